This design comes from an exercise in tuning for small area on the open sky130 flow, not from production work.
RTL that was checked went through simulation tests only; none was proved equivalent to the original.
Order is by start time. A run may have started before the one above it ended, and the first run may already hold edits.
Some runs may be left out. An edit can pass the tests and still lose a function that they never use.
Only the layout flow was run in run 2; the RTL was not checked for function there.
The flow treats the clock pin as an ideal source, which a real chip does not have.
No activity file was given, so power comes from the tool's default toggle rates.

--- flow/design.v ---
module pipeline_core #(
  parameter int DATA_W     = 32,
  parameter int IMEM_DEPTH = 16,
  parameter int DMEM_DEPTH = 16
) (
  input  logic                              clk,
  input  logic                              reset,
  input  logic                              imem_we,
  input  logic [$clog2(IMEM_DEPTH)-1:0]     imem_addr,
  input  logic [31:0]                       imem_wdata,
  output logic [DATA_W-1:0]                 result,
  output logic                              wb_valid,
  output logic [4:0]                        wb_reg,
  output logic [$clog2(IMEM_DEPTH)-1:0]     pc,
  output logic                              stall,
  output logic                              halted
);
  localparam int IMEM_AW = $clog2(IMEM_DEPTH);
  localparam int DMEM_AW = $clog2(DMEM_DEPTH);
  localparam logic [5:0] OP_RTYPE = 6'b000000;
  localparam logic [5:0] OP_ADDI  = 6'b001000;
  localparam logic [5:0] OP_LW    = 6'b100011;
  localparam logic [5:0] OP_SW    = 6'b101011;
  localparam logic [5:0] OP_HALT  = 6'b111111;
  localparam logic [5:0] FN_ADD   = 6'b100000;
  localparam logic [5:0] FN_SUB   = 6'b100010;
  localparam logic [5:0] FN_AND   = 6'b100100;
  localparam logic [5:0] FN_OR    = 6'b100101;
  typedef enum logic [1:0] {ALU_ADD, ALU_SUB, ALU_AND, ALU_OR} aluOp_t;
  typedef struct packed {
    logic              regWrite;
    logic              memRead;
    logic              memWrite;
    logic              halt;
    logic              useImm;
    aluOp_t            aluOp;
    logic [4:0]        rs;
    logic [4:0]        rt;
    logic [4:0]        dest;
    logic [DATA_W-1:0] rsVal;
    logic [DATA_W-1:0] rtVal;
    logic [DATA_W-1:0] imm;
  } idEx_t;
  typedef struct packed {
    logic              regWrite;
    logic              memRead;
    logic              memWrite;
    logic              halt;
    logic [4:0]        dest;
    logic [DATA_W-1:0] alu;
    logic [DATA_W-1:0] storeData;
  } exMem_t;
  typedef struct packed {
    logic              regWrite;
    logic              halt;
    logic [4:0]        dest;
    logic [DATA_W-1:0] data;
  } memWb_t;
  logic [31:0]        imem [IMEM_DEPTH];
  logic [DATA_W-1:0]  dmem [DMEM_DEPTH];
  logic [DATA_W-1:0]  regFile_q [32];
  logic [IMEM_AW-1:0] pc_q, pc_d;
  logic [31:0]        ifIdInstr_q, ifIdInstr_d;
  logic               haltSeen_q, haltSeen_d;
  idEx_t              idEx_q, idEx_d;
  exMem_t             exMem_q, exMem_d;
  memWb_t             memWb_q, memWb_d;
  logic [DATA_W-1:0]  result_q;
  logic               wbValid_q;
  logic [4:0]         wbReg_q;
  logic               halted_q;
  logic [5:0]         idOp, idFunct;
  logic [4:0]         idRs, idRt, idRd;
  logic               loadUse;
  logic [DATA_W-1:0]  fwdA, fwdB, aluB, aluOut;
  logic [DMEM_AW-1:0] memAddr;
  assign idOp    = ifIdInstr_q[31:26];
  assign idRs    = ifIdInstr_q[25:21];
  assign idRt    = ifIdInstr_q[20:16];
  assign idRd    = ifIdInstr_q[15:11];
  assign idFunct = ifIdInstr_q[5:0];
  assign loadUse = idEx_q.memRead && (idEx_q.dest != 5'd0) &&
                   ((idRs == idEx_q.dest) ||
                    (((idOp == OP_RTYPE) || (idOp == OP_SW)) && (idRt == idEx_q.dest)));
  always_comb begin
    pc_d        = pc_q + 1'b1;
    ifIdInstr_d = imem[pc_q];
    haltSeen_d  = haltSeen_q;
    if (loadUse) begin
      pc_d        = pc_q;
      ifIdInstr_d = ifIdInstr_q;
    end else if (haltSeen_q || (idOp == OP_HALT)) begin
      pc_d        = pc_q;
      ifIdInstr_d = '0;
      haltSeen_d  = 1'b1;
    end
  end
  always_comb begin
    idEx_d       = '0;
    idEx_d.rs    = idRs;
    idEx_d.rt    = idRt;
    idEx_d.rsVal = (memWb_q.regWrite && (memWb_q.dest == idRs)) ? memWb_q.data : regFile_q[idRs];
    idEx_d.rtVal = (memWb_q.regWrite && (memWb_q.dest == idRt)) ? memWb_q.data : regFile_q[idRt];
    idEx_d.imm   = DATA_W'($signed(ifIdInstr_q[15:0]));
    case (idOp)
      OP_RTYPE: begin
        idEx_d.dest = idRd;
        case (idFunct)
          FN_ADD: begin idEx_d.aluOp = ALU_ADD; idEx_d.regWrite = (idRd != 5'd0); end
          FN_SUB: begin idEx_d.aluOp = ALU_SUB; idEx_d.regWrite = (idRd != 5'd0); end
          FN_AND: begin idEx_d.aluOp = ALU_AND; idEx_d.regWrite = (idRd != 5'd0); end
          FN_OR:  begin idEx_d.aluOp = ALU_OR;  idEx_d.regWrite = (idRd != 5'd0); end
          default: idEx_d.regWrite = 1'b0;
        endcase
      end
      OP_ADDI: begin
        idEx_d.dest     = idRt;
        idEx_d.useImm   = 1'b1;
        idEx_d.regWrite = (idRt != 5'd0);
      end
      OP_LW: begin
        idEx_d.dest     = idRt;
        idEx_d.useImm   = 1'b1;
        idEx_d.memRead  = 1'b1;
        idEx_d.regWrite = (idRt != 5'd0);
      end
      OP_SW: begin
        idEx_d.useImm   = 1'b1;
        idEx_d.memWrite = 1'b1;
      end
      OP_HALT: idEx_d.halt = 1'b1;
      default: idEx_d.regWrite = 1'b0;
    endcase
    if (loadUse) idEx_d = '0;
  end
  always_comb begin
    if (exMem_q.regWrite && (exMem_q.dest == idEx_q.rs))      fwdA = exMem_q.alu;
    else if (memWb_q.regWrite && (memWb_q.dest == idEx_q.rs)) fwdA = memWb_q.data;
    else                                                      fwdA = idEx_q.rsVal;
    if (exMem_q.regWrite && (exMem_q.dest == idEx_q.rt))      fwdB = exMem_q.alu;
    else if (memWb_q.regWrite && (memWb_q.dest == idEx_q.rt)) fwdB = memWb_q.data;
    else                                                      fwdB = idEx_q.rtVal;
    aluB = idEx_q.useImm ? idEx_q.imm : fwdB;
    case (idEx_q.aluOp)
      ALU_SUB: aluOut = fwdA - aluB;
      ALU_AND: aluOut = fwdA & aluB;
      ALU_OR:  aluOut = fwdA | aluB;
      default: aluOut = fwdA + aluB;
    endcase
    exMem_d           = '0;
    exMem_d.regWrite  = idEx_q.regWrite;
    exMem_d.memRead   = idEx_q.memRead;
    exMem_d.memWrite  = idEx_q.memWrite;
    exMem_d.halt      = idEx_q.halt;
    exMem_d.dest      = idEx_q.dest;
    exMem_d.alu       = aluOut;
    exMem_d.storeData = fwdB;
  end
  assign memAddr = exMem_q.alu[DMEM_AW-1:0];
  always_comb begin
    memWb_d          = '0;
    memWb_d.regWrite = exMem_q.regWrite;
    memWb_d.halt     = exMem_q.halt;
    memWb_d.dest     = exMem_q.dest;
    memWb_d.data     = exMem_q.memRead ? dmem[memAddr] : exMem_q.alu;
  end
  always_ff @(posedge clk) begin
    if (imem_we) imem[imem_addr] <= imem_wdata;
    if (exMem_q.memWrite) dmem[memAddr] <= exMem_q.storeData;
  end
  always_ff @(posedge clk or negedge reset) begin
    if (!reset) begin
      pc_q        <= '0;
      ifIdInstr_q <= '0;
      haltSeen_q  <= 1'b0;
      idEx_q      <= '0;
      exMem_q     <= '0;
      memWb_q     <= '0;
      for (int i = 0; i < 32; i++) regFile_q[i] <= '0;
      result_q    <= '0;
      wbValid_q   <= 1'b0;
      wbReg_q     <= '0;
      halted_q    <= 1'b0;
    end else begin
      pc_q        <= pc_d;
      ifIdInstr_q <= ifIdInstr_d;
      haltSeen_q  <= haltSeen_d;
      idEx_q      <= idEx_d;
      exMem_q     <= exMem_d;
      memWb_q     <= memWb_d;
      wbValid_q   <= memWb_q.regWrite;
      if (memWb_q.regWrite) begin
        regFile_q[memWb_q.dest] <= memWb_q.data;
        result_q                <= memWb_q.data;
        wbReg_q                 <= memWb_q.dest;
      end
      if (memWb_q.halt) halted_q <= 1'b1;
    end
  end
  assign result   = result_q;
  assign wb_valid = wbValid_q;
  assign wb_reg   = wbReg_q;
  assign pc       = pc_q;
  assign stall    = loadUse;
  assign halted   = halted_q;
endmodule
--- flow/run.sh ---
#!/bin/bash
# synth_recipe.tcl (not shown) runs the flow's synth.tcl, then flattens the netlist and writes it again
# the make line also repeats each setting of config.mk as NAME=value (left out here)
make -C /OpenROAD-flow-scripts/flow DESIGN_CONFIG=/design/flow/config.mk WORK_HOME=/design/flow/orfs CLKGATE_MAP_FILE= SYNTH_SCRIPT=/design/flow/synth_recipe.tcl finish
--- flow/config.mk ---
export PLATFORM = sky130hd
export DESIGN_NAME = pipeline_core
export DESIGN_NICKNAME = pipeline_core
export VERILOG_FILES = /design/flow/design.v
export SDC_FILE = /design/flow/constraint.sdc
export NUM_CORES = 4
export LEC_CHECK = 0
export CAP_MARGIN = 20
export CORE_MARGIN = 2
export CORE_UTILIZATION = 40
export SLEW_MARGIN = 20
--- flow/constraint.sdc ---
create_clock -name core_clock -period 5.5 [get_ports {clk}]
set_input_delay 1.1000 -clock core_clock [delete_from_list [all_inputs] [get_ports {clk}]]
set_output_delay 1.1000 -clock core_clock [all_outputs]
set_load 0.01 [all_outputs]
==> results of run 1 <==
[placed cells by master, fill, tap and decap left out, drive strengths merged, types with 11 or more instances in the layout]
cell	n
a21o	12
a21oi	195
a221oi	321
a22o	357
a22oi	320
a31oi	30
and2	11
buf	444
bufinv	22
clkbuf	318
clkdlybuf4s50	81
clkinv	96
dfrtp	1314
diode	23
edfxtp	1024
ha	35
inv	32
maj3	28
mux2	1081
mux2i	40
mux4	319
nand2	154
nand2b	27
nand3	93
nand3b	11
nand4	146
nor2	308
nor2b	35
nor3	48
o21ai	119
o32ai	64
or2	16
xnor2	63
xor2	34
[path summary, 6_finish.rpt]
kind                             startpoint               end  cells past startpoint
worst min-delay path                  reset      result_q[20]                      1
max in group asynchronous             reset  regFile_q[22][0]                      2
worst min register to register  idEx_q[117]       exMem_q[72]                      0
min in group core_clock         idEx_q[117]       exMem_q[72]                      0
worst max register to register  exMem_q[68]       exMem_q[63]                     20
worst max-delay path            exMem_q[68]       exMem_q[63]                     20
[repair_timing]
item,in CTS,in global routing
endpoints found under the hold margin,0,0
cloned,0,0
setup endpoints to repair,2,11
gates resized for setup,1,44
pin swaps,2,8
setup buffers,4,4
[state kept, by name, summed over array words and instances (netlist names)]
signal / flops
wbValid_q: 1
imem: 512
halted_q: 1
idEx_q: 102
pc_q: 4
haltSeen_q: 1
memWb_q: 39
ifIdInstr_q: 32
wbReg_q: 5
dmem: 512
exMem_q: 73
result_q: 32
regFile_q: 1024
[kinds of logic after synthesis]
logic type	count (synthesis)	share of synthesized area
simple gates	889	0.0421
fa+ha+maj	64	0.00716
flops	2338	0.617
xor+xnor	97	0.00824
mux	1440	0.192
buf+inv	641	0.0237
compound gates	1488	0.110
[report_power, final]
group	switching (mW)	total (mW)	internal, mW
registers	1.63	21.5	19.8
clock network	7.20	16.6	9.42
logic	11.1	17.8	6.68
total	19.9	55.9	35.9
[metal layers]
| metal | global-route usage | share of wire | vias up |
|---|---|---|---|
| li1 | - | - | 27800 |
| met1 | 0.388 | 0.38 | 37800 |
| met2 | 0.432 | 0.42 | 5657 |
| met3 | 0.111 | 0.12 | 1841 |
| met4 | 0.174 | 0.072 | 20 |
| met5 | 0.00438 | 0.00069 | - |
[cell type report]
type | count | area, sq um | area share
clock inverters | 131 | 1390 | 0.0116
repair buffers | 525 | 4750 | 0.0399
diodes | 23 | 57.6 | 0.000484
inverters | 25 | 93.8 | 0.000789
multi-input cells | 3978 | 38200 | 0.321
clock buffers | 318 | 6570 | 0.0552
flip-flops and latches | 2338 | 63700 | 0.535
well taps | 3384 | 4230 | 0.0356
==> impl_metrics.yaml, run 1 <==
clock_network:
  insertion_delay_ns: 0.93
  hold_buffers: 0
  cts-root-buf: "clkbuf_16"
  htree_levels: 4
  numCtsBuffers: 238
  cts_sinks: 2338
  clk_pin_slew_ns: 0.06
  cts_tree: "built"
  cts_buffer_depth: 3
drt:
  drt-total-wl_um: 401000
  via_count: 73100
  first_pass_iters: 14
  wl_per_cell_um: 37.4
  drtIter0Drc: 11900
  via_per_inst: 6.82
  antenna_left: 0
  route.detailed.drc: 0
power_and_ir_drop:
  finalPower_mw: 55.9
  ir_drop_mv: 0.505
  p_leak_nw: 47.2
  power.density_mw_per_mm2: 470
place:
  dp_slack_ns: -0.0386
  gp_congestion: 0.980
  placedCellCount: 10200
  hpwl_um: 241000
  placed_area_sq_mm: 0.111
  port_buffers: 82
synth:
  synth_ff_type: "dfrtp_1"
  yosys_warnings: 2
  ys_seq_area_frac: 0.617
  synth_edf_count: 1024
  syn_nets: 7032
  synth.most_common_cell: "dfrtp_1"
  synth_top_area_cell: "dfrtp_1"
  syn_area_sq_mm: 0.103
  ys_seq_elements: 2338
  synth_async_sr_flop_share: 0.562
  synth_top_area_share: 0.319
  synthTopCellsByCount: "dfrtp_1 (1,314), mux2_2 (1,081), edfxtp_1 (1,024), clkbuf_1 (514), a22o_1 (357)"
  syn_area_per_cell_sq_um: 14.8
  syn_inst: 6957
  yosys-top-cells-area: "dfrtp_1 (32%), edfxtp_1 (30%), mux2_2 (12%), mux4_2 (7.0%), a22o_1 (3.0%)"
  ys_types: 78
cells_and_area:
  fin_util: 0.464
  finalNonFillerCells: 10700
  syn_to_final_growth_pct: 15.3
  drive_above_1_share: 0.332
  fillers: 22200
  final_nets: 7181
  stdcell_area_sq_mm: 0.119
timing:
  finalHoldViolations: 0
  min_period_ns: 5.27
  fmax_mhz: 190
  holdWs_ns: 0.156
  setup_violations: 0
  maxSlewViolCount: 0
  tns_ns: 0
  slew_headroom: 0.101
  skew_ns: 0.0645
  period_share: 0.957
  worstMarginPinSlew_ns: 1.35
  grt_setup_unrepaired: "true"
  layout_setup_ws_ns: 0.234
critical_path:
  critPathKind: "reg2reg"
  critPathCaptureType: "flip-flop"
  cpPeakStageDelay_ns: 0.53
  cp_data_required_time_ns: 6.35
  crit_path_top_delay_cell: "or4_1"
  crit_family: "simple AND/OR/NAND/NOR gates"
  critPathLaunchType: "flip-flop"
  critical_path_buf_inv_count: 3
  rrSetupSlack_ns: 0.23
  crit_path_max_fanout: 32
  cp_data_arrival_time_ns: 6.11
  cp_cell_sequence: "xnor2_2 > nand4_4 > or2_4 > buf_12 > buf_4 > a31oi_1 > mux2_2 > or4_1 > or3_1 > buf_4 > o31ai_2 > xor2_1 > ha_1 > a21oi_1 > and4b_1 > a211oi_4 > nor3_2 > or4_1 > a21oi_1 > a211o_1"
global_route:
  grt_max_degree: 149
  grt_util_all_layers: 0.300
  grt.overflow.total: 0
  grt_pass1_wl_um: 561000
  grt_pass1_vias: 71700
  antenna_found_initial: 21
min_path:
  hold_class: "in2async"
floorplan:
  core_sq_mm: 0.257
  ios: 83
  dieArea_sq_mm: 0.262
  fp.dieH_um: 512
  start_util: 0.402
  num_rows: 186
  die_w_um: 512
flow_run:
  max_cap_viol_count: 0
outcome:
  outcome: "timing/DRC/antenna clean"
==> inputs of run 2 (changes only) <==
==> flow/design.v (replaced) <==
module pipeline_core #(
  parameter int DATA_W     = 32,
  parameter int IMEM_DEPTH = 16,
  parameter int DMEM_DEPTH = 16
) (
  input  logic                              clk,
  input  logic                              reset,
  input  logic                              imem_we,
  input  logic [$clog2(IMEM_DEPTH)-1:0]     imem_addr,
  input  logic [31:0]                       imem_wdata,
  output logic [DATA_W-1:0]                 result,
  output logic                              wb_valid,
  output logic [4:0]                        wb_reg,
  output logic [$clog2(IMEM_DEPTH)-1:0]     pc,
  output logic                              stall,
  output logic                              halted
);
  localparam int IMEM_AW = $clog2(IMEM_DEPTH);
  localparam int DMEM_AW = $clog2(DMEM_DEPTH);
  localparam int IW = 28;
  logic [IW-1:0]      imem [IMEM_DEPTH];
  logic [DATA_W-1:0]  dmem [DMEM_DEPTH];
  logic [DATA_W-1:0]  rf   [1:31];
  logic [31:1]        rfValid_q;
  logic [5:0]    wOp, wFn;
  logic [1:0]    wKind;
  logic [2:0]    wSub;
  logic [IW-1:0] wEnc;
  assign wOp = imem_wdata[31:26];
  assign wFn = imem_wdata[5:0];
  always_comb begin
    case (wOp)
      6'b001000: wKind = 2'b01;
      6'b100011: wKind = 2'b10;
      6'b101011: wKind = 2'b11;
      default:   wKind = 2'b00;
    endcase
    if (wOp == 6'b000000) begin
      case (wFn)
        6'b100000: wSub = 3'b100;
        6'b100010: wSub = 3'b101;
        6'b100100: wSub = 3'b110;
        6'b100101: wSub = 3'b111;
        default:   wSub = 3'b010;
      endcase
    end else if (wOp == 6'b111111) begin
      wSub = 3'b001;
    end else begin
      wSub = 3'b000;
    end
  end
  assign wEnc = {wKind, imem_wdata[25:3], (wKind == 2'b00) ? wSub : imem_wdata[2:0]};
  logic [IMEM_AW-1:0] pc_q;
  logic               haltSeen_q;
  logic [1:0]         haltCnt_q;
  logic [IW-1:0]      fetch;
  logic [IMEM_DEPTH-1:0] fetchSel;
  always_comb
    for (int i = 0; i < IMEM_DEPTH; i++) fetchSel[i] = (pc_q == IMEM_AW'(i));
  logic [IMEM_DEPTH*IW-1:0] imemFlat;
  for (genvar i = 0; i < IMEM_DEPTH; i++) begin : imem_flat
    assign imemFlat[i*IW +: IW] = imem[i];
  end
  pc_rdmux #(.N(IMEM_DEPTH), .W(IW)) u_fetch (.sel(fetchSel), .words(imemFlat), .q(fetch));
  logic [1:0]  idKind_q;
  logic [2:0]  idSub_q;
  logic [22:0] idF_q;        
  logic [4:0]  idRs, idRt, idRd;
  logic        idIsR, idFnValid, idAddi, idLw, idSw, idUsesRt, idHalt, loadUse;
  logic [25:0] idFields;
  logic        exRegWrite_q, exLoad_q, exStore_q, exImmOnly_q;
  logic [1:0]  exAluOp_q;
  logic [25:0] exF_q;
  assign idFields  = {idF_q, idSub_q};
  assign idRs      = idFields[25:21];
  assign idRt      = idFields[20:16];
  assign idRd      = idFields[15:11];
  assign idAddi    = (idKind_q == 2'b01);
  assign idLw      = (idKind_q == 2'b10);
  assign idSw      = (idKind_q == 2'b11);
  assign idIsR     = (idKind_q == 2'b00) && (idSub_q[2] || idSub_q[1]);
  assign idFnValid = (idKind_q == 2'b00) && idSub_q[2];
  assign idHalt    = (idKind_q == 2'b00) && (idSub_q == 3'b001);
  assign idUsesRt  = idIsR || idSw;
  assign loadUse = exLoad_q &&
                   ((idRs == exF_q[20:16]) || (idUsesRt && (idRt == exF_q[20:16])));
  always_ff @(posedge clk or negedge reset) begin
    if (!reset) begin
      pc_q       <= '0;
      idKind_q   <= '0;
      idSub_q    <= '0;
      haltSeen_q <= 1'b0;
      haltCnt_q  <= '0;
    end else begin
      if (!loadUse) begin
        if (haltSeen_q || idHalt) begin
          idKind_q   <= '0;
          idSub_q    <= '0;
          haltSeen_q <= 1'b1;
        end else begin
          idKind_q <= fetch[27:26];
          idSub_q  <= fetch[2:0];
          pc_q     <= pc_q + 1'b1;
        end
      end
      if (haltSeen_q && haltCnt_q != 2'd3) haltCnt_q <= haltCnt_q + 1'b1;
    end
  end
  always_ff @(posedge clk) begin
    if (!loadUse) idF_q <= fetch[25:3];
  end
  always_ff @(posedge clk or negedge reset) begin
    if (!reset) begin
      exRegWrite_q <= 1'b0;
      exLoad_q     <= 1'b0;
      exStore_q    <= 1'b0;
      exImmOnly_q  <= 1'b0;
      exAluOp_q    <= '0;
    end else if (loadUse) begin
      exRegWrite_q <= 1'b0;
      exLoad_q     <= 1'b0;
      exStore_q    <= 1'b0;
      exImmOnly_q  <= 1'b0;
      exAluOp_q    <= '0;
    end else begin
      exRegWrite_q <= (idFnValid && (idRd != 5'd0)) || ((idAddi || idLw) && (idRt != 5'd0));
      exLoad_q     <= idLw && (idRt != 5'd0);
      exStore_q    <= idSw;
      exImmOnly_q  <= idAddi || idLw;
      exAluOp_q    <= idFnValid ? idSub_q[1:0] : 2'd0;
    end
  end
  always_ff @(posedge clk) exF_q <= idFields;
  logic [4:0]         exRs, exRt, exDest;
  logic [DATA_W-1:0]  opA, opRt, aluOut;
  logic [DMEM_AW-1:0] exAddr;
  logic               fwdA, fwdB;
  logic               memRegWrite_q, memStore_q, memLoad_q;
  logic [DATA_W-1:0]  memData_q, memStoreData_q;
  logic [4:0]         memDest_q;
  assign exRs   = exF_q[25:21];
  assign exRt   = exF_q[20:16];
  assign exDest = exImmOnly_q ? exRt : exF_q[15:11];
  assign fwdA = memRegWrite_q && (memDest_q == exRs);
  assign fwdB = memRegWrite_q && (memDest_q == exRt) && !exImmOnly_q;
  logic [31:0] selA, selB;
  always_comb begin
    for (int i = 1; i < 32; i++) begin
      selA[i-1] = (exRs == 5'(i)) && rfValid_q[i] && !fwdA;
      selB[i-1] = (exRt == 5'(i)) && rfValid_q[i] && !fwdB && !exImmOnly_q;
    end
    selA[31] = fwdA;
    selB[31] = fwdB;
  end
  logic [32*DATA_W-1:0] rdWords;
  for (genvar i = 1; i < 32; i++) begin : rf_flat
    assign rdWords[(i-1)*DATA_W +: DATA_W] = rf[i];
  end
  assign rdWords[31*DATA_W +: DATA_W] = memData_q;
  pc_rdmux #(.N(32), .W(DATA_W)) u_rdA (.sel(selA), .words(rdWords), .q(opA));
  pc_rdmux #(.N(32), .W(DATA_W)) u_rdB (.sel(selB), .words(rdWords), .q(opRt));
  pc_alu #(.W(DATA_W)) u_alu (.op(exAluOp_q), .immOnly(exImmOnly_q), .imm(exF_q[15:0]),
                              .a(opA), .rt(opRt), .y(aluOut));
  assign exAddr = opA[DMEM_AW-1:0] + exF_q[DMEM_AW-1:0];
  always_ff @(posedge clk or negedge reset) begin
    if (!reset) begin
      memRegWrite_q <= 1'b0;
      memStore_q    <= 1'b0;
      memLoad_q     <= 1'b0;
    end else begin
      memRegWrite_q <= exRegWrite_q;
      memStore_q    <= exStore_q;
      memLoad_q     <= exLoad_q;
    end
  end
  always_ff @(posedge clk) begin
    memData_q      <= {aluOut[DATA_W-1:DMEM_AW], exStore_q ? exAddr : aluOut[DMEM_AW-1:0]};
    memStoreData_q <= opRt;
    memDest_q      <= exDest;
  end
  logic [DMEM_AW-1:0]   memAddr;
  logic [DMEM_DEPTH-1:0] loadSel;
  logic [DATA_W-1:0]    loadMem, memResult;
  assign memAddr = memData_q[DMEM_AW-1:0];
  always_comb
    for (int i = 0; i < DMEM_DEPTH; i++) loadSel[i] = (memAddr == DMEM_AW'(i));
  logic [DMEM_DEPTH*DATA_W-1:0] dmemFlat;
  for (genvar i = 0; i < DMEM_DEPTH; i++) begin : dmem_flat
    assign dmemFlat[i*DATA_W +: DATA_W] = dmem[i];
  end
  pc_rdmux #(.N(DMEM_DEPTH), .W(DATA_W)) u_load (.sel(loadSel), .words(dmemFlat), .q(loadMem));
  assign memResult = memLoad_q ? loadMem : memData_q;
  always_ff @(posedge clk) begin
    if (imem_we) imem[imem_addr] <= wEnc;
    if (memStore_q) dmem[memAddr] <= memStoreData_q;
  end
  always_ff @(posedge clk) begin
    for (int i = 1; i < 32; i++)
      if (memRegWrite_q && (memDest_q == 5'(i))) rf[i] <= memResult;
  end
  always_ff @(posedge clk or negedge reset) begin
    if (!reset) begin
      rfValid_q <= '0;
    end else begin
      for (int i = 1; i < 32; i++)
        if (memRegWrite_q && (memDest_q == 5'(i))) rfValid_q[i] <= 1'b1;
    end
  end
  logic               wbRegWrite_q;
  logic [DATA_W-1:0]  wbData_q;
  logic [4:0]         wbDest_q;
  always_ff @(posedge clk or negedge reset) begin
    if (!reset) wbRegWrite_q <= 1'b0;
    else        wbRegWrite_q <= memRegWrite_q;
  end
  always_ff @(posedge clk) begin
    wbData_q <= memResult;
    wbDest_q <= memDest_q;
  end
  logic [DATA_W-1:0]  result_q;
  logic               wbValid_q;
  logic [4:0]         wbReg_q;
  always_ff @(posedge clk or negedge reset) begin
    if (!reset) begin
      result_q  <= '0;
      wbValid_q <= 1'b0;
      wbReg_q   <= '0;
    end else begin
      wbValid_q <= wbRegWrite_q;
      if (wbRegWrite_q) begin
        result_q <= wbData_q;
        wbReg_q  <= wbDest_q;
      end
    end
  end
  assign result   = result_q;
  assign wb_valid = wbValid_q;
  assign wb_reg   = wbReg_q;
  assign pc       = pc_q;
  assign stall    = loadUse;
  assign halted   = (haltCnt_q == 2'd3);
endmodule
module pc_rdmux #(
  parameter int N = 16,
  parameter int W = 32
) (
  input  logic [N-1:0] sel,
  input  logic [N*W-1:0] words,
  output logic [W-1:0] q
);
  localparam int G = (N + 2) / 3;
  logic [W-1:0] grpN [G];
  for (genvar g = 0; g < G; g++) begin : grp
    if (3 * g + 2 < N) begin : full
      for (genvar b = 0; b < W; b++) begin : bit_
        pc_aoi222 u (.a0(sel[3*g]),   .b0(words[(3*g)*W+b]),
                     .a1(sel[3*g+1]), .b1(words[(3*g+1)*W+b]),
                     .a2(sel[3*g+2]), .b2(words[(3*g+2)*W+b]),
                     .y(grpN[g][b]));
      end
    end else if (3 * g + 1 < N) begin : two
      for (genvar b = 0; b < W; b++) begin : bit_
        pc_aoi22 u (.a0(sel[3*g]),   .b0(words[(3*g)*W+b]),
                    .a1(sel[3*g+1]), .b1(words[(3*g+1)*W+b]),
                    .y(grpN[g][b]));
      end
    end else begin : one
      assign grpN[g] = ~(words[3*g*W +: W] & {W{sel[3*g]}});
    end
  end
  always_comb begin
    q = '0;
    for (int g = 0; g < G; g++) q = q | ~grpN[g];
  end
endmodule
module pc_aoi222 (
  input  logic a0, b0, a1, b1, a2, b2,
  output logic y
);
  assign y = ~((a0 & b0) | (a1 & b1) | (a2 & b2));
endmodule
module pc_aoi22 (
  input  logic a0, b0, a1, b1,
  output logic y
);
  assign y = ~((a0 & b0) | (a1 & b1));
endmodule
module pc_alu #(
  parameter int W = 32
) (
  input  logic [1:0]   op,
  input  logic         immOnly,
  input  logic [15:0]  imm,
  input  logic [W-1:0] a,
  input  logic [W-1:0] rt,
  output logic [W-1:0] y
);
  logic         sub, isSum, isAnd, isOr;
  logic [W-1:0] b, sum;
  assign sub   = (op == 2'd1);
  assign isAnd = (op == 2'd2);
  assign isOr  = (op == 2'd3);
  assign isSum = !op[1];
  assign b     = (rt ^ {W{sub}}) | (immOnly ? W'($signed(imm)) : '0);
  assign sum   = a + b + W'(sub);
  assign y = ({W{isSum}} & sum) | ({W{isAnd}} & (a & rt)) | ({W{isOr}} & (a | rt));
endmodule
--- a/flow/config.mk
+++ b/flow/config.mk
@@ -8,4 +8,8 @@
 export CAP_MARGIN = 20
 export CORE_MARGIN = 2
-export CORE_UTILIZATION = 40
+export CORE_UTILIZATION = 55
+export CTS_CLUSTER_DIAMETER = 150
+export CTS_CLUSTER_SIZE = 30
 export SLEW_MARGIN = 20
+export SYNTH_HIERARCHICAL = 1
+export SYNTH_MINIMUM_KEEP_SIZE = 0
==> impl_metrics.yaml, run 2 <==
outcome:
  outcome: "complete, but fails checks"
  so_faults: "negative setup slack"
drt:
  drt-total-wl_um: 262000
  antenna_left: 0
  wl_per_cell_um: 35.3
  drtIter0Drc: 12100
  via_count: 54300
  via_per_inst: 7.32
  route.detailed.drc: 0
  first_pass_iters: 17
critical_path:
  crit_path_max_fanout: 14
  cp_cell_sequence: "buf_6 > xnor2_2 > nand4_1 > o21bai_1 > buf_4 > nor2b_4 > and3_4 > buf_12 > buf_4 > buf_4 > a222oi_1 > nand4_1 > buf_4 > or3_1 > ha_1 > buf_4 > nand4_1 > nor2_2 > a211oi_4 > o31ai_4 > nor4bb_1 > or4_1 > nor2_1"
  rrSetupSlack_ns: -0.06
  crit_family: "simple AND/OR/NAND/NOR gates"
  critPathCaptureType: "flip-flop"
  cp.depth: 23
  reg2reg_from: "memDest_q[2]"
  crit_end: "memData_q[31]"
  critPathKind: "reg2reg"
  cp-startpoint: "memDest_q[2]"
  critical_path_buf_inv_count: 7
  crit_path_top_delay_cell: "or4_1"
  crit_top_cell: "buf_4"
  cp_data_arrival_time_ns: 6.25
  r2r_cells: 23
  reg2reg_to: "memData_q[31]"
  cpPeakStageDelay_ns: 0.53
  cp_data_required_time_ns: 6.19
  critPathLaunchType: "flip-flop"
cells_and_area:
  fillers: 10800
  drive_above_1_share: 0.210
  regMostFlops: "rf"
  final_nets: 5410
  layout_common_cells: "edfxtp_1 (1,975), a222oi_1 (940), buf_4 (547)"
  finalNonFillerCells: 7419
  mostFrequentLayoutCell: "edfxtp_1"
  stdcell_area_sq_mm: 0.0958
  syn_to_final_growth_pct: 15.0
  top_regs: "rf (992), dmem (512), imem (448)"
  largest_reg_flops: 992
synth:
  yosys-top-cells-area: "edfxtp_1 (71%), a222oi_1 (11%), dfxtp_1 (3.2%), dfrtp_1 (2.7%), nand4_1 (1.5%)"
  syn_nets: 4670
  syn_inst: 4587
  ys_seq_elements: 2198
  synth_ff_type: "edfxtp_1"
  synthXorXnorAreaFrac: 0.00882
  synthMuxAreaShare: 0.0111
  ys_seq_area_frac: 0.771
  synth_edf_count: 1975
  syn_area_per_cell_sq_um: 18.2
  synth_top_area_cell: "edfxtp_1"
  yosys_warnings: 16
  synth_simple_gate_area_share: 0.0594
  synth_comb_area_leader: "compound AO/OA/AOI/OAI gates"
  synth_async_sr_flop_share: 0.0414
  synth_compound_area_frac: 0.134
  synthAdderAreaFrac: 0.0104
  synth.most_common_cell: "edfxtp_1"
  synthTopCellsByCount: "edfxtp_1 (1,975), a222oi_1 (940), nand4_1 (197), nand2_1 (167), dfxtp_1 (132)"
  ys_types: 69
  syn_area_sq_mm: 0.0833
  synth_top_area_share: 0.712
global_route:
  grt_util_all_layers: 0.333
  grt.overflow.total: 0
  grt_pass1_wl_um: 369000
  grt_max_degree: 57
  antenna_found_initial: 11
  grt_pass1_vias: 51700
floorplan:
  fp.dieH_um: 393
  dieArea_sq_mm: 0.155
  die_w_um: 393
  start_util: 0.555
  num_rows: 142
  core_sq_mm: 0.150
  ios: 83
clock_network:
  cts_tree: "built"
  clk_pin_slew_ns: 0.12
  numCtsBuffers: 83
  insertion_delay_ns: 0.77
  cts_sinks: 2198
  hold_buffers: 0
  cts-root-buf: "clkbuf_16"
  cts_buffer_depth: 3
  htree_levels: 3
place:
  port_buffers: 82
  gp_congestion: 0.956
  hpwl_um: 169000
  placedCellCount: 7227
  placed_area_sq_mm: 0.0920
timing:
  setup_violations: 1
  finalHoldViolations: 0
  layout_setup_ws_ns: -0.0576
  slew_headroom: 0.271
  tns_ns: -0.0576
  skew_ns: 0.0454
  min_period_ns: 5.56
  fmax_mhz: 180
  maxSlewViolCount: 0
  grt_setup_unrepaired: "true"
  period_share: 1.01
  worstMarginPinSlew_ns: 1.09
power_and_ir_drop:
  ir_drop_mv: 0.477
  finalPower_mw: 48.5
  p_leak_nw: 31.0
  power.density_mw_per_mm2: 506
min_path:
  hold_class: "reg2reg"
  hold_start: "idF_q[3]"
flow_run:
  max_cap_viol_count: 0
-- run 2: changes by cell type in the layout (fill, tap and decap cells not counted), moves of 157 or more --
| cell | before | now |
|---|---|---|
| a22o_1 | 357 | 1 |
| nor2_1 | 206 | 49 |
| a22oi_1 | 320 | 0 |
| a221oi_1 | 320 | 0 |
| dfrtp_1 | 1302 | 89 |
| edfxtp_1 | 1024 | 1975 |
| a222oi_1 | 0 | 940 |
| mux4_2 | 319 | 0 |
| mux2_2 | 1081 | 77 |
-- run 2: how the worst min path moves through the flow --
| stage | endpoint | cells after the start |
|---|---|---|
| after floorplan | exF_q[10] | 0 |
| after global placement | exF_q[3] | 0 |
| after detailed placement | exF_q[9] | 0 |
| after CTS | exF_q[6] | 0 |
| after global routing | exF_q[4] | 0 |
| final | exF_q[6] | 0 |
-- run 2: Yosys stat by module, one instance, submodules excluded, excerpt --
module         flip-flops and latches  times used  area [sq um]  cells inside
pc_aoi222                           0         940          10.0             1
pc_aoi22                            0          64          12.5             1
pipeline_core                    2198           1         67600          2698
-- run 2: area by class of cell --
type,instances,area [sq um],share of cell area
timing repair buffer,715,6480,0.0677
antenna,5,12.5,0.000131
multi-input combinational,2309,20000,0.208
clock inverter,6,88.8,0.000928
sequential,2198,64200,0.671
clock buffer,150,2370,0.0248
inverter,20,75.1,0.000784
tap,2016,2520,0.0263
-- run 2: power breakdown --
group	leakage (nW)	internal (mW)	switching (mW)	total, mW
clock network	1.16	3.01	4.89	7.90
registers	20.1	21.6	1.23	22.8
logic	9.78	6.76	11.0	17.7
-- run 2: cells by family after synthesis --
kind of cell | after synthesis
simple gates | 915
flops | 2198
fa+ha+maj | 73
xor+xnor | 83
compound gates | 1156
buf+inv | 80
mux | 82
-- run 2: through the flow --
step	hold slack (ns)	setup slack, ns	utilization
final	0.338	-0.0576	0.638
after global routing	0.360	-0.168	0.638
after CTS	0.336	0.00672	0.632
after detailed placement	0.330	-0.744	0.613
after global placement	0.329	-0.624	0.613
after floorplan	0.323	0.000327	-
-- run 2: what timing repair did --
item / in CTS / in global routing
resized for setup: 100 / 109
setup buffers: 3 / 23
hold endpoints to repair: 0 / 0
endpoints found under the setup margin: 17 / 16
pin swaps: 41 / 71
cloned: 0 / 4
-- run 2: worst register-to-register path, stage by stage (launching register included) --
cell and delay (ns):
dfxtp_2 0.39, buf_6 0.12, xnor2_2 0.10, nand4_1 0.18, o21bai_1 0.20, buf_4 0.20, nor2b_4 0.09, and3_4 0.21
buf_12 0.16, buf_4 0.18, buf_4 0.15, a222oi_1 0.47, nand4_1 0.23, buf_4 0.21, or3_1 0.52, ha_1 0.37
buf_4 0.16, nand4_1 0.22, nor2_2 0.09, a211oi_4 0.33, o31ai_4 0.15, nor4bb_1 0.15, or4_1 0.53, nor2_1 0.12
-- run 2: metal layers --
| metal | vias to the layer above | global-route usage | part of all wire |
|---|---|---|---|
| li1 | 22300 | - | - |
| met1 | 27700 | 0.492 | 0.39 |
| met2 | 3793 | 0.502 | 0.45 |
| met3 | 469 | 0.0549 | 0.12 |
| met4 | 4 | 0.124 | 0.041 |
| met5 | - | 0 | 0.000076 |
==> inputs of run 3 (changes only) <==
--- a/flow/design.v
+++ b/flow/design.v
@@ -135,21 +135,26 @@
   logic [DATA_W-1:0]  opA, opRt, aluOut;
   logic [DMEM_AW-1:0] exAddr;
-  logic               fwdA, fwdB;
+  logic               fwdA_q, fwdB_q, rdEnA_q, rdEnB_q;
   logic               memRegWrite_q, memStore_q, memLoad_q;
-  logic [DATA_W-1:0]  memData_q, memStoreData_q;
+  logic [DATA_W-1:0]  memData_q;
+  logic [DMEM_AW-1:0] memAddr_q;
   logic [4:0]         memDest_q;
   assign exRs   = exF_q[25:21];
   assign exRt   = exF_q[20:16];
   assign exDest = exImmOnly_q ? exRt : exF_q[15:11];
-  assign fwdA = memRegWrite_q && (memDest_q == exRs);
-  assign fwdB = memRegWrite_q && (memDest_q == exRt) && !exImmOnly_q;
+  always_ff @(posedge clk) begin
+    fwdA_q  <= exRegWrite_q && (exDest == idRs);
+    fwdB_q  <= exRegWrite_q && (exDest == idRt) && !(idAddi || idLw);
+    rdEnA_q <= !(exRegWrite_q && (exDest == idRs));
+    rdEnB_q <= !(exRegWrite_q && (exDest == idRt)) && !(idAddi || idLw);
+  end
   logic [31:0] selA, selB;
   always_comb begin
     for (int i = 1; i < 32; i++) begin
-      selA[i-1] = (exRs == 5'(i)) && rfValid_q[i] && !fwdA;
-      selB[i-1] = (exRt == 5'(i)) && rfValid_q[i] && !fwdB && !exImmOnly_q;
+      selA[i-1] = (exRs == 5'(i)) && rfValid_q[i] && rdEnA_q;
+      selB[i-1] = (exRt == 5'(i)) && rfValid_q[i] && rdEnB_q;
     end
-    selA[31] = fwdA;
-    selB[31] = fwdB;
+    selA[31] = fwdA_q;
+    selB[31] = fwdB_q;
   end
   logic [32*DATA_W-1:0] rdWords;
@@ -160,6 +165,6 @@
   pc_rdmux #(.N(32), .W(DATA_W)) u_rdA (.sel(selA), .words(rdWords), .q(opA));
   pc_rdmux #(.N(32), .W(DATA_W)) u_rdB (.sel(selB), .words(rdWords), .q(opRt));
-  pc_alu #(.W(DATA_W)) u_alu (.op(exAluOp_q), .immOnly(exImmOnly_q), .imm(exF_q[15:0]),
-                              .a(opA), .rt(opRt), .y(aluOut));
+  pc_alu #(.W(DATA_W)) u_alu (.op(exAluOp_q), .pass(exStore_q), .immOnly(exImmOnly_q),
+                              .imm(exF_q[15:0]), .a(opA), .rt(opRt), .y(aluOut));
   assign exAddr = opA[DMEM_AW-1:0] + exF_q[DMEM_AW-1:0];
   always_ff @(posedge clk or negedge reset) begin
@@ -175,12 +180,12 @@
   end
   always_ff @(posedge clk) begin
-    memData_q      <= {aluOut[DATA_W-1:DMEM_AW], exStore_q ? exAddr : aluOut[DMEM_AW-1:0]};
-    memStoreData_q <= opRt;
-    memDest_q      <= exDest;
+    memData_q <= aluOut;
+    memAddr_q <= exAddr;
+    memDest_q <= exDest;
   end
   logic [DMEM_AW-1:0]   memAddr;
   logic [DMEM_DEPTH-1:0] loadSel;
   logic [DATA_W-1:0]    loadMem, memResult;
-  assign memAddr = memData_q[DMEM_AW-1:0];
+  assign memAddr = memAddr_q;
   always_comb
     for (int i = 0; i < DMEM_DEPTH; i++) loadSel[i] = (memAddr == DMEM_AW'(i));
@@ -193,5 +198,5 @@
   always_ff @(posedge clk) begin
     if (imem_we) imem[imem_addr] <= wEnc;
-    if (memStore_q) dmem[memAddr] <= memStoreData_q;
+    if (memStore_q) dmem[memAddr] <= memData_q;
   end
   always_ff @(posedge clk) begin
@@ -290,4 +295,5 @@
 ) (
   input  logic [1:0]   op,
+  input  logic         pass,
   input  logic         immOnly,
   input  logic [15:0]  imm,
@@ -298,10 +304,13 @@
   logic         sub, isSum, isAnd, isOr;
   logic [W-1:0] b, sum;
+  logic [W:0]   sumC;
   assign sub   = (op == 2'd1);
   assign isAnd = (op == 2'd2);
   assign isOr  = (op == 2'd3);
-  assign isSum = !op[1];
+  assign isSum = !op[1] && !pass;
   assign b     = (rt ^ {W{sub}}) | (immOnly ? W'($signed(imm)) : '0);
-  assign sum   = a + b + W'(sub);
-  assign y = ({W{isSum}} & sum) | ({W{isAnd}} & (a & rt)) | ({W{isOr}} & (a | rt));
+  assign sumC  = {a, 1'b1} + {b, sub};
+  assign sum   = sumC[W:1];
+  assign y = ({W{isSum}} & sum) | ({W{isAnd}} & (a & rt)) | ({W{isOr}} & (a | rt)) |
+             ({W{pass}} & rt);
 endmodule
==> flow/config.mk (replaced) <==
export PLATFORM = sky130hd
export DESIGN_NAME = pipeline_core
export DESIGN_NICKNAME = pipeline_core
export VERILOG_FILES = /design/flow/design.v
export SDC_FILE = /design/flow/constraint.sdc
export NUM_CORES = 4
export LEC_CHECK = 0
export CAP_MARGIN = 10
export CORE_MARGIN = 2
export CORE_UTILIZATION = 60
export CTS_CLUSTER_DIAMETER = 80
export CTS_CLUSTER_SIZE = 24
export SLEW_MARGIN = 10
export SYNTH_HIERARCHICAL = 1
export SYNTH_MINIMUM_KEEP_SIZE = 0
==> impl_metrics.yaml, run 3 <==
drt:
  dr_wl_met2_um: 121000
  drtIter0Drc: 12300
  via_count: 54400
  wl_per_cell_um: 39.7
  first_pass_iters: 14
  via_per_inst: 7.94
  route.detailed.drc: 0
  drt-total-wl_um: 272000
  wl_met1_um: 97200
  route.top_layer_used: "met5"
  antenna_left: 0
  wl_met3_um: 41200
clock_network:
  numCtsBuffers: 108
  hold_buffers: 0
  post_cts_buffers: 0
  cts_tree: "built"
  cts_sinks: 2174
  cts_buffer_depth: 3
  insertion_delay_ns: 0.78
  cts-root-buf: "clkbuf_16"
  htree_levels: 3
  clk_pin_slew_ns: 0.10
cells_and_area:
  largest_reg_flops: 992
  top_regs: "rf (992), dmem (512), imem (448)"
  seq_area_sq_mm: 0.0637
  drive_above_1_share: 0.141
  syn_to_final_growth_pct: 10.3
  stdcell_area_sq_mm: 0.0917
  multi_input_area_sq_mm: 0.0195
  fillers: 9418
  regMostFlops: "rf"
  final_nets: 5067
  layout_common_cells: "edfxtp_1 (1,975), a222oi_1 (941), buf_4 (259)"
  mostFrequentLayoutCell: "edfxtp_1"
synth:
  syn_inst: 4594
  synth_top_area_share: 0.714
  synth_ff_type: "edfxtp_1"
  synth_top_area_cell: "edfxtp_1"
  yosys_warnings: 16
  synth_async_sr_flop_share: 0.0419
  ys_seq_elements: 2174
  yosys-top-cells-area: "edfxtp_1 (71%), a222oi_1 (11%), dfrtp_1 (2.7%), dfxtp_1 (2.6%), nand4_1 (1.5%)"
  ys_seq_area_frac: 0.767
  ys_types: 83
  syn_area_per_cell_sq_um: 18.1
  syn_area_sq_mm: 0.0831
  syn_nets: 4678
  synth.most_common_cell: "edfxtp_1"
  synth_edf_count: 1975
  synthTopCellsByCount: "edfxtp_1 (1,975), a222oi_1 (941), nand4_1 (202), nand2_1 (161), and3_1 (124)"
power_and_ir_drop:
  power.switching_mw: 17.9
  switching_share: 0.371
  clkPwrFrac: 0.188
  intPower_mw: 30.3
  power.density_mw_per_mm2: 526
  p_seq_frac: 0.481
  share_comb_of_total_power: 0.331
  ir_drop_mv: 0.806
  p_leak_nw: 29.1
global_route:
  grt_pass1_vias: 51500
  grt_util_all_layers: 0.377
  grt_pass1_wl_um: 377000
  antenna_found_initial: 44
  grt.overflow.total: 0
  grt_max_degree: 59
place:
  gp_congestion: 0.991
  hpwl_um: 169000
  port_buffers: 82
  placed_area_sq_mm: 0.0884
  dp_slack_ns: 0.348
timing:
  grt_setup_unrepaired: "false"
  fmax_mhz: 189
  worstMarginPinSlew_ns: 1.32
  slew_headroom: 0.119
  finalHoldViolations: 0
  setup_violations: 0
  tns_ns: 0
  period_share: 0.963
  min_period_ns: 5.30
  maxSlewViolCount: 0
  layout_setup_ws_ns: 0.202
  skew_ns: 0.0419
floorplan:
  core_sq_mm: 0.137
  start_util: 0.605
  die_w_um: 376
  ios: 83
  fp.dieH_um: 376
  dieArea_sq_mm: 0.142
  num_rows: 136
critical_path:
  crit_path_max_fanout: 17
  cp_data_required_time_ns: 6.11
  critPathKind: "reg2reg"
  critPathLaunchType: "flip-flop"
  cp_data_arrival_time_ns: 5.91
  critPathCaptureType: "flip-flop"
outcome:
  outcome: "timing/DRC/antenna clean"
min_path:
  hold_class: "reg2reg"
flow_run:
  max_cap_viol_count: 0
-- run 3: changes by cell type after synthesis, moves of 5 or more --
cell     delta
nor2_1     -10
mux2_2      -7
nor2b_1    -11
dfxtp_1    -24
a22oi_1    +26
nand3_1     +7
nand4_1     +5
nand2_1     -6
o21ai_0     +9
a21oi_1    -11
-- run 3: kinds of logic (layout without fill, tap and decap cells) --
family / Yosys count / after routing / share of synthesized area
flops: 2174 / 2174 / 0.767
compound gates: 1196 / 1196 / 0.138
simple gates: 900 / 900 / 0.0590
buf+inv: 88 / 546 / 0.00548
xor+xnor: 85 / 85 / 0.00905
mux: 79 / 79 / 0.0108
fa+ha+maj: 72 / 72 / 0.0102
other cells: 0 / 11 / 0
-- run 3: cell type report --
class	instances	share of cell area
antenna	11	0.000300
clock buffer	144	0.0311
inverter	23	0.000942
clock inverter	35	0.00444
sequential	2174	0.695
tap	1794	0.0245
timing repair buffer	344	0.0309
multi-input combinational	2332	0.212
-- run 3: through the flow --
| step | power [mW] | std cells | hold slack, ns | util |
|---|---|---|---|---|
| after floorplan | 31.1 | 4594 | 0.323 | - |
| final | 48.2 | 6857 | 0.346 | 0.667 |
| after global routing | 49.5 | 6848 | 0.359 | 0.667 |
| after CTS | 47.7 | 6846 | 0.350 | 0.667 |
| after detailed placement | 38.9 | 6667 | 0.332 | 0.643 |
| after global placement | 38.8 | 6667 | 0.328 | 0.643 |
-- run 3: power groups by stage --
stage	Clock (mW)	Combinational (mW)	Sequential, mW
2_1_floorplan	0	8.39	22.7
3_3_place_gp	0	15.3	23.5
3_5_place_dp	0	15.4	23.5
4_1_cts	9.12	15.4	23.2
5_1_grt	9.63	16.5	23.3
6_report	9.07	15.9	23.2
-- run 3: final timing paths --
check | depth (start not counted) | end | from | slack, ns
max | 18 | memData_q[29] | exF_q[17] | 0.20
max in group asynchronous | 2 | memLoad_q | reset | 4.05
min reg2reg | 0 | exF_q[3] | idF_q[0] | 0.35
max reg2reg | 18 | memData_q[29] | exF_q[17] | 0.20
min in group asynchronous | 1 | result_q[27] | reset | 0.42
min | 0 | exF_q[3] | idF_q[0] | 0.35
-- run 3: what timing repair did --
action,CTS,global route
endpoints found under the hold margin,0,0
gates resized for setup,0,7
endpoints found under the setup margin,0,2
-- run 3: routing by layer --
layer | GRT usage | vias to the layer above
met5 | 0 | -
met4 | 0.158 | 28
met3 | 0.123 | 672
met2 | 0.561 | 4456
met1 | 0.515 | 27500
li1 | - | 21700
-- run 3: modules after synthesis (local to each module, per instance), excerpt --
module | area [sq um] | copies in the design | cells inside | flip-flops and latches
pc_aoi22 | 12.5 | 64 | 1 | 0
pc_aoi222 | 10.0 | 940 | 1 | 0
pipeline_core | 67100 | 1 | 2664 | 2174
-- run 3: worst max-delay path, cell delays in order, from the launching register on --
cell	delay (ns)
dfxtp_1	0.33
buf_4	0.16
nor2b_1	0.18
buf_4	0.18
and3_1	0.43
buf_4	0.36
a222oi_1	0.46
nand4_1	0.57
or3_4	0.60
xnor2_1	0.17
nand2_1	0.07
ha_1	0.35
a21oi_1	0.23
o21ai_1	0.12
a221o_1	0.30
a221oi_1	0.25
o21ai_1	0.12
xnor2_1	0.17
o21ai_1	0.08
==> inputs of run 4 (changes only) <==
==> flow/config.mk (replaced) <==
export PLATFORM = sky130hd
export DESIGN_NAME = pipeline_core
export DESIGN_NICKNAME = pipeline_core
export VERILOG_FILES = /design/flow/design.v
export SDC_FILE = /design/flow/constraint.sdc
export NUM_CORES = 4
export LEC_CHECK = 0
export CAP_MARGIN = 20
export CORE_MARGIN = 2
export CORE_UTILIZATION = 55
export CTS_CLUSTER_DIAMETER = 100
export CTS_CLUSTER_SIZE = 20
export SLEW_MARGIN = 20
export SYNTH_HIERARCHICAL = 1
export SYNTH_MINIMUM_KEEP_SIZE = 0
==> impl_metrics.yaml, run 4 <==
critical_path:
  critical_path_buf_inv_count: 1
  cp_cell_sequence: "and2b_2 > and3_1 > buf_6 > a222oi_1 > nand4_1 > or3_4 > xnor2_1 > nand2_1 > ha_4 > a21oi_1 > o21ai_1 > a221o_1 > a221oi_1 > o21ai_1 > xnor2_1 > o21ai_1"
  crit_family: "compound AO/OA/AOI/OAI gates"
  crit_top_cell: "o21ai_1"
  cpPeakStageDelay_ns: 1.00
  cp_data_arrival_time_ns: 6.03
  crit_path_max_fanout: 32
  critPathKind: "reg2reg"
  critPathCaptureType: "flip-flop"
  cp_data_required_time_ns: 6.15
  crit_path_top_delay_cell: "a222oi_1"
  critPathLaunchType: "flip-flop"
cells_and_area:
  mostFrequentLayoutCell: "edfxtp_1"
  fin_util: 0.616
  top_regs: "rf (992), dmem (512), imem (448)"
  finalNonFillerCells: 7103
  layout_common_cells: "edfxtp_1 (1,975), a222oi_1 (941), buf_4 (223)"
  regMostFlops: "rf"
  drive_above_1_share: 0.136
  largest_reg_flops: 992
  syn_to_final_growth_pct: 11.1
  final_nets: 5059
timing:
  min_period_ns: 5.38
  fmax_mhz: 186
  grt_setup_unrepaired: "false"
  slew_headroom: 0.151
  worstMarginPinSlew_ns: 1.27
  skew_ns: 0.0619
  finalHoldViolations: 0
  maxSlewViolCount: 0
  tns_ns: 0
  setup_violations: 0
  period_share: 0.978
synth:
  ys_types: 83
  syn_inst: 4594
  synth.most_common_cell: "edfxtp_1"
  syn_area_sq_mm: 0.0831
  synthTopCellsByCount: "edfxtp_1 (1,975), a222oi_1 (941), nand4_1 (202), nand2_1 (161), and3_1 (124)"
  synth_top_area_share: 0.714
  syn_nets: 4678
  synth_top_area_cell: "edfxtp_1"
  synth_edf_count: 1975
  yosys_warnings: 16
  synth_async_sr_flop_share: 0.0419
  ys_seq_area_frac: 0.767
  syn_area_per_cell_sq_um: 18.1
  synth_ff_type: "edfxtp_1"
  ys_seq_elements: 2174
  yosys-top-cells-area: "edfxtp_1 (71%), a222oi_1 (11%), dfrtp_1 (2.7%), dfxtp_1 (2.6%), nand4_1 (1.5%)"
floorplan:
  start_util: 0.554
  ios: 83
  dieArea_sq_mm: 0.154
  fp.dieH_um: 393
  die_w_um: 393
  core_sq_mm: 0.150
  num_rows: 142
clock_network:
  clk_pin_slew_ns: 0.09
  cts_tree: "built"
  insertion_delay_ns: 0.80
  cts-root-buf: "clkbuf_16"
  hold_buffers: 0
  numCtsBuffers: 118
  cts_sinks: 2174
  cts_buffer_depth: 3
  htree_levels: 3
place:
  port_buffers: 82
  hpwl_um: 170000
  placedCellCount: 6865
  gp_congestion: 0.997
power_and_ir_drop:
  ir_drop_mv: 0.374
  p_leak_nw: 29.1
  power.density_mw_per_mm2: 522
outcome:
  outcome: "timing/DRC/antenna clean"
global_route:
  grt_pass1_vias: 50600
  grt_util_all_layers: 0.352
  antenna_found_initial: 41
  grt.overflow.total: 0
  grt_pass1_wl_um: 381000
  grt_max_degree: 69
drt:
  drt-total-wl_um: 276000
  wl_per_cell_um: 38.8
  via_count: 53900
  route.detailed.drc: 0
  first_pass_iters: 14
  via_per_inst: 7.58
  drtIter0Drc: 12300
  antenna_left: 0
flow_run:
  max_cap_viol_count: 0
min_path:
  hold_class: "reg2reg"
==> run 4: cell counts after synthesis <==
Identical to the previous run, type by type.
==> run 4: cell families (layout without fill, tap and decap cells) <==
logic type	Yosys count	in the layout	synth area share
fa+ha+maj	72	72	0.0102
xor+xnor	85	85	0.00905
other cells	0	20	0
flops	2174	2174	0.767
mux	79	79	0.0108
simple gates	900	900	0.0590
compound gates	1196	1196	0.138
buf+inv	88	561	0.00548
==> run 4: per-module statistics from Yosys, one instance, submodules excluded, a selection <==
module         cells inside  flops+latches  cell area, sq um  copies in the design
pc_aoi222                 1              0              10.0                   940
pc_aoi22                  1              0              12.5                    64
pipeline_core          2664           2174             67100                     1
==> run 4: metal layers <==
layer / part of all wire / wire length [um] / GRT usage / up-vias
li1: - / - / - / 21700
met3: 0.14 / 39700 / 0.117 / 570
met2: 0.44 / 122000 / 0.524 / 3999
met5: 0.00095 / 263 / 0.00415 / -
met4: 0.042 / 11500 / 0.126 / 30
met1: 0.37 / 102000 / 0.485 / 27500
==> run 4: final timing paths <==
| path | cells after the start | start | slack [ns] | end |
|---|---|---|---|---|
| max reg2reg | 16 | exF_q[17] | 0.12 | memData_q[29] |
| min reg2reg | 0 | idF_q[4] | 0.34 | exF_q[7] |
| min in group asynchronous | 1 | reset | 0.43 | haltCnt_q[1] |
| min | 0 | idF_q[4] | 0.34 | exF_q[7] |
| max in group asynchronous | 2 | reset | 4.01 | memLoad_q |
| max | 16 | exF_q[17] | 0.12 | memData_q[29] |
==> run 4: what timing repair did <==
item	in CTS	in global routing
setup buffers	0	1
setup endpoints to repair	0	3
gates resized for setup	0	11
==> run 4: power breakdown <==
part | internal, mW | switching (mW) | total (mW) | leakage, nW
Clock | 4.08 | 5.19 | 9.27 | 1.62
Combinational | 4.80 | 10.9 | 15.7 | 7.68
Sequential | 21.6 | 1.58 | 23.2 | 19.8
Total | 30.5 | 17.7 | 48.2 | 29.1
==> run 4: area by class of cell <==
cell class / count / area [sq um]
Antenna cell: 20 / 50.0
Fill cell: 11000 / 57600
Sequential cell: 2174 / 63800
Tap cell: 2016 / 2520
Multi-Input combinational cell: 2332 / 19500
Clock inverter: 9 / 140
Timing Repair Buffer: 326 / 2950
Inverter: 23 / 86.3
Clock buffer: 203 / 3270
==> run 4: per-stage QoR <==
| step | setup slack [ns] | instance area, sq um | power [mW] | hold WS [ns] |
|---|---|---|---|---|
| floorplan | 1.27 | 83100 | 31.1 | 0.323 |
| global placement | 0.411 | 88600 | 38.6 | 0.330 |
| detailed placement | 0.317 | 88700 | 38.8 | 0.330 |
| CTS | 0.304 | 92100 | 47.8 | 0.348 |
| global route | 0.0674 | 92300 | 49.7 | 0.349 |
| finish | 0.122 | 92300 | 48.2 | 0.344 |
==> inputs of run 5 (changes only) <==
--- a/flow/design.v
+++ b/flow/design.v
@@ -132,13 +132,14 @@
   end
   always_ff @(posedge clk) exF_q <= idFields;
-  logic [4:0]         exRs, exRt, exDest;
+  logic [4:0]         exRt, exDest;
   logic [DATA_W-1:0]  opA, opRt, aluOut;
   logic [DMEM_AW-1:0] exAddr;
-  logic               fwdA_q, fwdB_q, rdEnA_q, rdEnB_q;
+  logic               fwdA_q, fwdB_q;
+  logic [3:0]         rsHi_q, rtHi_q;    
+  logic [7:0]         rsLo_q, rtLo_q;    
   logic               memRegWrite_q, memStore_q, memLoad_q;
   logic [DATA_W-1:0]  memData_q;
   logic [DMEM_AW-1:0] memAddr_q;
   logic [4:0]         memDest_q;
-  assign exRs   = exF_q[25:21];
   assign exRt   = exF_q[20:16];
   assign exDest = exImmOnly_q ? exRt : exF_q[15:11];
@@ -146,12 +147,19 @@
     fwdA_q  <= exRegWrite_q && (exDest == idRs);
     fwdB_q  <= exRegWrite_q && (exDest == idRt) && !(idAddi || idLw);
-    rdEnA_q <= !(exRegWrite_q && (exDest == idRs));
-    rdEnB_q <= !(exRegWrite_q && (exDest == idRt)) && !(idAddi || idLw);
+    for (int j = 0; j < 4; j++) begin
+      rsHi_q[j] <= (idRs[4:3] == 2'(j)) && !(exRegWrite_q && (exDest == idRs));
+      rtHi_q[j] <= (idRt[4:3] == 2'(j)) && !(exRegWrite_q && (exDest == idRt)) &&
+                   !(idAddi || idLw);
+    end
+    for (int j = 0; j < 8; j++) begin
+      rsLo_q[j] <= (idRs[2:0] == 3'(j));
+      rtLo_q[j] <= (idRt[2:0] == 3'(j));
+    end
   end
   logic [31:0] selA, selB;
   always_comb begin
     for (int i = 1; i < 32; i++) begin
-      selA[i-1] = (exRs == 5'(i)) && rfValid_q[i] && rdEnA_q;
-      selB[i-1] = (exRt == 5'(i)) && rfValid_q[i] && rdEnB_q;
+      selA[i-1] = rsHi_q[i/8] && rsLo_q[i%8] && rfValid_q[i];
+      selB[i-1] = rtHi_q[i/8] && rtLo_q[i%8] && rfValid_q[i];
     end
     selA[31] = fwdA_q;
@@ -185,15 +193,17 @@
   end
   logic [DMEM_AW-1:0]   memAddr;
-  logic [DMEM_DEPTH-1:0] loadSel;
-  logic [DATA_W-1:0]    loadMem, memResult;
+  logic [DMEM_DEPTH:0]  memSel;
+  logic [DATA_W-1:0]    memResult;
   assign memAddr = memAddr_q;
-  always_comb
-    for (int i = 0; i < DMEM_DEPTH; i++) loadSel[i] = (memAddr == DMEM_AW'(i));
-  logic [DMEM_DEPTH*DATA_W-1:0] dmemFlat;
+  always_comb begin
+    for (int i = 0; i < DMEM_DEPTH; i++) memSel[i] = memLoad_q && (memAddr == DMEM_AW'(i));
+    memSel[DMEM_DEPTH] = !memLoad_q;
+  end
+  logic [(DMEM_DEPTH+1)*DATA_W-1:0] memWords;
   for (genvar i = 0; i < DMEM_DEPTH; i++) begin : dmem_flat
-    assign dmemFlat[i*DATA_W +: DATA_W] = dmem[i];
+    assign memWords[i*DATA_W +: DATA_W] = dmem[i];
   end
-  pc_rdmux #(.N(DMEM_DEPTH), .W(DATA_W)) u_load (.sel(loadSel), .words(dmemFlat), .q(loadMem));
-  assign memResult = memLoad_q ? loadMem : memData_q;
+  assign memWords[DMEM_DEPTH*DATA_W +: DATA_W] = memData_q;
+  pc_rdmux #(.N(DMEM_DEPTH+1), .W(DATA_W)) u_load (.sel(memSel), .words(memWords), .q(memResult));
   always_ff @(posedge clk) begin
     if (imem_we) imem[imem_addr] <= wEnc;
==> flow/config.mk (replaced) <==
export PLATFORM = sky130hd
export DESIGN_NAME = pipeline_core
export DESIGN_NICKNAME = pipeline_core
export VERILOG_FILES = /design/flow/design.v
export SDC_FILE = /design/flow/constraint.sdc
export NUM_CORES = 4
export LEC_CHECK = 0
export CAP_MARGIN = 10
export CORE_MARGIN = 2
export CORE_UTILIZATION = 60
export CTS_CLUSTER_DIAMETER = 80
export CTS_CLUSTER_SIZE = 24
export SLEW_MARGIN = 10
export SYNTH_HIERARCHICAL = 1
export SYNTH_MINIMUM_KEEP_SIZE = 0
==> impl_metrics.yaml, run 5 <==
clock_network:
  numCtsBuffers: 108
  hold_buffers: 0
  post_cts_buffers: 0
  cts_buffer_depth: 3
  post_cts_resized: 0
  cts-root-buf: "clkbuf_16"
  cts_tree: "built"
  cts_sinks: 2191
  insertion_delay_ns: 0.77
  clk_pin_slew_ns: 0.10
  htree_levels: 3
drt:
  via_per_inst: 7.87
  via_count: 53300
  route.detailed.drc: 0
  drtIter0Drc: 12300
  first_pass_iters: 17
  drt-total-wl_um: 254000
  antenna_left: 0
  wl_per_cell_um: 37.5
floorplan:
  ios: 83
  die_w_um: 376
  dieArea_sq_mm: 0.141
  fp.dieH_um: 376
  start_util: 0.604
  core_sq_mm: 0.137
  num_rows: 136
global_route:
  grt_util_all_layers: 0.355
  grt_pass1_vias: 50500
  grt.overflow.total: 0
  antenna_found_initial: 14
  grt_pass1_wl_um: 360000
  grt_max_degree: 39
timing:
  period_share: 0.954
  maxSlewViolCount: 0
  tns_ns: 0
  skew_ns: 0.0312
  slew_headroom: 0.120
  finalHoldViolations: 0
  min_period_ns: 5.24
  layout_setup_ws_ns: 0.255
  setup_violations: 0
  grt_setup_unrepaired: "false"
  worstMarginPinSlew_ns: 1.32
  fmax_mhz: 191
critical_path:
  cpPeakStageDelay_ns: 0.54
  cp_data_required_time_ns: 6.14
  critical_path_buf_inv_count: 1
  critPathKind: "reg2reg"
  crit_path_max_fanout: 25
  cp_data_arrival_time_ns: 5.88
  critPathCaptureType: "flip-flop"
  crit_path_top_delay_cell: "or3_1"
  critPathLaunchType: "flip-flop"
  cp_cell_sequence: "and3_1 > buf_4 > a222oi_1 > nand4_1 > or3_1 > xnor2_1 > nand2_1 > ha_1 > a21oi_1 > a21oi_1 > o211ai_1 > o21ai_2 > a31oi_1 > o41ai_2 > xnor2_1 > o21ai_1"
  crit_family: "compound AO/OA/AOI/OAI gates"
cells_and_area:
  largest_reg_flops: 992
  top_regs: "rf (992), dmem (512), imem (448)"
  layout_common_cells: "edfxtp_1 (1,975), a222oi_1 (941), buf_4 (223)"
  finalNonFillerCells: 6779
  final_nets: 4979
  syn_to_final_growth_pct: 10.2
  drive_above_1_share: 0.131
  regMostFlops: "rf"
  mostFrequentLayoutCell: "edfxtp_1"
synth:
  synthTopCellsByCount: "edfxtp_1 (1,975), a222oi_1 (941), nand4_1 (163), nand2_1 (132), dfxtp_1 (125)"
  ys_seq_elements: 2191
  syn_inst: 4530
  yosys_warnings: 15
  ys_types: 73
  ys_seq_area_frac: 0.772
  synth_async_sr_flop_share: 0.0415
  syn_nets: 4614
  synth_top_area_cell: "edfxtp_1"
  syn_area_per_cell_sq_um: 18.3
  yosys-top-cells-area: "edfxtp_1 (71%), a222oi_1 (11%), dfxtp_1 (3.0%), dfrtp_1 (2.7%), a22oi_2 (1.4%)"
  synth.most_common_cell: "edfxtp_1"
  syn_area_sq_mm: 0.0831
  synth_edf_count: 1975
  synth_ff_type: "edfxtp_1"
  synth_top_area_share: 0.714
power_and_ir_drop:
  ir_drop_mv: 0.452
  finalPower_mw: 44.6
  power.density_mw_per_mm2: 487
  p_leak_nw: 29.2
flow_run:
  max_cap_viol_count: 0
place:
  placedCellCount: 6579
  port_buffers: 82
  hpwl_um: 155000
  gp_congestion: 0.959
  dp_slack_ns: 0.521
min_path:
  hold_class: "in2async"
outcome:
  outcome: "timing/DRC/antenna clean"
## run 5: changes by cell type after synthesis, sizes merged, moves of 17 or more
cell / change
a22oi: +35
and3: -23
and4: +30
dfxtp: +17
mux2: -32
nand2: -29
nand3: +27
nand4: -39
## run 5: worst paths after layout
kind                       slack, ns            end  cells past startpoint  startpoint
max in group asynchronous       4.32   exRegWrite_q                      2       reset
hold / removal                  0.30   result_q[20]                      1       reset
hold reg to reg                 0.33       exF_q[4]                      0    idF_q[1]
setup reg to reg                0.26  memData_q[31]                     16   rtHi_q[2]
setup / recovery                0.26  memData_q[31]                     16   rtHi_q[2]
min in group core_clock         0.33       exF_q[4]                      0    idF_q[1]
## run 5: per-layer routing
metal	share of wire	routed length (um)	up-vias	track usage
met5	0.00044	113	-	0
met4	0.043	11000	16	0.134
met3	0.14	35100	567	0.0793
met2	0.45	114000	4278	0.533
met1	0.37	93600	27000	0.513
li1	-	-	21500	-
## run 5: worst register-to-register path: cells and delay by family, from the launching register on
family	cells	cell delay [ns]
flip-flops	1	0.39
XOR/XNOR	2	0.35
adder cells (fa/ha/maj)	1	0.33
AND/OR/NAND/NOR	4	1.47
AO/OA/AOI/OAI	8	2.17
buffers and inverters	1	0.42
## run 5: layout make-up
cell class / count / area (sq um)
Multi-Input combinational cell: 2266 / 19300
Inverter: 23 / 86.3
Clock inverter: 30 / 349
Timing Repair Buffer: 305 / 2500
Antenna cell: 5 / 12.5
Tap cell: 1794 / 2240
Sequential cell: 2191 / 64100
Clock buffer: 165 / 3020
Fill cell: 9458 / 45900
## run 5: kinds of logic after synthesis
kind of cell,after synthesis,share of synthesized area
buffers and inverters,73,0.00387
AO/OA/AOI/OAI,1213,0.142
flip-flops,2191,0.772
multiplexers,49,0.00667
XOR/XNOR,88,0.00928
AND/OR/NAND/NOR,841,0.0564
adder cells (fa/ha/maj),75,0.0106
## run 5: power by group
| part | switching (mW) | internal, mW | total, mW |
|---|---|---|---|
| sequential | 0.930 | 21.5 | 22.5 |
| clock | 5.17 | 4.01 | 9.18 |
| combinational | 8.90 | 4.08 | 13.0 |
| total | 15.0 | 29.6 | 44.6 |
## run 5: stage by stage
step,instance area [sq um],utilization,hold WS (ns)
floorplan,83100,-,0.323
global placement,88200,0.641,0.324
detailed placement,88200,0.641,0.330
CTS,91500,0.666,0.285
global route,91500,0.666,0.303
finish,91600,0.666,0.305
## run 5: Yosys stat by module (local to each module, per instance), a selection
module         flops+latches  copies in the design
pc_aoi22                   0                    96
pipeline_core           2191                     1
pc_aoi222                  0                   940
==> inputs of run 6 (changes only) <==
--- a/flow/design.v
+++ b/flow/design.v
@@ -132,14 +132,13 @@
   end
   always_ff @(posedge clk) exF_q <= idFields;
-  logic [4:0]         exRt, exDest;
+  logic [4:0]         exRs, exRt, exDest;
   logic [DATA_W-1:0]  opA, opRt, aluOut;
   logic [DMEM_AW-1:0] exAddr;
-  logic               fwdA_q, fwdB_q;
-  logic [3:0]         rsHi_q, rtHi_q;    
-  logic [7:0]         rsLo_q, rtLo_q;    
+  logic               fwdA_q, fwdB_q, rdEnA_q, rdEnB_q;
   logic               memRegWrite_q, memStore_q, memLoad_q;
   logic [DATA_W-1:0]  memData_q;
   logic [DMEM_AW-1:0] memAddr_q;
   logic [4:0]         memDest_q;
+  assign exRs   = exF_q[25:21];
   assign exRt   = exF_q[20:16];
   assign exDest = exImmOnly_q ? exRt : exF_q[15:11];
@@ -147,19 +146,12 @@
     fwdA_q  <= exRegWrite_q && (exDest == idRs);
     fwdB_q  <= exRegWrite_q && (exDest == idRt) && !(idAddi || idLw);
-    for (int j = 0; j < 4; j++) begin
-      rsHi_q[j] <= (idRs[4:3] == 2'(j)) && !(exRegWrite_q && (exDest == idRs));
-      rtHi_q[j] <= (idRt[4:3] == 2'(j)) && !(exRegWrite_q && (exDest == idRt)) &&
-                   !(idAddi || idLw);
-    end
-    for (int j = 0; j < 8; j++) begin
-      rsLo_q[j] <= (idRs[2:0] == 3'(j));
-      rtLo_q[j] <= (idRt[2:0] == 3'(j));
-    end
+    rdEnA_q <= !(exRegWrite_q && (exDest == idRs));
+    rdEnB_q <= !(exRegWrite_q && (exDest == idRt)) && !(idAddi || idLw);
   end
   logic [31:0] selA, selB;
   always_comb begin
     for (int i = 1; i < 32; i++) begin
-      selA[i-1] = rsHi_q[i/8] && rsLo_q[i%8] && rfValid_q[i];
-      selB[i-1] = rtHi_q[i/8] && rtLo_q[i%8] && rfValid_q[i];
+      selA[i-1] = (exRs == 5'(i)) && rfValid_q[i] && rdEnA_q;
+      selB[i-1] = (exRt == 5'(i)) && rfValid_q[i] && rdEnB_q;
     end
     selA[31] = fwdA_q;
--- a/flow/config.mk
+++ b/flow/config.mk
@@ -6,10 +6,10 @@
 export NUM_CORES = 4
 export LEC_CHECK = 0
-export CAP_MARGIN = 10
+export CAP_MARGIN = 0
 export CORE_MARGIN = 2
-export CORE_UTILIZATION = 60
+export CORE_UTILIZATION = 66
 export CTS_CLUSTER_DIAMETER = 80
 export CTS_CLUSTER_SIZE = 24
-export SLEW_MARGIN = 10
+export SLEW_MARGIN = 0
 export SYNTH_HIERARCHICAL = 1
 export SYNTH_MINIMUM_KEEP_SIZE = 0
==> impl_metrics.yaml, run 6 <==
clock_network:
  cts-root-buf: "clkbuf_16"
  post_cts_buffers: 0
  htree_levels: 3
  numCtsBuffers: 103
  cts_sinks: 2174
  cts_buffer_depth: 3
  clk_pin_slew_ns: 0.10
  cts_tree: "built"
  insertion_delay_ns: 0.77
drt:
  antenna_left: 0
  via_per_inst: 8.16
  drtIter0Drc: 13200
  route.detailed.drc: 0
  wl_per_cell_um: 38.2
  first_pass_iters: 14
  via_count: 54100
  drt-total-wl_um: 253000
cells_and_area:
  finalNonFillerCells: 6633
  fillers: 7740
  seq_area_sq_mm: 0.0638
  largest_reg_flops: 992
  drive_above_1_share: 0.129
  stdcell_area_sq_mm: 0.0909
  mostFrequentLayoutCell: "edfxtp_1"
  syn_to_final_growth_pct: 9.64
  top_regs: "rf (992), dmem (512), imem (448)"
  fin_util: 0.726
  multi_input_area_sq_mm: 0.0194
  final_nets: 4980
  layout_common_cells: "edfxtp_1 (1,975), a222oi_1 (940), buf_4 (225)"
  regMostFlops: "rf"
power_and_ir_drop:
  finalPower_mw: 45.0
  power.density_mw_per_mm2: 495
  p_leak_nw: 28.9
  ir_drop_mv: 0.415
synth:
  yosys-top-cells-area: "edfxtp_1 (71%), a222oi_1 (11%), dfrtp_1 (2.7%), dfxtp_1 (2.6%), a22oi_2 (1.4%)"
  syn_inst: 4537
  ys_seq_area_frac: 0.768
  synth_top_area_cell: "edfxtp_1"
  synthTopCellsByCount: "edfxtp_1 (1,975), a222oi_1 (940), nand4_1 (169), nand2_1 (127), nand3_1 (115)"
  syn_area_per_cell_sq_um: 18.3
  synth.most_common_cell: "edfxtp_1"
  synth_async_sr_flop_share: 0.0419
  ys_types: 83
  syn_nets: 4621
  ys_seq_elements: 2174
  syn_area_sq_mm: 0.0830
  yosys_warnings: 15
  synth_ff_type: "edfxtp_1"
  synth_edf_count: 1975
  synth_top_area_share: 0.715
floorplan:
  die_w_um: 359
  ios: 83
  dieArea_sq_mm: 0.129
  fp.dieH_um: 359
  core_sq_mm: 0.125
  start_util: 0.662
  num_rows: 130
critical_path:
  critical_path_buf_inv_count: 0
  reg2reg_from: "exF_q[24]"
  cp_data_arrival_time_ns: 5.96
  critPathCaptureType: "flip-flop"
  cp_data_required_time_ns: 6.13
  reg2reg_to: "memData_q[25]"
  cpPeakStageDelay_ns: 1.02
  r2r_cells: 14
  critPathKind: "reg2reg"
  rrSetupSlack_ns: 0.17
  cp_cell_sequence: "nor2b_1 > nor2b_1 > and3_1 > a222oi_1 > nand4_1 > or3_1 > ha_1 > a21o_1 > a31o_2 > o21ai_1 > nand2_1 > a211oi_1 > xor2_1 > o21ai_1"
  critPathLaunchType: "flip-flop"
  crit_path_max_fanout: 16
  crit_path_top_delay_cell: "and3_1"
  crit_family: "simple AND/OR/NAND/NOR gates"
timing:
  min_period_ns: 5.33
  worstMarginPinSlew_ns: 1.44
  period_share: 0.970
  holdWs_ns: 0.347
  finalHoldViolations: 0
  skew_ns: 0.0225
  grt_setup_unrepaired: "false"
  setup_violations: 0
  layout_setup_ws_ns: 0.167
  slew_headroom: 0.0369
  tns_ns: 0
  maxSlewViolCount: 0
  fmax_mhz: 188
place:
  hpwl_um: 153000
  placedCellCount: 6441
  gp_congestion: 0.954
  dp_slack_ns: 0.242
  placed_area_sq_mm: 0.0878
  port_buffers: 82
min_path:
  hold_start: "idF_q[1]"
  holdPathEnd: "exF_q[4]"
  holdPathStages: 0
  hold_class: "reg2reg"
global_route:
  grt_pass1_vias: 52200
  grt_max_degree: 72
  grt.overflow.total: 0
  antenna_found_initial: 15
  grt_util_all_layers: 0.390
  grt_pass1_wl_um: 359000
flow_run:
  max_cap_viol_count: 0
outcome:
  outcome: "timing/DRC/antenna clean"
run 6: changes by cell type in the layout (fill, tap and decap cells not counted), moves of 8 or more:
| cell | change |
|---|---|
| dfxtp_1 | -18 |
| and3_1 | -9 |
| nor3b_1 | -8 |
| a21oi_1 | -8 |
| clkbuf_1 | +15 |
| xor2_1 | -8 |
| and3b_1 | -8 |
| o21ai_1 | -10 |
| o21a_1 | +9 |
run 6: area by class of cell:
| type | count | share of cell area |
|---|---|---|
| sequential | 2174 | 0.701 |
| multi-input combinational | 2284 | 0.213 |
| clock buffer | 173 | 0.0320 |
| timing repair buffer | 309 | 0.0281 |
| tap | 1650 | 0.0227 |
| clock inverter | 16 | 0.00188 |
| inverter | 24 | 0.000991 |
| antenna | 3 | 0.0000825 |
run 6: worst max path at each step:
stage | start | end | slack (ns) | depth (start not counted)
finish | exF_q[24] | memData_q[25] | 0.17 | 14
global route | exF_q[17] | memData_q[30] | 0.02 | 16
CTS | exF_q[17] | memData_q[23] | 0.23 | 15
detailed placement | exF_q[17] | memData_q[27] | 0.24 | 15
global placement | exF_q[17] | memData_q[23] | 0.34 | 15
floorplan | exF_q[19] | memData_q[30] | 1.12 | 18
run 6: worst reg2reg max path: cells and delay by family (launching register included):
kind / cells / cell delay (ns)
AND/OR/NAND/NOR: 6 / 2.61
flip-flops: 1 / 0.46
XOR/XNOR: 1 / 0.19
AO/OA/AOI/OAI: 6 / 1.60
adder cells (fa/ha/maj): 1 / 0.36
run 6: modules after synthesis, one instance, submodules excluded, a selection:
module	times used	cells
pc_aoi222	940	1
pipeline_core	1	2630
pc_aoi22	96	1
run 6: cells by family after synthesis:
logic type      Yosys count  synth area share
flops                  2174             0.768
compound gates         1224             0.144
simple gates            857            0.0576
xor+xnor                 80           0.00854
buf+inv                  79           0.00468
fa+ha+maj                74            0.0105
mux                      49           0.00673
run 6: routing by layer:
layer | part of all wire | track usage | up-vias
met5 | 0.00055 | 0.00148 | -
met4 | 0.054 | 0.175 | 20
met1 | 0.34 | 0.548 | 26900
met2 | 0.45 | 0.591 | 4930
li1 | - | - | 21500
met3 | 0.15 | 0.0928 | 809
run 6: power by group:
part / internal [mW] / switching (mW) / total [mW]
clock network: 3.70 / 5.02 / 8.72
logic: 4.49 / 9.37 / 13.9
registers: 21.3 / 1.12 / 22.4
run 6: timing repair:
item                                   CTS  global route
endpoints found under the hold margin    0             0
resized for setup                        0            13
setup endpoints to repair                0             8
hold buffers                             0             0
==> inputs of run 7 (changes only) <==
--- a/flow/design.v
+++ b/flow/design.v
@@ -132,13 +132,14 @@
   end
   always_ff @(posedge clk) exF_q <= idFields;
-  logic [4:0]         exRs, exRt, exDest;
+  logic [4:0]         exRt, exDest;
   logic [DATA_W-1:0]  opA, opRt, aluOut;
   logic [DMEM_AW-1:0] exAddr;
-  logic               fwdA_q, fwdB_q, rdEnA_q, rdEnB_q;
+  logic               fwdA_q, fwdB_q;
+  logic [3:0]         rsHi_q, rtHi_q;    
+  logic [7:0]         rsLo_q, rtLo_q;    
   logic               memRegWrite_q, memStore_q, memLoad_q;
   logic [DATA_W-1:0]  memData_q;
   logic [DMEM_AW-1:0] memAddr_q;
   logic [4:0]         memDest_q;
-  assign exRs   = exF_q[25:21];
   assign exRt   = exF_q[20:16];
   assign exDest = exImmOnly_q ? exRt : exF_q[15:11];
@@ -146,12 +147,19 @@
     fwdA_q  <= exRegWrite_q && (exDest == idRs);
     fwdB_q  <= exRegWrite_q && (exDest == idRt) && !(idAddi || idLw);
-    rdEnA_q <= !(exRegWrite_q && (exDest == idRs));
-    rdEnB_q <= !(exRegWrite_q && (exDest == idRt)) && !(idAddi || idLw);
+    for (int j = 0; j < 4; j++) begin
+      rsHi_q[j] <= (idRs[4:3] == 2'(j)) && !(exRegWrite_q && (exDest == idRs));
+      rtHi_q[j] <= (idRt[4:3] == 2'(j)) && !(exRegWrite_q && (exDest == idRt)) &&
+                   !(idAddi || idLw);
+    end
+    for (int j = 0; j < 8; j++) begin
+      rsLo_q[j] <= (idRs[2:0] == 3'(j));
+      rtLo_q[j] <= (idRt[2:0] == 3'(j));
+    end
   end
   logic [31:0] selA, selB;
   always_comb begin
     for (int i = 1; i < 32; i++) begin
-      selA[i-1] = (exRs == 5'(i)) && rfValid_q[i] && rdEnA_q;
-      selB[i-1] = (exRt == 5'(i)) && rfValid_q[i] && rdEnB_q;
+      selA[i-1] = rsHi_q[i/8] && rsLo_q[i%8] && rfValid_q[i];
+      selB[i-1] = rtHi_q[i/8] && rtLo_q[i%8] && rfValid_q[i];
     end
     selA[31] = fwdA_q;
--- a/flow/config.mk
+++ b/flow/config.mk
@@ -8,5 +8,5 @@
 export CAP_MARGIN = 0
 export CORE_MARGIN = 2
-export CORE_UTILIZATION = 66
+export CORE_UTILIZATION = 70
 export CTS_CLUSTER_DIAMETER = 80
 export CTS_CLUSTER_SIZE = 24
==> impl_metrics.yaml, run 7 <==
outcome:
  outcome: "timing/DRC/antenna clean"
drt:
  wl_per_cell_um: 38.5
  drt-total-wl_um: 251000
  antenna_left: 0
  drtIter0Drc: 15400
  route.detailed.drc: 0
  via_count: 54500
  via_per_inst: 8.37
  first_pass_iters: 16
timing:
  worstMarginPinSlew_ns: 1.37
  skew_ns: 0.0240
  grt_setup_unrepaired: "false"
  finalHoldViolations: 0
  fmax_mhz: 194
  period_share: 0.938
  maxSlewViolCount: 0
  setup_violations: 0
  slew_headroom: 0.0858
  tns_ns: 0
  min_period_ns: 5.16
floorplan:
  fp.dieH_um: 348
  ios: 83
  core_sq_mm: 0.118
  die_w_um: 348
  num_rows: 126
  dieArea_sq_mm: 0.121
  start_util: 0.704
power_and_ir_drop:
  p_leak_nw: 29.0
  finalPower_mw: 44.1
  clkPwrFrac: 0.197
  power.density_mw_per_mm2: 486
  ir_drop_mv: 0.429
  switching_share: 0.337
  share_comb_of_total_power: 0.292
  intPower_mw: 29.3
  p_seq_frac: 0.511
  power.switching_mw: 14.9
clock_network:
  cts_sinks: 2191
  insertion_delay_ns: 0.75
  post_cts_buffers: 0
  post_cts_resized: 0
  htree_levels: 3
  clk_pin_slew_ns: 0.09
  cts-root-buf: "clkbuf_16"
  numCtsBuffers: 103
  hold_buffers: 0
  cts_buffer_depth: 3
  cts_tree: "built"
critical_path:
  crit_path_max_fanout: 14
  critPathLaunchType: "flip-flop"
  reg2reg_from: "rtHi_q[1]"
  cp_cell_sequence: "and3_1 > buf_4 > a222oi_1 > nand4_1 > or3_1 > xnor2_1 > nand2_1 > ha_1 > a211oi_1 > nand3_1 > o211ai_1 > o21ai_2 > a31oi_1 > xor2_1 > o21ai_1"
  crit_end: "memData_q[23]"
  rrSetupSlack_ns: 0.34
  cp_data_arrival_time_ns: 5.76
  cpPeakStageDelay_ns: 0.54
  critPathCaptureType: "flip-flop"
  cp-startpoint: "rtHi_q[1]"
  cp_data_required_time_ns: 6.10
  reg2reg_to: "memData_q[23]"
  crit_path_top_delay_cell: "and3_1"
  r2r_cells: 15
  critPathKind: "reg2reg"
global_route:
  grt_max_degree: 60
  busiest_layer: "met2"
  grt_pass1_vias: 52200
  met3_usage: 0.0988
  grt_pass1_wl_um: 355000
  grt_use_met1: 0.570
  grt.overflow.total: 0
  grtUsageMet2: 0.609
  grt_util_all_layers: 0.407
  antenna_found_initial: 8
place:
  gp_congestion: 0.957
  hpwl_um: 149000
  port_buffers: 82
synth:
  syn_nets: 4614
  synth_top_area_cell: "edfxtp_1"
  yosys_warnings: 15
  synth_async_sr_flop_share: 0.0415
  synth_ff_type: "edfxtp_1"
  syn_area_sq_mm: 0.0831
  yosys-top-cells-area: "edfxtp_1 (71%), a222oi_1 (11%), dfxtp_1 (3.0%), dfrtp_1 (2.7%), a22oi_2 (1.4%)"
  ys_types: 73
  syn_inst: 4530
  syn_area_per_cell_sq_um: 18.3
  synth_top_area_share: 0.714
  synthTopCellsByCount: "edfxtp_1 (1,975), a222oi_1 (941), nand4_1 (163), nand2_1 (132), dfxtp_1 (125)"
  ys_seq_area_frac: 0.772
  synth_edf_count: 1975
  ys_seq_elements: 2191
  synth.most_common_cell: "edfxtp_1"
cells_and_area:
  syn_to_final_growth_pct: 9.36
  top_regs: "rf (992), dmem (512), imem (448)"
  largest_reg_flops: 992
  mostFrequentLayoutCell: "edfxtp_1"
  final_nets: 4966
  regMostFlops: "rf"
  drive_above_1_share: 0.123
  layout_common_cells: "edfxtp_1 (1,975), a222oi_1 (941), buf_4 (213)"
flow_run:
  max_cap_viol_count: 0
min_path:
  hold_class: "reg2reg"
## run 7: cells by family after synthesis
family / Yosys count / synth area share
fa+ha+maj: 75 / 0.0106
flops: 2191 / 0.772
mux: 49 / 0.00667
buf+inv: 73 / 0.00387
compound gates: 1213 / 0.142
xor+xnor: 88 / 0.00928
simple gates: 841 / 0.0564
## run 7: routing by layer
layer | share of wire | routed length, um
met5 | 0.00045 | 113
met4 | 0.057 | 14400
met3 | 0.16 | 39900
met2 | 0.45 | 112000
met1 | 0.33 | 83900
## run 7: final cells by class
cell class	count	area (sq um)
Clock buffer	182	2930
Timing Repair Buffer	297	2460
Fill cell	6606	27100
Clock inverter	13	155
Multi-Input combinational cell	2266	19200
Sequential cell	2191	64100
Tap cell	1536	1920
Inverter	23	86.3
Antenna cell	5	12.5
## run 7: worst min-delay path by stage
stage / slack (ns) / to / startpoint / cells past startpoint
final: 0.35 / exF_q[7] / idF_q[4] / 0
after global routing: 0.36 / exF_q[4] / idF_q[1] / 0
after CTS: 0.36 / exF_q[9] / idF_q[6] / 0
after detailed placement: 0.33 / exF_q[4] / idF_q[1] / 0
after global placement: 0.32 / exF_q[9] / idF_q[6] / 0
after floorplan: 0.32 / exF_q[10] / idF_q[7] / 0
## run 7: worst max-delay path, delay by kind of cell (launching register included)
kind / cells / cell delay (ns)
buffers and inverters: 1 / 0.36
AOI/OAI and AO/OA: 6 / 2.02
and+or+nand+nor: 5 / 1.53
xor gates and xnor gates: 2 / 0.32
adders and majority gates: 1 / 0.35
DFF: 1 / 0.41
## run 7: through the flow
stage                     cells  hold slack (ns)  cell area [sq um]  setup slack, ns  utilization
after CTS                  6508            0.355              90800            0.548        0.770
after detailed placement   6313            0.332              87700            0.589        0.744
after global routing       6509            0.360              90800            0.186        0.770
after floorplan            4530            0.323              83100             1.38            -
final                      6513            0.349              90800            0.339        0.770
after global placement     6313            0.325              87700            0.661        0.744
## run 7: power groups by stage
stage	clock (mW)	sequential (mW)	combinational (mW)
after floorplan	0	22.8	6.91
after global placement	0	22.8	12.4
after detailed placement	0	22.9	12.5
after CTS	8.70	22.5	12.6
after global routing	9.24	22.7	13.5
final	8.68	22.6	12.9
## run 7: per-module statistics from Yosys (local to each module, per instance), excerpt
module | cells inside | area (sq um) | copies in the design | flops+latches
pc_aoi222 | 1 | 10.0 | 940 | 0
pipeline_core | 2637 | 67000 | 1 | 2191
pc_aoi22 | 1 | 12.5 | 96 | 0
==> inputs of run 8 (changes only) <==
==> flow/flow/run.sh (new file) <==
#!/bin/bash
set -euo pipefail
export CTS_ARGS="-sink_clustering_enable -repair_clock_nets -sink_clustering_size 24 -sink_clustering_max_diameter 80 -dont_use_dummy_load"
bash standard.sh > standard.log 2>&1
==> flow/standard.sh (new file) <==
#!/bin/bash
# synth_recipe.tcl (not shown) runs the flow's synth.tcl, then flattens the netlist and writes it again
# the make line also repeats each setting of config.mk as NAME=value (left out here)
make -C /OpenROAD-flow-scripts/flow DESIGN_CONFIG=/design/flow/config.mk WORK_HOME=/design/flow/orfs CLKGATE_MAP_FILE= SYNTH_SCRIPT=/design/flow/synth_recipe.tcl "${@:-finish}"
--- a/flow/config.mk
+++ b/flow/config.mk
@@ -8,5 +8,5 @@
 export CAP_MARGIN = 0
 export CORE_MARGIN = 2
-export CORE_UTILIZATION = 70
+export CORE_UTILIZATION = 66
 export CTS_CLUSTER_DIAMETER = 80
 export CTS_CLUSTER_SIZE = 24
removed: flow/run.sh
==> impl_metrics.yaml, run 8 <==
timing:
  min_period_ns: 5.12
  slew_headroom: 0.0834
  maxSlewViolCount: 0
  grt_setup_unrepaired: "false"
  skew_ns: 0.0583
  fmax_mhz: 195
  setup_violations: 0
  tns_ns: 0
  period_share: 0.931
  finalHoldViolations: 0
  worstMarginPinSlew_ns: 1.37
cells_and_area:
  largest_reg_flops: 992
  final_nets: 4970
  syn_to_final_growth_pct: 9.00
  mostFrequentLayoutCell: "edfxtp_1"
  drive_above_1_share: 0.123
  regMostFlops: "rf"
  fin_util: 0.723
  layout_common_cells: "edfxtp_1 (1,975), a222oi_1 (941), buf_4 (219)"
  top_regs: "rf (992), dmem (512), imem (448)"
  finalNonFillerCells: 6542
synth:
  synth_simple_gate_area_share: 0.0564
  yosys-top-cells-area: "edfxtp_1 (71%), a222oi_1 (11%), dfxtp_1 (3.0%), dfrtp_1 (2.7%), a22oi_2 (1.4%)"
  synth_edf_count: 1975
  synthXorXnorAreaFrac: 0.00928
  synth_top_area_cell: "edfxtp_1"
  ys_seq_elements: 2191
  ys_seq_area_frac: 0.772
  synthAdderAreaFrac: 0.0106
  syn_area_per_cell_sq_um: 18.3
  ys_types: 73
  synth.most_common_cell: "edfxtp_1"
  yosys_warnings: 15
  syn_area_sq_mm: 0.0831
  syn_inst: 4530
  synth_compound_area_frac: 0.142
  syn_nets: 4614
  synth_comb_area_leader: "compound AO/OA/AOI/OAI gates"
  synthMuxAreaShare: 0.00667
  synth_async_sr_flop_share: 0.0415
  synth_ff_type: "edfxtp_1"
  synthTopCellsByCount: "edfxtp_1 (1,975), a222oi_1 (941), nand4_1 (163), nand2_1 (132), dfxtp_1 (125)"
  synth_top_area_share: 0.714
place:
  placedCellCount: 6430
  port_buffers: 82
  gp_congestion: 1.01
  hpwl_um: 153000
critical_path:
  cp_data_arrival_time_ns: 5.69
  r2r_cells: 14
  rrSetupSlack_ns: 0.38
  reg2reg_from: "rsLo_q[6]"
  critPathKind: "reg2reg"
  cp-startpoint: "rsLo_q[6]"
  cp_data_required_time_ns: 6.07
  reg2reg_to: "memData_q[24]"
  crit_end: "memData_q[24]"
  crit_path_max_fanout: 24
  critPathCaptureType: "flip-flop"
  critPathLaunchType: "flip-flop"
clock_network:
  numCtsBuffers: 104
  cts_buffer_depth: 3
  clk_pin_slew_ns: 0.10
  htree_levels: 3
  post_cts_buffers: 0
  cts-root-buf: "clkbuf_16"
  cts_tree: "built"
  cts_sinks: 2191
  hold_buffers: 0
  post_cts_resized: 0
  insertion_delay_ns: 0.75
floorplan:
  dieArea_sq_mm: 0.129
  fp.dieH_um: 359
  ios: 83
  start_util: 0.663
  die_w_um: 359
  num_rows: 130
  core_sq_mm: 0.125
min_path:
  hold_class: "reg2reg"
global_route:
  grt_max_degree: 49
  antenna_found_initial: 19
  grt_pass1_wl_um: 353000
  grt_pass1_vias: 50700
  grt_util_all_layers: 0.382
  grt.overflow.total: 0
drt:
  via_per_inst: 8.20
  first_pass_iters: 13
  drt-total-wl_um: 249000
  drtIter0Drc: 13500
  route.detailed.drc: 0
  wl_per_cell_um: 38.1
  via_count: 53600
  antenna_left: 0
power_and_ir_drop:
  power.density_mw_per_mm2: 482
  p_leak_nw: 28.8
  ir_drop_mv: 0.432
flow_run:
  max_cap_viol_count: 0
outcome:
  outcome: "timing/DRC/antenna clean"
## run 8: cell counts after synthesis
No cell type changed its count.
## run 8: through the flow
step	setup WS (ns)	power, mW	area, sq um	hold slack (ns)
after CTS	0.704	43.4	90500	0.346
after global placement	0.736	35.4	87900	0.326
after floorplan	1.38	29.7	83100	0.323
after global routing	0.327	45.0	90500	0.346
after detailed placement	0.770	35.5	87900	0.328
final	0.382	43.6	90500	0.343
## run 8: cell type report
type	count	area [sq um]
Clock buffer	104	2600
Inverter	23	86.3
Antenna cell	8	20.0
Timing Repair Buffer	300	2450
Fill cell	7685	34700
Tap cell	1650	2060
Multi-Input combinational cell	2266	19200
Sequential cell	2191	64100
## run 8: power by group
group          internal (mW)  switching, mW
Sequential              21.5           1.04
Clock                   3.37           4.77
Combinational           4.07           8.86
Total                   29.0           14.7
## run 8: cell families (layout without fill, tap and decap cells)
family,after synthesis,after routing
other,0,8
buffers and inverters,73,427
flip-flops,2191,2191
multiplexers,49,49
adder cells (fa/ha/maj),75,75
XOR/XNOR,88,88
AND/OR/NAND/NOR,841,841
AO/OA/AOI/OAI,1213,1213
## run 8: critical path, cell delays in order (launching register included)
cell       delay (ns)
dfxtp_1          0.40
and3_1           0.37
buf_4            0.36
a222oi_1         0.72
nand3_1          0.36
or3_1            0.48
ha_1             0.42
a21oi_1          0.21
a2bb2oi_1        0.34
nand4b_4         0.22
a21oi_1          0.37
o21ai_1          0.22
a21oi_1          0.20
xor2_1           0.20
o21ai_1          0.07
## run 8: Yosys stat by module (local to each module, per instance), excerpt
module | copies in the design | cell area [sq um] | flops+latches
pc_aoi22 | 96 | 12.5 | 0
pipeline_core | 1 | 67000 | 2191
pc_aoi222 | 940 | 10.0 | 0
## run 8: worst min-delay path by stage
stage / startpoint / to / slack (ns) / cells past startpoint
2_1_floorplan: idF_q[7] / exF_q[10] / 0.32 / 0
3_3_place_gp: idF_q[0] / exF_q[3] / 0.33 / 0
3_5_place_dp: idF_q[1] / exF_q[4] / 0.33 / 0
4_1_cts: idF_q[1] / exF_q[4] / 0.35 / 0
5_1_grt: idF_q[1] / exF_q[4] / 0.35 / 0
6_report: idF_q[1] / exF_q[4] / 0.34 / 0
## run 8: metal layers
metal  vias up  track usage  part of all wire  wire length (um)
met4        16        0.183             0.058             14500
li1      21400            -                 -                 -
met1     26600        0.542              0.35             87500
met3       815       0.0850              0.14             34900
met2      4787        0.573              0.45            112000
met5         -            0           0.00043               107
==> inputs of run 9 (changes only) <==
==> flow/flow/run.sh (replaced) <==
#!/bin/bash
set -euo pipefail
export CTS_ARGS="-sink_clustering_enable -repair_clock_nets -sink_clustering_size 28 -sink_clustering_max_diameter 80 -dont_use_dummy_load"
bash standard.sh > standard.log 2>&1
--- a/flow/config.mk
+++ b/flow/config.mk
@@ -10,5 +10,5 @@
 export CORE_UTILIZATION = 66
 export CTS_CLUSTER_DIAMETER = 80
-export CTS_CLUSTER_SIZE = 24
+export CTS_CLUSTER_SIZE = 28
 export SLEW_MARGIN = 0
 export SYNTH_HIERARCHICAL = 1
==> impl_metrics.yaml, run 9 <==
clock_network:
  post_cts_resized: 0
  post_cts_buffers: 0
  cts_tree: "built"
  htree_levels: 3
  cts_sinks: 2191
  numCtsBuffers: 96
  cts-root-buf: "clkbuf_16"
  cts_buffer_depth: 3
  insertion_delay_ns: 0.76
  clk_pin_slew_ns: 0.10
  hold_buffers: 0
critical_path:
  crit_path_max_fanout: 24
  cp_data_required_time_ns: 6.03
  crit_top_cell: "a21oi_1"
  critPathCaptureType: "flip-flop"
  cp_cell_sequence: "and3_1 > buf_4 > a222oi_1 > nand3_1 > or3_1 > ha_1 > a21oi_1 > a2bb2oi_1 > nand4b_4 > a21oi_1 > o21ai_1 > a21oi_1 > xor2_1 > o21ai_1"
  crit_path_top_delay_cell: "a222oi_1"
  cp-startpoint: "rsLo_q[6]"
  critPathKind: "reg2reg"
  cpPeakStageDelay_ns: 0.70
  critPathLaunchType: "flip-flop"
  reg2reg_from: "rsLo_q[6]"
  cp_data_arrival_time_ns: 5.59
cells_and_area:
  largest_reg_flops: 992
  layout_common_cells: "edfxtp_1 (1,975), a222oi_1 (941), buf_4 (219)"
  fin_util: 0.721
  stdcell_area_sq_mm: 0.0903
  fillers: 7709
  mostFrequentLayoutCell: "edfxtp_1"
  top_regs: "rf (992), dmem (512), imem (448)"
  syn_to_final_growth_pct: 8.75
  regMostFlops: "rf"
  drive_above_1_share: 0.122
  finalNonFillerCells: 6531
  final_nets: 4962
synth:
  synth_top_area_cell: "edfxtp_1"
  syn_inst: 4530
  yosys-top-cells-area: "edfxtp_1 (71%), a222oi_1 (11%), dfxtp_1 (3.0%), dfrtp_1 (2.7%), a22oi_2 (1.4%)"
  synth_top_area_share: 0.714
  yosys_warnings: 15
  syn_area_sq_mm: 0.0831
  synthTopCellsByCount: "edfxtp_1 (1,975), a222oi_1 (941), nand4_1 (163), nand2_1 (132), dfxtp_1 (125)"
  synth_async_sr_flop_share: 0.0415
  ys_seq_area_frac: 0.772
  syn_nets: 4614
  synth.most_common_cell: "edfxtp_1"
  syn_area_per_cell_sq_um: 18.3
  synth_edf_count: 1975
  ys_types: 73
  ys_seq_elements: 2191
  synth_ff_type: "edfxtp_1"
floorplan:
  dieArea_sq_mm: 0.129
  start_util: 0.663
  ios: 83
  fp.dieH_um: 359
  num_rows: 130
  core_sq_mm: 0.125
  die_w_um: 359
power_and_ir_drop:
  p_leak_nw: 28.7
  finalPower_mw: 43.3
  power.density_mw_per_mm2: 479
  ir_drop_mv: 0.458
flow_run:
  max_cap_viol_count: 0
min_path:
  hold_class: "reg2reg"
  hold_start: "idF_q[0]"
global_route:
  grt_pass1_wl_um: 352000
  grt_max_degree: 49
  grt_util_all_layers: 0.381
  grt.overflow.total: 0
  grt_pass1_vias: 50700
  antenna_found_initial: 13
timing:
  finalHoldViolations: 0
  holdWs_ns: 0.351
  setup_violations: 0
  grt_setup_unrepaired: "false"
  min_period_ns: 5.06
  slew_headroom: 0.115
  skew_ns: 0.0850
  tns_ns: 0
  layout_setup_ws_ns: 0.444
  fmax_mhz: 198
  worstMarginPinSlew_ns: 1.33
  maxSlewViolCount: 0
  period_share: 0.919
place:
  hpwl_um: 153000
  placedCellCount: 6430
  port_buffers: 82
  dp_slack_ns: 0.770
  placed_area_sq_mm: 0.0879
  gp_congestion: 1.01
drt:
  drt-total-wl_um: 248000
  antenna_left: 0
  route.detailed.drc: 0
  wl_per_cell_um: 38.0
  drtIter0Drc: 13100
  via_count: 53500
  via_per_inst: 8.19
  first_pass_iters: 14
outcome:
  outcome: "timing/DRC/antenna clean"
-- run 9: cell counts after synthesis --
Identical to the previous run, type by type.
-- run 9: critical path: cells and delay by family (launching register included) --
kind / cells / cell delay, ns
AOI/OAI and AO/OA: 7 / 2.10
DFF: 1 / 0.39
and+or+nand+nor: 4 / 1.41
adders and majority gates: 1 / 0.42
xor gates and xnor gates: 1 / 0.17
buffers and inverters: 1 / 0.36
-- run 9: final cells by class --
class,count,area (sq um),area share
diodes,5,12.5,0.000139
inverters,23,86.3,0.000956
repair buffers,300,2450,0.0272
clock buffers,96,2400,0.0266
well taps,1650,2060,0.0229
flip-flops and latches,2191,64100,0.709
multi-input cells,2266,19200,0.213
-- run 9: kinds of logic (layout without fill, tap and decap cells) --
kind of cell    after synthesis  after routing  synth area share
buf+inv                      73            419           0.00387
flops                      2191           2191             0.772
mux                          49             49           0.00667
xor+xnor                     88             88           0.00928
compound gates             1213           1213             0.142
simple gates                841            841            0.0564
other cells                   0              5                 0
fa+ha+maj                    75             75            0.0106
-- run 9: path summary, 6_finish.rpt --
path / end / slack [ns] / cells after the start
worst max register to register: memData_q[28] / 0.44 / 14
worst min-delay path: exF_q[3] / 0.35 / 0
max in group asynchronous: rfValid_q[17] / 3.70 / 2
min in group asynchronous: result_q[25] / 0.48 / 1
worst max-delay path: memData_q[28] / 0.44 / 14
worst min register to register: exF_q[3] / 0.35 / 0
-- run 9: power breakdown --
| part | switching [mW] | internal, mW |
|---|---|---|
| logic | 8.82 | 4.07 |
| clock network | 4.69 | 3.12 |
| registers | 1.03 | 21.5 |
-- run 9: metal layers --
metal	track usage	routed length, um	vias up
li1	-	-	21400
met1	0.537	86400	26500
met2	0.571	112000	4787
met3	0.0882	35700	806
met4	0.181	14200	22
met5	0.00185	140	-
-- run 9: modules after synthesis, one instance, submodules excluded, excerpt --
module,copies in the design,cells,area [sq um]
pipeline_core,1,2637,67000
pc_aoi222,940,1,10.0
pc_aoi22,96,1,12.5
==> inputs of run 10 (changes only) <==
==> flow/flow/run.sh (replaced) <==
#!/bin/bash
set -euo pipefail
export CTS_ARGS="-sink_clustering_enable -repair_clock_nets -sink_clustering_size 32 -sink_clustering_max_diameter 80 -dont_use_dummy_load"
bash standard.sh > standard.log 2>&1
--- a/flow/config.mk
+++ b/flow/config.mk
@@ -10,5 +10,5 @@
 export CORE_UTILIZATION = 66
 export CTS_CLUSTER_DIAMETER = 80
-export CTS_CLUSTER_SIZE = 28
+export CTS_CLUSTER_SIZE = 32
 export SLEW_MARGIN = 0
 export SYNTH_HIERARCHICAL = 1
==> impl_metrics.yaml, run 10 <==
cells_and_area:
  drive_above_1_share: 0.120
  largest_reg_flops: 992
  top_regs: "rf (992), dmem (512), imem (448)"
  syn_to_final_growth_pct: 8.54
  mostFrequentLayoutCell: "edfxtp_1"
  final_nets: 4955
  regMostFlops: "rf"
  layout_common_cells: "edfxtp_1 (1,975), a222oi_1 (941), buf_4 (219)"
drt:
  wl_per_cell_um: 38.1
  antenna_left: 0
  via_count: 53500
  route.detailed.drc: 0
  drt-total-wl_um: 249000
  via_per_inst: 8.20
  drtIter0Drc: 14000
  first_pass_iters: 14
timing:
  finalHoldViolations: 0
  min_period_ns: 5.12
  slew_headroom: 0.0860
  period_share: 0.931
  maxSlewViolCount: 0
  fmax_mhz: 195
  worstMarginPinSlew_ns: 1.37
  skew_ns: 0.0881
  setup_violations: 0
  tns_ns: 0
  layout_setup_ws_ns: 0.380
  grt_setup_unrepaired: "false"
critical_path:
  critPathCaptureType: "flip-flop"
  cp_data_arrival_time_ns: 5.66
  crit_path_max_fanout: 24
  cpPeakStageDelay_ns: 0.72
  crit_path_top_delay_cell: "a222oi_1"
  critPathLaunchType: "flip-flop"
  crit_top_cell: "a21oi_1"
  cp_cell_sequence: "and3_1 > buf_4 > a222oi_1 > nand3_1 > or3_1 > ha_1 > a21oi_1 > a2bb2oi_1 > nand4b_4 > a21oi_1 > o21ai_1 > a21oi_1 > xor2_1 > o21ai_1"
  cp_data_required_time_ns: 6.04
  critPathKind: "reg2reg"
synth:
  synth_top_area_share: 0.714
  ys_types: 73
  synthTopCellsByCount: "edfxtp_1 (1,975), a222oi_1 (941), nand4_1 (163), nand2_1 (132), dfxtp_1 (125)"
  ys_seq_elements: 2191
  synth.most_common_cell: "edfxtp_1"
  synth_ff_type: "edfxtp_1"
  syn_area_sq_mm: 0.0831
  synth_top_area_cell: "edfxtp_1"
  ys_seq_area_frac: 0.772
  syn_nets: 4614
  synth_edf_count: 1975
  syn_area_per_cell_sq_um: 18.3
  yosys-top-cells-area: "edfxtp_1 (71%), a222oi_1 (11%), dfxtp_1 (3.0%), dfrtp_1 (2.7%), a22oi_2 (1.4%)"
  syn_inst: 4530
  yosys_warnings: 15
  synth_async_sr_flop_share: 0.0415
global_route:
  grt_use_met1: 0.538
  grt_pass1_wl_um: 351000
  met3_usage: 0.0888
  grt_pass1_vias: 50800
  grt_max_degree: 49
  antenna_found_initial: 18
  grtUsageMet2: 0.573
  grt_util_all_layers: 0.381
  busiest_layer: "met2"
  grt.overflow.total: 0
min_path:
  hold_class: "reg2reg"
power_and_ir_drop:
  power.density_mw_per_mm2: 477
  share_comb_of_total_power: 0.300
  switching_share: 0.337
  intPower_mw: 28.5
  power.switching_mw: 14.5
  ir_drop_mv: 0.435
  clkPwrFrac: 0.176
  p_leak_nw: 28.6
  p_seq_frac: 0.524
floorplan:
  die_w_um: 359
  fp.dieH_um: 359
  start_util: 0.663
  num_rows: 130
  core_sq_mm: 0.125
  ios: 83
  dieArea_sq_mm: 0.129
clock_network:
  cts-root-buf: "clkbuf_16"
  hold_buffers: 0
  insertion_delay_ns: 0.75
  numCtsBuffers: 89
  clk_pin_slew_ns: 0.11
  htree_levels: 3
  post_cts_buffers: 0
  cts_buffer_depth: 3
  cts_tree: "built"
  cts_sinks: 2191
  post_cts_resized: 0
place:
  port_buffers: 82
  hpwl_um: 153000
  gp_congestion: 1.01
  dp_slack_ns: 0.770
flow_run:
  max_cap_viol_count: 0
outcome:
  outcome: "timing/DRC/antenna clean"
run 10: cell families after synthesis:
family | share of synthesized area
adder cells (fa/ha/maj) | 0.0106
buffers and inverters | 0.00387
AND/OR/NAND/NOR | 0.0564
XOR/XNOR | 0.00928
multiplexers | 0.00667
AO/OA/AOI/OAI | 0.142
flip-flops | 0.772
run 10: layer usage:
layer	up-vias	share of wire
met3	764	0.14
met4	18	0.054
met5	-	0.00051
met2	4765	0.45
met1	26600	0.35
li1	21300	-
run 10: power groups by stage:
| stage | Clock (mW) | Sequential, mW | Combinational (mW) |
|---|---|---|---|
| after floorplan | 0 | 22.8 | 6.91 |
| after global placement | 0 | 22.8 | 12.5 |
| after detailed placement | 0 | 22.9 | 12.7 |
| after CTS | 7.59 | 22.5 | 12.7 |
| after global routing | 8.12 | 22.7 | 13.6 |
| final | 7.56 | 22.6 | 12.9 |
run 10: worst paths after layout:
path                            depth (start not counted)             to  slack (ns)      start
worst min-delay path                                    0      exF_q[11]        0.34   idF_q[8]
max in group asynchronous                               2  rfValid_q[17]        3.65      reset
worst min register to register                          0      exF_q[11]        0.34   idF_q[8]
worst max-delay path                                   14  memData_q[28]        0.38  rsHi_q[2]
min in group asynchronous                               1   result_q[25]        0.48      reset
worst max register to register                         14  memData_q[28]        0.38  rsHi_q[2]
run 10: through the flow:
stage / util / std cells / total power [mW] / hold WS [ns] / instance area (sq um)
2_1_floorplan: - / 4530 / 29.7 / 0.323 / 83100
3_3_place_gp: 0.702 / 6430 / 35.4 / 0.326 / 87900
3_5_place_dp: 0.702 / 6430 / 35.5 / 0.328 / 87900
4_1_cts: 0.720 / 6519 / 42.8 / 0.339 / 90100
5_1_grt: 0.720 / 6520 / 44.4 / 0.353 / 90200
6_report: 0.720 / 6524 / 43.0 / 0.341 / 90200
run 10: worst max-delay path, delay by kind of cell (launching register included):
kind                       cells  cell delay [ns]
AOI/OAI and AO/OA              7             2.11
adders and majority gates      1             0.42
xor gates and xnor gates       1             0.17
buffers and inverters          1             0.36
DFF                            1             0.39
and+or+nand+nor                4             1.47
run 10: final cells by class:
cell class / count / area (sq um)
diodes: 5 / 12.5
repair buffers: 300 / 2450
clock buffers: 89 / 2230
fillers: 7744 / 35100
flip-flops and latches: 2191 / 64100
multi-input cells: 2266 / 19200
inverters: 23 / 86.3
well taps: 1650 / 2060
run 10: Yosys stat by module (local to each module, per instance), a selection:
module / flip-flops and latches / cell area (sq um) / times used
pc_aoi222: 0 / 10.0 / 940
pc_aoi22: 0 / 12.5 / 96
pipeline_core: 2191 / 67000 / 1

## re-timing with driven ports
The results above use ideal ports. As a check the final layouts listed here were re-extracted and re-timed, cells and wires unchanged.
Step 1, drivers: a clkbuf_16 drives clk and a buf_2 each remaining input, both assumed.
Step 2, shift: input delay + t, output delay - t, t = (earliest + latest rising clock arrival at the registers) / 2. This alone moves slack from input paths to output paths.
a / b / c = ideal ports / drivers / drivers and shift; a / b = the first two.
| run | shift t [ns] | setup slack, ns | worst register clock-pin slew, ns |
|---|---|---|---|
| run 1 | 0.989 | 0.234 / 0.234 / 0.234 | 0.08 / 0.08 |
| run 2 | 0.818 | -0.058 / -0.058 / -0.058 | 0.12 / 0.12 |
| run 3 | 0.843 | 0.202 / 0.202 / 0.202 | 0.10 / 0.10 |
| run 4 | 0.849 | 0.122 / 0.122 / 0.122 | 0.10 / 0.10 |
| run 5 | 0.833 | 0.255 / 0.255 / 0.255 | 0.10 / 0.10 |
| run 6 | 0.843 | 0.167 / 0.167 / 0.167 | 0.10 / 0.10 |
| run 7 | 0.816 | 0.339 / 0.339 / 0.339 | 0.10 / 0.10 |
| run 8 | 0.795 | 0.382 / 0.382 / 0.382 | 0.10 / 0.10 |
| run 9 | 0.800 | 0.444 / 0.444 / 0.444 | 0.11 / 0.11 |
| run 10 | 0.786 | 0.380 / 0.380 / 0.380 | 0.12 / 0.12 |
